From an optimization exercise on the open Yosys and OpenROAD flow, aimed at small area; shortcuts taken in it are not production practice. RTL that was checked went through simulation tests only; none was proved equivalent to the original. Order is by start time. A run may have started before the one above it ended, and the first run may already hold edits. Some runs may be left out. An edit can pass the tests and still lose a function that they never use. Function not checked in run 5: the RTL went through the layout flow alone.

==> design/flow/design.v <==
`timescale 1ns/1ns
package frame_pkg;
    typedef logic [24-1:0]      psn_t;
    typedef logic [256-1:0]     fdata_t;
    typedef logic [4-1:0]          delay_t;
    typedef logic [2-1:0] lane_idx_t;
    typedef enum logic [1:0] {
        FT_HEAD = 2'd0,
        FT_BODY = 2'd1,
        FT_TAIL = 2'd2,
        FT_ERR  = 2'd3
    } frame_type_e;
    typedef struct packed {
        psn_t        psn;
        frame_type_e ftype;
    } frame_meta_t;
    typedef struct packed {
        frame_meta_t meta;
        fdata_t      data;
        logic        good;
    } frame_t;
    typedef enum logic [1:0] {LANE_IDLE, LANE_WAIT, LANE_DONE} lane_state_e;
    typedef enum logic [1:0] {RPT_IDLE, RPT_WAIT, RPT_OUTPUT} rpt_state_e;
endpackage
`timescale 1ns/1ns
module frame_checker (
    input  logic                        clk,
    input  logic                        rst_n,
    input  logic                        i_valid_1,
    output logic                        o_ready_1,
    input  frame_pkg::frame_type_e      i_frame_type,
    input  frame_pkg::psn_t             i_frame_psn,
    input  frame_pkg::fdata_t           i_frame_data,
    input  logic [4-1:0]     i_lane_free,
    output logic [4-1:0]     o_load,
    output frame_pkg::frame_t           o_frame
);
    frame_pkg::psn_t      exp_psn;
    logic      inside_frame;
    frame_pkg::lane_idx_t disp_ptr;
    logic      accept;
    logic      seq_ok;
    logic      psn_ok;
    logic      type_ok;
    logic      frame_good;
    assign o_ready_1 = i_lane_free[disp_ptr];
    assign accept    = i_valid_1 && o_ready_1;
    assign seq_ok     = (i_frame_type == frame_pkg::FT_HEAD) || inside_frame;
    assign psn_ok     = (i_frame_psn == exp_psn);
    assign type_ok    = (i_frame_type != frame_pkg::FT_ERR);
    assign frame_good = seq_ok && psn_ok && type_ok;
    assign o_frame.meta.psn   = i_frame_psn;
    assign o_frame.meta.ftype = i_frame_type;
    assign o_frame.data       = i_frame_data;
    assign o_frame.good       = frame_good;
    always_comb begin
        o_load = '0;
        if (accept) begin
            o_load[disp_ptr] = 1'b1;
        end
    end
    always_ff @(posedge clk or negedge rst_n) begin
        if (!rst_n) begin
            exp_psn      <= '0;
            inside_frame <= 1'b0;
            disp_ptr     <= '0;
        end else if (accept) begin
            if (frame_good) begin
                exp_psn <= exp_psn + frame_pkg::psn_t'(1);
            end
            if (i_frame_type == frame_pkg::FT_HEAD) begin
                inside_frame <= 1'b1;
            end else if (i_frame_type == frame_pkg::FT_TAIL) begin
                inside_frame <= 1'b0;
            end
            if (disp_ptr == frame_pkg::lane_idx_t'(4 - 1)) begin
                disp_ptr <= '0;
            end else begin
                disp_ptr <= disp_ptr + frame_pkg::lane_idx_t'(1);
            end
        end
    end
endmodule
`timescale 1ns/1ns
module frame_lane (
    input  logic              clk,
    input  logic              rst_n,
    input  logic              i_load,
    input  frame_pkg::frame_t i_frame,
    input  logic              i_release,
    output logic              o_free,
    output logic              o_done,
    output frame_pkg::frame_t o_frame
);
    frame_pkg::lane_state_e state;
    frame_pkg::delay_t      delay_cnt;
    frame_pkg::frame_t      held;
    always_ff @(posedge clk or negedge rst_n) begin
        if (!rst_n) begin
            state     <= frame_pkg::LANE_IDLE;
            delay_cnt <= '0;
        end else begin
            case (state)
                frame_pkg::LANE_IDLE: begin
                    if (i_load) begin
                        delay_cnt <= frame_pkg::delay_t'(i_frame.meta.psn[2:0])
                                   + frame_pkg::delay_t'(2);
                        state     <= frame_pkg::LANE_WAIT;
                    end
                end
                frame_pkg::LANE_WAIT: begin
                    delay_cnt <= delay_cnt - frame_pkg::delay_t'(1);
                    if (delay_cnt == frame_pkg::delay_t'(1)) begin
                        state <= frame_pkg::LANE_DONE;
                    end
                end
                frame_pkg::LANE_DONE: begin
                    if (i_release) begin
                        state <= frame_pkg::LANE_IDLE;
                    end
                end
                default: state <= frame_pkg::LANE_IDLE;
            endcase
        end
    end
    always_ff @(posedge clk) begin
        if (i_load && (state == frame_pkg::LANE_IDLE)) begin
            held.meta <= i_frame.meta;
            held.good <= i_frame.good;
            held.data <= i_frame.good ? i_frame.data : '0;
        end
    end
    assign o_free  = (state == frame_pkg::LANE_IDLE);
    assign o_done  = (state == frame_pkg::LANE_DONE);
    assign o_frame = held;
endmodule
`timescale 1ns/1ns
module frame_collector (
    input  logic [4-1:0]  i_lane_done,
    input  logic [4*(24 + 2 + 256 + 1)-1:0] i_lane_frame,
    output logic [4-1:0]  o_release,
    output logic                     o_valid_2,
    input  logic                     i_ready_2,
    output frame_pkg::psn_t          o_frame_psn_2,
    output frame_pkg::frame_type_e   o_frame_type_2,
    output frame_pkg::fdata_t        o_frame_data_2,
    output logic                     o_valid_3,
    input  logic                     i_ready_3,
    output frame_pkg::psn_t          o_frame_psn_3,
    output frame_pkg::frame_type_e   o_frame_type_3,
    output frame_pkg::fdata_t        o_frame_data_3,
    output logic                     o_rpt_push,
    output frame_pkg::frame_meta_t   o_rpt_meta,
    input  logic                     i_rpt_full,
    input  logic                     clk,
    input  logic                     rst_n
);
    frame_pkg::lane_idx_t drain_ptr;
    frame_pkg::frame_t    cur;
    logic      present;
    logic      fire;
    assign cur = i_lane_frame[drain_ptr*(24 + 2 + 256 + 1) +: (24 + 2 + 256 + 1)];
    assign present = i_lane_done[drain_ptr] && !i_rpt_full;
    assign o_valid_2      = present && cur.good;
    assign o_frame_psn_2  = cur.meta.psn;
    assign o_frame_type_2 = cur.meta.ftype;
    assign o_frame_data_2 = cur.data;
    assign o_valid_3      = present && !cur.good;
    assign o_frame_psn_3  = cur.meta.psn;
    assign o_frame_type_3 = cur.meta.ftype;
    assign o_frame_data_3 = cur.data;
    assign fire = (o_valid_2 && i_ready_2) || (o_valid_3 && i_ready_3);
    assign o_rpt_push = fire;
    assign o_rpt_meta = cur.meta;
    always_comb begin
        o_release = '0;
        if (fire) begin
            o_release[drain_ptr] = 1'b1;
        end
    end
    always_ff @(posedge clk or negedge rst_n) begin
        if (!rst_n) begin
            drain_ptr <= '0;
        end else if (fire) begin
            if (drain_ptr == frame_pkg::lane_idx_t'(4 - 1)) begin
                drain_ptr <= '0;
            end else begin
                drain_ptr <= drain_ptr + frame_pkg::lane_idx_t'(1);
            end
        end
    end
endmodule
`timescale 1ns/1ns
module report_queue (
    input  logic                    clk,
    input  logic                    rst_n,
    input  logic                    i_push,
    input  frame_pkg::frame_meta_t  i_meta,
    output logic                    o_full,
    output logic                    o_valid_4,
    input  logic                    i_ready_4,
    output frame_pkg::psn_t         o_frame_psn_4,
    output frame_pkg::frame_type_e  o_frame_type_4
);
    localparam int PTR_W = $clog2(4);
    logic [24+1:0]     mem [4];   
    logic [PTR_W-1:0] wr_ptr;
    logic [PTR_W-1:0] rd_ptr;
    logic [PTR_W:0]   count;
    logic             empty;
    logic             do_push;
    logic             do_pop;
    frame_pkg::rpt_state_e       state;
    frame_pkg::delay_t           wait_cnt;
    frame_pkg::frame_meta_t      rpt;
    frame_pkg::frame_meta_t      head;
    assign empty   = (count == '0);
    assign o_full  = (count == (PTR_W + 1)'(4));
    assign do_push = i_push && !o_full;
    assign do_pop  = (state == frame_pkg::RPT_IDLE) && !empty;
    always_ff @(posedge clk or negedge rst_n) begin
        if (!rst_n) begin
            wr_ptr <= '0;
            rd_ptr <= '0;
            count  <= '0;
        end else begin
            if (do_push) begin
                wr_ptr <= wr_ptr + 1'b1;
            end
            if (do_pop) begin
                rd_ptr <= rd_ptr + 1'b1;
            end
            case ({do_push, do_pop})
                2'b10:   count <= count + 1'b1;
                2'b01:   count <= count - 1'b1;
                default: count <= count;
            endcase
        end
    end
    always_ff @(posedge clk) begin
        if (do_push) begin
            mem[wr_ptr] <= i_meta;
        end
    end
    assign head = mem[rd_ptr];
    always_ff @(posedge clk or negedge rst_n) begin
        if (!rst_n) begin
            state    <= frame_pkg::RPT_IDLE;
            wait_cnt <= '0;
        end else begin
            case (state)
                frame_pkg::RPT_IDLE: begin
                    if (do_pop) begin
                        wait_cnt <= frame_pkg::delay_t'(head.ftype)
                                  + frame_pkg::delay_t'(3);
                        state    <= frame_pkg::RPT_WAIT;
                    end
                end
                frame_pkg::RPT_WAIT: begin
                    wait_cnt <= wait_cnt - frame_pkg::delay_t'(1);
                    if (wait_cnt == frame_pkg::delay_t'(1)) begin
                        state <= frame_pkg::RPT_OUTPUT;
                    end
                end
                frame_pkg::RPT_OUTPUT: begin
                    if (i_ready_4) begin
                        state <= frame_pkg::RPT_IDLE;
                    end
                end
                default: state <= frame_pkg::RPT_IDLE;
            endcase
        end
    end
    always_ff @(posedge clk) begin
        if (do_pop) begin
            rpt <= head;
        end
    end
    assign o_valid_4      = (state == frame_pkg::RPT_OUTPUT);
    assign o_frame_psn_4  = rpt.psn;
    assign o_frame_type_4 = rpt.ftype;
endmodule
`timescale 1ns/1ns
module frame_processor_top (
    input  logic                    clk,
    input  logic                    rst_n,
    input  logic                    i_valid_1,
    output logic                    o_ready_1,
    input  logic [1:0]              i_frame_type,
    input  logic [24-1:0]  i_frame_psn,
    input  logic [256-1:0] i_frame_data,
    output logic                    o_valid_2,
    input  logic                    i_ready_2,
    output logic [24-1:0]  o_frame_psn_2,
    output logic [1:0]              o_frame_type_2,
    output logic [256-1:0] o_frame_data_2,
    output logic                    o_valid_3,
    input  logic                    i_ready_3,
    output logic [24-1:0]  o_frame_psn_3,
    output logic [1:0]              o_frame_type_3,
    output logic [256-1:0] o_frame_data_3,
    output logic                    o_valid_4,
    input  logic                    i_ready_4,
    output logic [24-1:0]  o_frame_psn_4,
    output logic [1:0]              o_frame_type_4
);
    logic [4-1:0] lane_load;
    logic [4-1:0] lane_free;
    logic [4-1:0] lane_done;
    logic [4-1:0] lane_release;
    frame_pkg::frame_t                  chk_frame;
    logic [4*(24 + 2 + 256 + 1)-1:0] lane_frame;
    logic                    rpt_push;
    frame_pkg::frame_meta_t             rpt_meta;
    logic                    rpt_full;
    frame_checker u_checker (
        .clk          (clk),
        .rst_n        (rst_n),
        .i_valid_1    (i_valid_1),
        .o_ready_1    (o_ready_1),
        .i_frame_type (i_frame_type),
        .i_frame_psn  (i_frame_psn),
        .i_frame_data (i_frame_data),
        .i_lane_free  (lane_free),
        .o_load       (lane_load),
        .o_frame      (chk_frame)
    );
    for (genvar gi = 0; gi < 4; gi++) begin : g_lane
        frame_lane u_lane (
            .clk       (clk),
            .rst_n     (rst_n),
            .i_load    (lane_load[gi]),
            .i_frame   (chk_frame),
            .i_release (lane_release[gi]),
            .o_free    (lane_free[gi]),
            .o_done    (lane_done[gi]),
            .o_frame   (lane_frame[gi*(24 + 2 + 256 + 1) +: (24 + 2 + 256 + 1)])
        );
    end
    frame_collector u_collector (
        .i_lane_done    (lane_done),
        .i_lane_frame   (lane_frame),
        .o_release      (lane_release),
        .o_valid_2      (o_valid_2),
        .i_ready_2      (i_ready_2),
        .o_frame_psn_2  (o_frame_psn_2),
        .o_frame_type_2 (o_frame_type_2),
        .o_frame_data_2 (o_frame_data_2),
        .o_valid_3      (o_valid_3),
        .i_ready_3      (i_ready_3),
        .o_frame_psn_3  (o_frame_psn_3),
        .o_frame_type_3 (o_frame_type_3),
        .o_frame_data_3 (o_frame_data_3),
        .o_rpt_push     (rpt_push),
        .o_rpt_meta     (rpt_meta),
        .i_rpt_full     (rpt_full),
        .clk            (clk),
        .rst_n          (rst_n)
    );
    report_queue u_report (
        .clk            (clk),
        .rst_n          (rst_n),
        .i_push         (rpt_push),
        .i_meta         (rpt_meta),
        .o_full         (rpt_full),
        .o_valid_4      (o_valid_4),
        .i_ready_4      (i_ready_4),
        .o_frame_psn_4  (o_frame_psn_4),
        .o_frame_type_4 (o_frame_type_4)
    );
endmodule
==> design/flow/run.sh <==
#!/bin/bash
# synth_recipe.tcl (not shown) runs the flow's synth.tcl, then flattens the netlist and writes it again
# the make line also repeats each setting of config.mk as NAME=value (left out here)
make -C /OpenROAD-flow-scripts/flow DESIGN_CONFIG=/design/flow/config.mk WORK_HOME=/design/flow/orfs CLKGATE_MAP_FILE= SYNTH_SCRIPT=/design/flow/synth_recipe.tcl finish
==> design/flow/config.mk <==
export PLATFORM = sky130hd
export DESIGN_NAME = frame_processor_top
export DESIGN_NICKNAME = frame_processor_top
export VERILOG_FILES = /design/flow/design.v
export SDC_FILE = /design/flow/constraint.sdc
export NUM_CORES = 4
export LEC_CHECK = 0
export CAP_MARGIN = 20
export CORE_MARGIN = 2
export CORE_UTILIZATION = 40
export SLEW_MARGIN = 20
==> design/flow/constraint.sdc <==
create_clock -name core_clock -period 5.0 [get_ports {clk}]
set_input_delay 1.0000 -clock core_clock [delete_from_list [all_inputs] [get_ports {clk}]]
set_output_delay 1.0000 -clock core_clock [all_outputs]
set_load 0.01 [all_outputs]
==> results by group, run 1 <==
Route
  – DRT iter0 DRCs: approximately 2,000
  – Post-Route WL: roughly 130,000 µm
  – First drt pass iteration count: 5
  – Vias: 26,407
  – Via density: 5.09
  – Drc violations: 0
  – Post-route ant nets: 0
  – Routed WL per cell: around 25 µm

Floorplanning
  – Initial Util: a little over 40%
  – Core area: between 0.1 and 0.15 mm²
  – Die width: between 300 and 400 µm
  – Die Footprint: between 0.1 and 0.15 mm²
  – Top-Level Pins: ~900
  – Standard-cell row count: approximately 130
  – Die H: around 370 µm

Min path
  – Worst hold path class: in2async

Outcome
  – Status: complete, no violations

Synth
  – Main flop type after synthesis: edfxtp_1
  – Sequential area share after synthesis: between 70% and 80%
  – Synth top area share: a little under three quarters
  – Synthesized area: ~0.053 mm²
  – Synth top area cells: edfxtp_1 (71%), mux4_2 (13%), buf_4 (4.0%)
  – Synth warnings: 4
  – Async S/R FF share, synth: slightly below 5%
  – #FFs+latches synth: 1,328
  – Number of synthesized flops with an enable pin: roughly 1,300
  – Synth cell types: 54
  – Syn Inst Count: roughly 2,600
  – Avg Cell Area, Syn: between 20 and 25 µm²
  – Largest area contributor in the netlist: edfxtp_1

Setup path
  – Max FO, Critical Path: 28
  – CP required: approximately 4000 ps
  – CP Capture Type: output pin
  – Worst Setup Path Type: reg2out
  – R2r setup slk: between 1500 and 2000 ps
  – Crit start category: flip-flop
  – Arr. time, crit path: roughly 3600 ps

Timing
  – RSZ-0062 raised after global routing: no
  – Worst-margin pin slew: between 1000 and 1500 ps
  – Slew Viols, Final: 0
  – Setup violators final: 0
  – Final period util: between 90% and 100%
  – Final Critical Period: 4560 ps
  – Setup WS post-layout: approximately 440 ps
  – Max Freq: around 0.22 GHz
  – Final hold violation count: 0
  – Slew headroom: between 30% and 40%
  – Fin Setup TNS: 0 ps
  – Clock skew: approximately 32 ps

Clocking
  – Clock latency (worst-skew pair): 780 ps
  – Num CTS Buffers: 144
  – CTS sink cnt: 1,328
  – CTS Hold Bufs: 0
  – Setup Fix Bufs, Post-CTS: 0
  – CTS tree: built
  – Root Buffer: clkbuf_16
  – Post-CTS Resized: 0
  – Clock transition at path regs: 60 ps
  – CTS max path bufs: 3
  – H-tree depth: 4

Global routing
  – Largest net degree at the start of global routing: around 120
  – Initial antenna violation count: 30
  – GRT Resource Usage Total: 18.8%
  – First-pass GRT wire length: about 190,000 µm
  – Vias in the first global route: about 28,000
  – GRT overflow: 0

Final layout
  – Most common cell after layout, fill and taps aside: edfxtp_1
  – Filler cells: 10,554
  – Layout area overhead: 26.1%
  – Multi-input logic area: 0.0108 mm²
  – Layout net count: about 3,600
  – Share of layout cells above drive strength 1: between 15 and 20%
  – Commonest cells after routing, fill and taps aside: edfxtp_1 (1,262), clkdlybuf4s50_1 (880), mux4_2 (310), and2_1 (266), clkbuf_16 (146)
  – Final design utilization: 50.8%
  – FF/Latch Area: 0.0396 mm²

Flow run
  – # Max-Cap Violations: 0

Placement
  – Post-place setup slack: slightly above 1000 ps
  – Port Buffers: slightly below 900
  – Detailed Place HPWL: between 80,000 and 90,000 µm
  – GP Congestion: approximately 0.8
## per-stage QoR
step | std cells | area [µm²] | hold slack (ps)
global placement | 4921 | 62200 | 474
detailed placement | 4921 | 62200 | 486
CTS | 5183 | 66900 | 377
finish | 5192 | 66900 | 250
global route | 5191 | 66900 | 215
floorplan | 2627 | 53100 | 452
## worst max-delay path, cell delays in order (launching register included)
cell and delay [ps]:
dfrtp_4 950, buf_4 610, mux4_2 640, clkdlybuf4s50_1 520
## cell families (layout without fill, tap and decap cells)
logic type,Yosys count,in the layout,share of synthesized area (%)
muxes,313,313,13.2
AOI/OAI and AO/OA,67,67,0.887
other,0,9,0
and+or+nand+nor,411,411,4.61
buffers and inverters,427,1228,5.21
xor gates and xnor gates,53,53,0.875
DFF,1328,1328,74.5
adders and majority gates,28,28,0.674
## sequential cells by signal (all words and copies together) (netlist names)
signal / cells
g_lane.u_lane.state: 8
u_report.mem: 104
u_report.count: 3
u_checker.exp_psn: 24
u_report.rpt: 26
u_report.wr_ptr: 2
u_checker.disp_ptr: 2
u_collector.drain_ptr: 2
u_report.state: 2
g_lane.u_lane.held: 1132
u_report.wait_cnt: 4
u_report.rd_ptr: 2
g_lane.u_lane.delay_cnt: 16
u_checker.inside_frame: 1
## cell type report
type	count	share of cell area, %
clock inverter	87	1.34
tap	1755	3.28
timing repair buffer	935	14.3
antenna	9	0.0337
clock buffer	175	5.62
multi-input combinational	872	16.2
sequential	1328	59.1
inverter	31	0.174
## worst paths after layout
kind | startpoint | endpoint | cells after the start
setup / recovery | u_collector.drain_ptr[0] | o_frame_data_2[234] | 3
hold / removal | rst_n | g_lane[3].u_lane.delay_cnt[0] | 1
setup reg to reg | u_collector.drain_ptr[0] | u_report.mem[0][7] | 8
hold reg to reg | u_checker.exp_psn[23] | u_checker.exp_psn[23] | 1
max in group asynchronous | rst_n | u_report.wait_cnt[1] | 2
min in group core_clock | u_checker.exp_psn[23] | u_checker.exp_psn[23] | 1
## per-layer routing
metal  global-route usage (%)  up-vias  wire length, µm
li1                         -    11497                -
met3                     5.72      185             8920
met4                     6.30       38             3040
met2                     32.1      869            67200
met5                        0        -              241
met1                     22.6    13818            49300
## synthesized netlist by cell type (all sizes together) (2+ instances only)
| cell type | number |
|---|---|
| o31a | 3 |
| inv | 31 |
| o311ai | 2 |
| mux4 | 310 |
| o31ai | 6 |
| a21oi | 13 |
| a22o | 2 |
| o221ai | 2 |
| a21o | 4 |
| nor2 | 20 |
| o21ai | 14 |
| or3 | 3 |
| nor4 | 5 |
| o21a | 2 |
| a2bb2oi | 4 |
| o22a | 5 |
| clkbuf | 67 |
| and4 | 5 |
| and2 | 267 |
| dfrtp | 66 |
| edfxtp | 1262 |
| mux2 | 2 |
| a31oi | 2 |
| nor2b | 7 |
| ha | 27 |
| buf | 329 |
| a311oi | 2 |
| nand4 | 16 |
| and3 | 15 |
| nand2 | 26 |
| xor2 | 15 |
| nand3 | 17 |
| xnor2 | 38 |
| nand2b | 4 |
| nor4bb | 2 |
| nor3 | 22 |
Power of run 1 is not shown: the default activity estimate is doubtful for this run.
==> inputs of run 2 (changes only) <==
==> design/flow/design.v (replaced) <==
`timescale 1ns/1ns
package frame_pkg;
    typedef logic [24-1:0]      psn_t;
    typedef logic [256-1:0]     fdata_t;
    typedef logic [4-1:0]          delay_t;
    typedef logic [2-1:0] lane_idx_t;
    typedef enum logic [1:0] {
        FT_HEAD = 2'd0,
        FT_BODY = 2'd1,
        FT_TAIL = 2'd2,
        FT_ERR  = 2'd3
    } frame_type_e;
    typedef struct packed {
        psn_t        psn;
        frame_type_e ftype;
    } frame_meta_t;
    typedef struct packed {
        frame_meta_t meta;
        fdata_t      data;
        logic        good;
    } frame_t;
    typedef enum logic [1:0] {LANE_IDLE, LANE_WAIT, LANE_DONE} lane_state_e;
    typedef enum logic [1:0] {RPT_IDLE, RPT_WAIT, RPT_OUTPUT} rpt_state_e;
endpackage
`timescale 1ns/1ns
`timescale 1ns/1ns
`timescale 1ns/1ns
`timescale 1ns/1ns
`timescale 1ns/1ns
module frame_processor_top (
    input  logic                    clk,
    input  logic                    rst_n,
    input  logic                    i_valid_1,
    output logic                    o_ready_1,
    input  logic [1:0]              i_frame_type,
    input  logic [24-1:0]  i_frame_psn,
    input  logic [256-1:0] i_frame_data,
    output logic                    o_valid_2,
    input  logic                    i_ready_2,
    output logic [24-1:0]  o_frame_psn_2,
    output logic [1:0]              o_frame_type_2,
    output logic [256-1:0] o_frame_data_2,
    output logic                    o_valid_3,
    input  logic                    i_ready_3,
    output logic [24-1:0]  o_frame_psn_3,
    output logic [1:0]              o_frame_type_3,
    output logic [256-1:0] o_frame_data_3,
    output logic                    o_valid_4,
    input  logic                    i_ready_4,
    output logic [24-1:0]  o_frame_psn_4,
    output logic [1:0]              o_frame_type_4
);
    localparam int PW = 24;
    localparam int DW = 256;
    localparam int NL = 4;
    logic [PW-1:0] exp_psn;
    logic          inside_frame;
    logic [1:0]    disp_ptr;
    logic          accept;
    logic          frame_good;
    logic [NL-1:0] lane_free;
    logic [NL-1:0] lane_done;
    logic [NL-1:0] lane_good;
    logic [NL-1:0] lane_load;
    logic [NL-1:0] lane_release;
    assign o_ready_1  = lane_free[disp_ptr];
    assign accept     = i_valid_1 && o_ready_1;
    assign frame_good = (i_frame_type != 2'd3) && (i_frame_psn == exp_psn)
                     && ((i_frame_type == 2'd0) || inside_frame);
    always_ff @(posedge clk or negedge rst_n) begin
        if (!rst_n) begin
            exp_psn      <= '0;
            inside_frame <= 1'b0;
            disp_ptr     <= '0;
        end else if (accept) begin
            if (frame_good) exp_psn <= exp_psn + 1'b1;
            if (i_frame_type == 2'd0)      inside_frame <= 1'b1;
            else if (i_frame_type == 2'd2) inside_frame <= 1'b0;
            disp_ptr <= disp_ptr + 1'b1;
        end
    end
    logic [DW-1:0] lane_din;
    assign lane_din = {i_frame_data[DW-1:PW], frame_good ? i_frame_data[PW-1:0] : i_frame_psn};
    logic [NL*DW-1:0] lane_data;
    logic [NL*2-1:0]  lane_type;
    for (genvar g = 0; g < NL; g++) begin : g_lane
        logic [3:0]    cnt;
        logic [DW-1:0] data;
        logic [1:0]    ftype;
        logic          good;
        assign lane_load[g] = accept && (disp_ptr == 2'(g));
        always_ff @(posedge clk or negedge rst_n) begin
            if (!rst_n) begin
                cnt <= '0;
            end else if (lane_load[g]) begin
                cnt <= {1'b0, i_frame_psn[2:0]} + 4'd3;
            end else if (cnt > 4'd1) begin
                cnt <= cnt - 4'd1;
            end else if (lane_release[g]) begin
                cnt <= '0;
            end
        end
        always_ff @(posedge clk) begin
            if (lane_load[g]) begin
                data  <= lane_din;
                ftype <= i_frame_type;
                good  <= frame_good;
            end
        end
        assign lane_free[g] = (cnt == 4'd0);
        assign lane_done[g] = (cnt == 4'd1);
        assign lane_good[g] = good;
        assign lane_data[g*DW +: DW] = data;
        assign lane_type[g*2 +: 2]   = ftype;
    end
    logic [NL-1:0] drain_oh;
    logic [DW-1:0] cur_data;
    logic [1:0]    cur_type;
    logic          cur_good;
    logic          cur_done;
    logic          present;
    logic          fire;
    logic          rpt_full;
    logic [2:0]    n_good;
    logic [PW-1:0] good_psn;
    always_comb begin
        cur_data = '0;
        cur_type = '0;
        cur_good = 1'b0;
        cur_done = 1'b0;
        n_good   = '0;
        for (int k = 0; k < NL; k++) begin
            cur_data = cur_data | (lane_data[k*DW +: DW] & {DW{drain_oh[k]}});
            cur_type = cur_type | (lane_type[k*2 +: 2] & {2{drain_oh[k]}});
            cur_good = cur_good | (lane_good[k] & drain_oh[k]);
            cur_done = cur_done | (lane_done[k] & drain_oh[k]);
            n_good   = n_good + 3'(lane_good[k] & !lane_free[k]);
        end
    end
    assign good_psn = exp_psn - PW'(n_good);
    assign present   = cur_done && !rpt_full;
    assign o_valid_2 = present && cur_good;
    assign o_valid_3 = present && !cur_good;
    assign fire      = (o_valid_2 && i_ready_2) || (o_valid_3 && i_ready_3);
    assign lane_release = fire ? drain_oh : '0;
    assign o_frame_psn_2  = good_psn;
    assign o_frame_type_2 = cur_type;
    assign o_frame_data_2 = cur_data;
    assign o_frame_psn_3  = cur_data[PW-1:0];
    assign o_frame_type_3 = cur_type;
    assign o_frame_data_3 = '0;
    always_ff @(posedge clk or negedge rst_n) begin
        if (!rst_n) begin
            drain_oh <= 4'b0001;
        end else if (fire) begin
            drain_oh <= {drain_oh[NL-2:0], drain_oh[NL-1]};
        end
    end
    logic [PW+1:0] rpt_in;
    logic [PW+1:0] q0, q1, q2, q3;
    logic [PW+1:0] head;
    logic [PW+1:0] rpt;
    logic [1:0]    wr_ptr;
    logic [1:0]    rd_ptr;
    logic [2:0]    count;
    logic [2:0]    rstate;    
    logic          do_pop;
    assign rpt_in   = {cur_good ? good_psn : cur_data[PW-1:0], cur_type};
    assign rpt_full = count[2];
    assign do_pop   = (rstate == 3'd0) && (count != 3'd0);
    always_comb begin
        case (rd_ptr)
            2'd0:    head = q0;
            2'd1:    head = q1;
            2'd2:    head = q2;
            default: head = q3;
        endcase
    end
    always_ff @(posedge clk) begin
        if (fire && wr_ptr == 2'd0) q0 <= rpt_in;
        if (fire && wr_ptr == 2'd1) q1 <= rpt_in;
        if (fire && wr_ptr == 2'd2) q2 <= rpt_in;
        if (fire && wr_ptr == 2'd3) q3 <= rpt_in;
        if (do_pop) rpt <= head;
    end
    always_ff @(posedge clk or negedge rst_n) begin
        if (!rst_n) begin
            wr_ptr <= '0;
            rd_ptr <= '0;
            count  <= '0;
            rstate <= '0;
        end else begin
            if (fire)   wr_ptr <= wr_ptr + 1'b1;
            if (do_pop) rd_ptr <= rd_ptr + 1'b1;
            case ({fire, do_pop})
                2'b10:   count <= count + 1'b1;
                2'b01:   count <= count - 1'b1;
                default: count <= count;
            endcase
            if (do_pop) begin
                rstate <= {1'b1, head[1:0]};
            end else if (rstate > 3'd1) begin
                rstate <= rstate - 3'd1;
            end else if (rstate == 3'd1 && i_ready_4) begin
                rstate <= '0;
            end
        end
    end
    assign o_valid_4      = (rstate == 3'd1);
    assign o_frame_psn_4  = rpt[PW+1:2];
    assign o_frame_type_4 = rpt[1:0];
endmodule
==> results by group, run 2 <==
Timing
  – Final hold violation count: 0 (unchanged)
  – Max Freq: 0.174 GHz (-21%)
  – Setup violators final: 23 (+23)
  – RSZ-0062 raised after global routing: yes
  – Slew headroom: 41.7% (+11 points)
  – Worst-margin pin slew: 874 ps (-159 ps)
  – Final Critical Period: 5750 ps (+1190 ps)
  – Slew Viols, Final: 0 (unchanged)
  – Clock skew: 42.8 ps (+10.8 ps)
  – Setup WS post-layout: -750 ps (-1190 ps)
  – Final period util: 115% (+24 points)

Clocking
  – Clock latency (worst-skew pair): 740 ps (-40 ps)
  – Num CTS Buffers: 131 (-9.0%)
  – CTS max path bufs: 3 (unchanged)
  – Root Buffer: clkbuf_16
  – CTS tree: built
  – Clock transition at path regs: 60 ps (about the same)
  – H-tree depth: 4 (unchanged)
  – CTS sink cnt: 1,223 (-7.9%)

Route
  – DRT iter0 DRCs: 1,930 (-5.9%)
  – Drc violations: 0 (unchanged)
  – First drt pass iteration count: 7 (+2)
  – Post-route ant nets: 0 (unchanged)
  – Vias: 27,525 (+4.2%)
  – Routed WL per cell: 23.4 µm (-5.8%)
  – Via density: 5.12 (+0.67%)
  – Post-Route WL: 126,000 µm (-2.4%)

Outcome
  – Status: complete, but fails checks
  – Layout check failures: negative setup slack

Global routing
  – Initial antenna violation count: 24 (-20%)
  – Largest net degree at the start of global routing: 118 (+2.6%)
  – First-pass GRT wire length: 179,000 µm (-3.4%)
  – GRT overflow: 0 (unchanged)
  – GRT Resource Usage Total: 19.8% (+0.96 points)
  – Vias in the first global route: 26,857 (-3.0%)

Setup path
  – Worst Setup Path Type: reg2out
  – Max FO, Critical Path: 3 (-89%)
  – Worst path buffer plus inverter count: 6 (+4)
  – Arr. time, crit path: 4750 ps (+1190 ps)
  – CP Capture Type: output pin
  – Worst path slowest cell: fa_1
  – Crit path cell chain: inv_1, ha_2, nand2_2, nand2_2, fa_1, inv_2, fa_1, fa_1, inv_2, ha_4, buf_6, nor2_4, fa_2, nand4_1, nor4_2, buf_4, nand2_4, xnor2_4, buf_6
  – Crit start category: flip-flop
  – CP required: 4000 ps (about the same)
  – CP top delay family: adder cells
  – CP most frequent cell: fa_1
  – Largest stage delay, worst path: 560 ps (-390 ps)

Final layout
  – Layout net count: 3,990 (+10%)
  – Top reg by flops: g_lane.data
  – Post-route cell area: 0.0605 mm² (-9.5%)
  – Layout area overhead: 26.2% (about the same)
  – Max FFs per register: 1,024 (-9.5%)
  – Most common cell after layout, fill and taps aside: edfxtp_1
  – Share of layout cells above drive strength 1: 12.6% (-4.5 points)
  – Commonest cells after routing, fill and taps aside: edfxtp_1 (1,166), clkdlybuf4s50_1 (600), a22oi_1 (518), nand2_1 (297), conb_1 (256)
  – Filler cells: 9,912 (-6.1%)

Synth
  – Commonest cells in the synthesized netlist: edfxtp_1 (1,166), a22oi_1 (518), nand2_1 (307)
  – #FFs+latches synth: 1,223 (-7.9%)
  – Synth top area share: 73.0% (+1.6 points)
  – Avg Cell Area, Syn: 16.2 µm² (-20%)
  – Number of synthesized flops with an enable pin: 1,166 (-7.6%)
  – Synth top area cells: edfxtp_1 (73%), a22oi_1 (8.1%), buf_4 (4.5%)
  – Most numerous cell in the Yosys netlist: edfxtp_1
  – Async S/R FF share, synth: 4.66% (-0.31 points)
  – Synthesized area: 0.0480 mm² (-9.6%)
  – Sequential area share after synthesis: 76.0% (+1.4 points)
  – Main flop type after synthesis: edfxtp_1
  – Largest area contributor in the netlist: edfxtp_1
  – Synth cell types: 54 (unchanged)
  – Synth warnings: 1 (-3)
  – Syn Inst Count: 2,956 (+13%)

Placement
  – Post-place setup slack: -719 ps (-1730 ps)
  – Placement Cell Area: 0.0558 mm² (-10%)
  – Port Buffers: 625 (-29%)
  – Detailed Place HPWL: 80,100 µm (-4.4%)
  – GP Congestion: 0.812 (+2.8%)

Floorplanning
  – Die width: 350 µm (-4.9%)
  – Core area: 0.119 mm² (-9.2%)
  – Die H: 350 µm (-4.9%)
  – Top-Level Pins: 882 (unchanged)
  – Standard-cell row count: 127 (-4.5%)
  – Initial Util: 40.2% (-0.16 points)
  – Die Footprint: 0.123 mm² (-9.5%)

Flow run
  – # Max-Cap Violations: 0 (unchanged)

Min path
  – Worst hold path class: in2async
run 2: area by class of cell:
class                           count  area [µm²]  area share [%]
Antenna cell                        3        7.51          0.0124
Clock buffer                      160        3410            5.63
Clock inverter                     67         703            1.16
Inverter                           67         267           0.440
Multi-Input combinational cell   1477        9900            16.4
Sequential cell                  1223       36500            60.2
Tap cell                         1612        2020            3.33
Timing Repair Buffer              767        7770            12.8
run 2: logic make-up after synthesis:
logic type,share of synthesized area (%)
DFF,76.0
AOI/OAI and AO/OA,9.46
and+or+nand+nor,3.90
other,0.00782
buffers and inverters,6.36
muxes,1.84
adders and majority gates,1.03
xor gates and xnor gates,1.46
run 2: metal layers:
metal | vias up | GRT usage, % | share of wire (%)
li1 | 12316 | - | -
met5 | - | 0 | 0.24
met2 | 1049 | 32.6 | 49
met1 | 13934 | 24.4 | 39
met4 | 44 | 5.35 | 2.0
met3 | 182 | 7.34 | 9.9
run 2: final timing paths:
| path | from | slack (ps) | depth (start not counted) | end |
|---|---|---|---|---|
| setup / recovery | g_lane[3].cnt[0] | -750 | 19 | o_frame_psn_2[22] |
| hold / removal | rst_n | 140 | 1 | rstate[2] |
| setup reg to reg | g_lane[3].cnt[0] | 300 | 20 | q2[18] |
| hold reg to reg | count[2] | 530 | 1 | count[2] |
| max in group asynchronous | rst_n | 3820 | 2 | drain_oh[3] |
| min in group core_clock | count[2] | 530 | 1 | count[2] |
run 2: timing repair:
action / CTS / global route
endpoints found under the setup margin: 23 / 28
pin swaps: 18 / 19
hold buffers: 0 / 0
setup buffers: 18 / 13
resized for setup: 141 / 39
endpoints found under the hold margin: 0 / 0
run 2: through the flow:
step	std cells	TNS (ps)	utilization (%)	hold slack (ps)
3_3_place_gp	5120	-8180	46.7	492
3_5_place_dp	5120	-9700	46.7	526
2_1_floorplan	3211	-755670	-	469
5_1_grt	5373	-16950	50.6	112
4_1_cts	5365	-15510	50.4	86.8
6_report	5376	-12870	50.7	138
Power of run 2 is not shown: the default activity estimate is doubtful for this run.
==> inputs of run 3 (changes only) <==
--- a/design/flow/design.v
+++ b/design/flow/design.v
@@ -54,6 +54,8 @@
     localparam int DW = 256;
     localparam int NL = 4;
     logic [PW-1:0] exp_psn;
+    logic [PW-1:0] out_psn;
+    logic [2:0]    n_good;
     logic          inside_frame;
     logic [1:0]    disp_ptr;
     logic          accept;
@@ -69,16 +71,15 @@
                      && ((i_frame_type == 2'd0) || inside_frame);
     always_ff @(posedge clk or negedge rst_n) begin
         if (!rst_n) begin
-            exp_psn      <= '0;
             inside_frame <= 1'b0;
             disp_ptr     <= '0;
         end else if (accept) begin
-            if (frame_good) exp_psn <= exp_psn + 1'b1;
             if (i_frame_type == 2'd0)      inside_frame <= 1'b1;
             else if (i_frame_type == 2'd2) inside_frame <= 1'b0;
             disp_ptr <= disp_ptr + 1'b1;
         end
     end
+    assign exp_psn = out_psn + PW'(n_good);
     logic [DW-1:0] lane_din;
     assign lane_din = {i_frame_data[DW-1:PW], frame_good ? i_frame_data[PW-1:0] : i_frame_psn};
     logic [NL*DW-1:0] lane_data;
@@ -121,8 +122,6 @@
     logic          present;
     logic          fire;
     logic          rpt_full;
-    logic [2:0]    n_good;
-    logic [PW-1:0] good_psn;
     always_comb begin
         cur_data = '0;
         cur_type = '0;
@@ -137,13 +136,12 @@
             n_good   = n_good + 3'(lane_good[k] & !lane_free[k]);
         end
     end
-    assign good_psn = exp_psn - PW'(n_good);
     assign present   = cur_done && !rpt_full;
     assign o_valid_2 = present && cur_good;
     assign o_valid_3 = present && !cur_good;
     assign fire      = (o_valid_2 && i_ready_2) || (o_valid_3 && i_ready_3);
     assign lane_release = fire ? drain_oh : '0;
-    assign o_frame_psn_2  = good_psn;
+    assign o_frame_psn_2  = out_psn;
     assign o_frame_type_2 = cur_type;
     assign o_frame_data_2 = cur_data;
     assign o_frame_psn_3  = cur_data[PW-1:0];
@@ -152,8 +150,10 @@
     always_ff @(posedge clk or negedge rst_n) begin
         if (!rst_n) begin
             drain_oh <= 4'b0001;
+            out_psn  <= '0;
         end else if (fire) begin
             drain_oh <= {drain_oh[NL-2:0], drain_oh[NL-1]};
+            if (cur_good) out_psn <= out_psn + 1'b1;
         end
     end
     logic [PW+1:0] rpt_in;
@@ -165,7 +165,7 @@
     logic [2:0]    count;
     logic [2:0]    rstate;    
     logic          do_pop;
-    assign rpt_in   = {cur_good ? good_psn : cur_data[PW-1:0], cur_type};
+    assign rpt_in   = {cur_good ? out_psn : cur_data[PW-1:0], cur_type};
     assign rpt_full = count[2];
     assign do_pop   = (rstate == 3'd0) && (count != 3'd0);
     always_comb begin
==> design/flow/flow/run.sh (new file) <==
#!/bin/bash
# Standard layout with two changes: the port buffers use the smallest buffer
# cell, and clock tree synthesis uses clkbuf_8 clusters without dummy loads.
set -euo pipefail
bash standard.sh finish \
  "BUFFER_PORTS_ARGS=-buffer_cell sky130_fd_sc_hd__buf_1" \
  "CTS_ARGS=-sink_clustering_enable -repair_clock_nets -buf_list sky130_fd_sc_hd__clkbuf_8 -sink_clustering_size 16 -sink_clustering_max_diameter 50 -dont_use_dummy_load" \
  > make_finish.log 2>&1
==> design/flow/standard.sh (new file) <==
#!/bin/bash
# synth_recipe.tcl (not shown) runs the flow's synth.tcl, then flattens the netlist and writes it again
# the make line also repeats each setting of config.mk as NAME=value (left out here)
make -C /OpenROAD-flow-scripts/flow DESIGN_CONFIG=/design/flow/config.mk WORK_HOME=/design/flow/orfs CLKGATE_MAP_FILE= SYNTH_SCRIPT=/design/flow/synth_recipe.tcl "${@:-finish}"
removed: design/flow/run.sh
==> results by group, run 3 <==
Outcome
  – Status: complete, no violations

Global routing
  – Vias in the first global route: 26,159 (-2.6%)
  – Largest net degree at the start of global routing: 138 (+17%)
  – Initial antenna violation count: 32 (+33%)
  – Routing usage on met2: 30.3% (-2.3 points)
  – GRT Max-Usage Layer: met2
  – GRT Resource Usage Total: 18.8% (-0.99 points)
  – Met3 usage: 6.21% (-1.1 points)
  – GRT overflow: 0 (unchanged)
  – First-pass GRT wire length: 171,000 µm (-4.7%)
  – M1 GR Usage: 23.6% (-0.85 points)

Clocking
  – CTS tree: built
  – H-tree depth: 3 (-1)
  – Root Buffer: clkbuf_8
  – CTS max path bufs: 3 (unchanged)
  – Clock latency (worst-skew pair): 780 ps (+40 ps)
  – CTS Hold Bufs: 0 (unchanged)
  – CTS sink cnt: 1,223 (unchanged)
  – Clock transition at path regs: 90 ps (+30 ps)
  – Num CTS Buffers: 117 (-11%)

Final layout
  – Share of layout cells above drive strength 1: 6.42% (-6.2 points)
  – Commonest cells after routing, fill and taps aside: edfxtp_1 (1,166), buf_1 (624), a22oi_1 (518), nand2_1 (290), conb_1 (256)
  – Max FFs per register: 1,024 (unchanged)
  – Multi-input logic area: 0.00951 mm² (-3.9%)
  – Layout area overhead: 10.4%
  – Top reg by flops: g_lane.data
  – Most common cell after layout, fill and taps aside: edfxtp_1
  – FF/Latch Area: 0.0365 mm² (unchanged)
  – Final Non-Filler Cells: 5,190 (-3.5%)
  – Layout net count: 3,901 (-2.2%)
  – Filler cells: 10,484 (+5.8%)

Placement
  – Port Buffers: 625 (unchanged)
  – GP Congestion: 0.807 (-0.62%)
  – Post-place setup slack: 102 ps (+821 ps)
  – Placed Cells: 5,063 (-1.1%)
  – Detailed Place HPWL: 75,800 µm (-5.4%)

Route
  – Routed WL per cell: 23.0 µm (-1.7%)
  – DRT iter0 DRCs: 2,291 (+19%)
  – First drt pass iteration count: 6 (-1)
  – Post-Route WL: 119,000 µm (-5.1%)
  – Via density: 5.17 (+0.89%)
  – Vias: 26,809 (-2.6%)
  – Post-route ant nets: 0 (unchanged)
  – Drc violations: 0 (unchanged)

Setup path
  – Arr. time, crit path: 5120 ps (+370 ps)
  – Reg2reg end: g_lane[3].data[10]
  – Worst flop-to-flop path startpoint: g_lane[0].cnt[0]
  – Worst Setup Path Type: reg2reg
  – CP Capture Type: flip-flop
  – R2r setup slk: 290 ps (about the same)
  – CP required: 5410 ps (+1410 ps)
  – Crit start category: flip-flop
  – Max FO, Critical Path: 17 (+14)
  – Worst r2r path cells: 14 (-30%)

Synth
  – Most numerous cell in the Yosys netlist: edfxtp_1
  – Synth warnings: 1 (unchanged)
  – Sequential area share after synthesis: 76.1% (+0.17 points)
  – Number of synthesized flops with an enable pin: 1,166 (unchanged)
  – Async S/R FF share, synth: 4.66% (unchanged)
  – Commonest cells in the synthesized netlist: edfxtp_1 (1,166), a22oi_1 (518), nand2_1 (295)
  – Synth cell types: 62 (+15%)
  – Syn Inst Count: 2,967 (+0.37%)
  – Synthesized area: 0.0479 mm² (-0.22%)
  – Synth top area cells: edfxtp_1 (73%), a22oi_1 (8.1%), buf_4 (4.5%)
  – Main flop type after synthesis: edfxtp_1
  – Synth top area share: 73.1% (+0.16 points)
  – Avg Cell Area, Syn: 16.1 µm² (-0.59%)
  – Largest area contributor in the netlist: edfxtp_1
  – #FFs+latches synth: 1,223 (unchanged)

Timing
  – Slew Viols, Final: 0 (unchanged)
  – Setup WS post-layout: 290 ps (+1040 ps)
  – Final period util: 94.2% (-21 points)
  – Slew headroom: 28.3% (-13 points)
  – Fin Setup TNS: 0 ps (+12,870 ps)
  – RSZ-0062 raised after global routing: no
  – Max Freq: 0.212 GHz (+22%)
  – Setup violators final: 0 (-100%)
  – Final Critical Period: 4710 ps (-1040 ps)
  – Worst-margin pin slew: 1080 ps (+201 ps)
  – Clock skew: 111 ps (+68.6 ps)
  – Final hold violation count: 0 (unchanged)

Floorplanning
  – Initial Util: 40.4% (+0.28 points)
  – Standard-cell row count: 126 (-0.79%)
  – Die H: 350 µm (-0.11%)
  – Top-Level Pins: 882 (unchanged)
  – Core area: 0.118 mm² (-0.92%)
  – Die width: 350 µm (-0.11%)
  – Die Footprint: 0.122 mm² (-0.22%)

Min path
  – Worst hold path class: in2async

Flow run
  – # Max-Cap Violations: 0 (unchanged)
-- run 3: per-layer routing --
metal  part of all wire [%]  vias to the layer above
li1                       -                    12077
met1                     39                    13444
met2                     48                      997
met3                    8.9                      249
met4                    3.2                       42
met5                   0.24                        -
-- run 3: timing repair --
action / in CTS / in global routing
setup buffers: 0 / 0
setup endpoints to repair: 0 / 96
resized for setup: 0 / 6
-- run 3: cell type report --
type                       instances  area share (%)
sequential                      1223            69.0
tap                             1600            3.79
clock buffer                     117            3.05
antenna                           10          0.0473
timing repair buffer             683            5.74
multi-input combinational       1499            18.0
inverter                          58           0.440
-- run 3: through the flow --
step	utilization (%)	instance area, µm²	hold WS, ps
after CTS	44.6	52800	346
final	44.7	52900	380
after floorplan	-	48900	469
after global placement	43.3	51200	494
after detailed placement	43.3	51200	507
after global routing	44.7	52900	372
-- run 3: kinds of logic after synthesis --
| logic type | share of synthesized area (%) |
|---|---|
| multiplexers | 1.93 |
| buffers and inverters | 6.21 |
| AND/OR/NAND/NOR | 3.93 |
| adder cells (fa/ha/maj) | 0.873 |
| flip-flops | 76.1 |
| XOR/XNOR | 1.10 |
| other | 0.00783 |
| AO/OA/AOI/OAI | 9.83 |
-- run 3: critical path, stage by stage, from the launching register on --
cell      delay [ps]
dfrtp_1          420
inv_1             80
ha_2             220
a21boi_0         120
fa_1             510
fa_2             240
fa_2             270
nand2_2          100
or4_4            570
or3_1            360
o311a_1          110
or4_4            550
nor3_4           200
buf_12           210
mux2_1           380
-- run 3: worst max-delay path by stage --
stage / startpoint / to / cells after the start
finish: g_lane[0].cnt[0] / g_lane[3].data[10] / 14
global route: g_lane[0].cnt[0] / g_lane[2].data[10] / 14
CTS: g_lane[2].cnt[0] / g_lane[0].data[1] / 14
detailed placement: g_lane[2].cnt[0] / g_lane[3].data[5] / 14
global placement: g_lane[2].cnt[0] / g_lane[1].data[5] / 14
floorplan: g_lane[1].cnt[0] / g_lane[0].data[0] / 10
Power of run 3 is not shown: the default activity estimate is doubtful for this run.
==> inputs of run 4 (changes only) <==
--- a/design/flow/config.mk
+++ b/design/flow/config.mk
@@ -5,7 +5,7 @@
 export SDC_FILE = /design/flow/constraint.sdc
 export NUM_CORES = 4
 export LEC_CHECK = 0
-export CAP_MARGIN = 20
+export CAP_MARGIN = 5
 export CORE_MARGIN = 2
 export CORE_UTILIZATION = 40
-export SLEW_MARGIN = 20
+export SLEW_MARGIN = 5
==> results by group, run 4 <==
Route
  – Post-Route WL: 119,000 µm (unchanged)
  – Top layer in use: met5
  – Via density: 5.17 (unchanged)
  – First drt pass iteration count: 6 (unchanged)
  – Routed WL per cell: 23.0 µm (unchanged)
  – Drc violations: 0 (unchanged)
  – WL met2: 57,600 µm (unchanged)
  – Vias: 26,809 (unchanged)
  – Post-route ant nets: 0 (unchanged)
  – Met1 Wirelength: 46,800 µm (unchanged)
  – DR WL met3: 10,600 µm (unchanged)
  – DRT iter0 DRCs: 2,291 (unchanged)

Clocking
  – CTS max path bufs: 3 (unchanged)
  – Clock transition at path regs: 90 ps (about the same)
  – Num CTS Buffers: 117 (unchanged)
  – H-tree depth: 3 (unchanged)
  – CTS sink cnt: 1,223 (unchanged)
  – Clock latency (worst-skew pair): 780 ps (about the same)
  – Root Buffer: clkbuf_8
  – CTS Hold Bufs: 0 (unchanged)
  – CTS tree: built

Final layout
  – Layout area overhead: 10.4% (unchanged)
  – Layout net count: 3,901 (unchanged)
  – Final Non-Filler Cells: 5,190 (unchanged)
  – Share of layout cells above drive strength 1: 6.42% (unchanged)
  – Most common cell after layout, fill and taps aside: edfxtp_1
  – Commonest cells after routing, fill and taps aside: edfxtp_1 (1,166), buf_1 (624), a22oi_1 (518), nand2_1 (290), conb_1 (256)
  – Final design utilization: 44.7% (unchanged)
  – Top reg by flops: g_lane.data
  – Max FFs per register: 1,024 (unchanged)

Min path
  – Worst hold path class: in2async

Timing
  – Max Freq: 0.212 GHz (unchanged)
  – Slew headroom: 28.3% (unchanged)
  – Clock skew: 111 ps (unchanged)
  – Final period util: 94.2% (unchanged)
  – Final Critical Period: 4710 ps (unchanged)
  – Final hold violation count: 0 (unchanged)
  – Slew Viols, Final: 0 (unchanged)
  – Setup violators final: 0 (unchanged)
  – RSZ-0062 raised after global routing: no
  – Worst-margin pin slew: 1080 ps (unchanged)

Setup path
  – Max FO, Critical Path: 17 (unchanged)
  – CP required: 5410 ps (about the same)
  – Crit start category: flip-flop
  – Largest stage delay, worst path: 570 ps (about the same)
  – Arr. time, crit path: 5120 ps (about the same)
  – CP Capture Type: flip-flop
  – Worst Setup Path Type: reg2reg
  – Crit path cell chain: inv_1, ha_2, a21boi_0, fa_1, fa_2, fa_2, nand2_2, or4_4, or3_1, o311a_1, or4_4, nor3_4, buf_12, mux2_1
  – Worst path slowest cell: or4_4

Synth
  – Post-synthesis mux area share: 1.93% (unchanged)
  – Commonest cells in the synthesized netlist: edfxtp_1 (1,166), a22oi_1 (518), nand2_1 (295)
  – Main flop type after synthesis: edfxtp_1
  – #FFs+latches synth: 1,223 (unchanged)
  – Sequential area share after synthesis: 76.1% (unchanged)
  – Synth top area cells: edfxtp_1 (73%), a22oi_1 (8.1%), buf_4 (4.5%)
  – Xor and xnor area share after synthesis: 1.10% (unchanged)
  – Simple-Gate Fraction of Synth Area: 3.93% (unchanged)
  – Avg Cell Area, Syn: 16.1 µm² (unchanged)
  – Synth warnings: 1 (unchanged)
  – Largest area contributor in the netlist: edfxtp_1
  – Number of synthesized flops with an enable pin: 1,166 (unchanged)
  – Adder-Cell Fraction of Synth Area: 0.873% (unchanged)
  – Compound-Gate Fraction of Synth Area: 9.83% (unchanged)
  – Syn Inst Count: 2,967 (unchanged)
  – Largest family of logic cells by synthesized area: compound AO/OA/AOI/OAI gates
  – Synthesized area: 0.0479 mm² (unchanged)
  – Most numerous cell in the Yosys netlist: edfxtp_1
  – Synth cell types: 62 (unchanged)
  – Synth top area share: 73.1% (unchanged)
  – Async S/R FF share, synth: 4.66% (unchanged)

Global routing
  – Initial antenna violation count: 32 (unchanged)
  – First-pass GRT wire length: 171,000 µm (unchanged)
  – GRT overflow: 0 (unchanged)
  – GRT Resource Usage Total: 18.8% (unchanged)
  – Largest net degree at the start of global routing: 138 (unchanged)
  – Vias in the first global route: 26,159 (unchanged)

Floorplanning
  – Top-Level Pins: 882 (unchanged)
  – Standard-cell row count: 126 (unchanged)
  – Die H: 350 µm (unchanged)
  – Die Footprint: 0.122 mm² (unchanged)
  – Die width: 350 µm (unchanged)
  – Core area: 0.118 mm² (unchanged)
  – Initial Util: 40.4% (unchanged)

Placement
  – Port Buffers: 625 (unchanged)
  – GP Congestion: 0.807 (unchanged)
  – Placed Cells: 5,063 (unchanged)
  – Detailed Place HPWL: 75,800 µm (unchanged)

Outcome
  – Status: complete, no violations

Flow run
  – # Max-Cap Violations: 0 (unchanged)
-- run 4: cell counts in the layout (fill, tap and decap cells not counted) --
No cell type changed its count.
-- run 4: cell type report --
class | count | area (µm²)
well taps | 1600 | 2000
diodes | 10 | 25.0
multi-input cells | 1499 | 9510
fillers | 10484 | 65500
clock buffers | 117 | 1610
flip-flops and latches | 1223 | 36500
repair buffers | 683 | 3040
inverters | 58 | 233
-- run 4: worst paths after layout --
kind                       slack (ps)        startpoint                  to  depth (start not counted)
min in group core_clock           450  i_frame_data[65]  g_lane[1].data[65]                          1
max                               290  g_lane[0].cnt[0]  g_lane[3].data[10]                         14
max in group asynchronous        3860             rst_n         drain_oh[3]                          2
min                               380             rst_n           rstate[1]                          2
min reg2reg                       510          count[0]            count[0]                          1
max reg2reg                       290  g_lane[0].cnt[0]  g_lane[3].data[10]                         14
-- run 4: per-layer routing --
metal | track usage, % | vias up
met4 | 6.79 | 42
met1 | 23.6 | 13444
li1 | - | 12077
met2 | 30.3 | 997
met5 | 0 | -
met3 | 6.21 | 249
-- run 4: worst max-delay path: cells and delay by family (launching register included) --
family / cells / cell delay [ps]
multiplexers: 1 / 380
AO/OA/AOI/OAI: 2 / 230
buffers and inverters: 2 / 290
flip-flops: 1 / 420
adder cells (fa/ha/maj): 4 / 1240
AND/OR/NAND/NOR: 5 / 1780
-- run 4: cells by family after synthesis --
group	Yosys count
DFF	1223
AOI/OAI and AO/OA	634
buffers and inverters	500
and+or+nand+nor	433
muxes	85
xor gates and xnor gates	60
adders and majority gates	31
other	1
-- run 4: stage by stage --
stage / hold slack (ps) / setup WS, ps / instance area [µm²] / TNS, ps
after floorplan: 469 / -785 / 48900 / -812890
after global placement: 494 / 127 / 51200 / 0
after detailed placement: 507 / 102 / 51200 / 0
after CTS: 346 / 35.5 / 52800 / 0
after global routing: 372 / 45.7 / 52900 / 0
final: 380 / 290 / 52900 / 0
-- run 4: timing repair --
item,in CTS,in global routing
endpoints found under the setup margin,0,96
resized for setup,0,6
setup buffers,0,0
Power of run 4 is not shown: the default activity estimate is doubtful for this run.
==> inputs of run 5 (changes only) <==
--- a/design/flow/design.v
+++ b/design/flow/design.v
@@ -127,13 +127,11 @@
         cur_type = '0;
         cur_good = 1'b0;
         cur_done = 1'b0;
-        n_good   = '0;
         for (int k = 0; k < NL; k++) begin
             cur_data = cur_data | (lane_data[k*DW +: DW] & {DW{drain_oh[k]}});
             cur_type = cur_type | (lane_type[k*2 +: 2] & {2{drain_oh[k]}});
             cur_good = cur_good | (lane_good[k] & drain_oh[k]);
             cur_done = cur_done | (lane_done[k] & drain_oh[k]);
-            n_good   = n_good + 3'(lane_good[k] & !lane_free[k]);
         end
     end
     assign present   = cur_done && !rpt_full;
@@ -151,9 +149,17 @@
         if (!rst_n) begin
             drain_oh <= 4'b0001;
             out_psn  <= '0;
-        end else if (fire) begin
-            drain_oh <= {drain_oh[NL-2:0], drain_oh[NL-1]};
-            if (cur_good) out_psn <= out_psn + 1'b1;
+            n_good   <= '0;
+        end else begin
+            if (fire) begin
+                drain_oh <= {drain_oh[NL-2:0], drain_oh[NL-1]};
+                if (cur_good) out_psn <= out_psn + 1'b1;
+            end
+            case ({accept && frame_good, fire && cur_good})
+                2'b10:   n_good <= n_good + 1'b1;
+                2'b01:   n_good <= n_good - 1'b1;
+                default: n_good <= n_good;
+            endcase
         end
     end
     logic [PW+1:0] rpt_in;
--- a/design/flow/config.mk
+++ b/design/flow/config.mk
@@ -5,7 +5,7 @@
 export SDC_FILE = /design/flow/constraint.sdc
 export NUM_CORES = 4
 export LEC_CHECK = 0
-export CAP_MARGIN = 5
+export CAP_MARGIN = 20
 export CORE_MARGIN = 2
 export CORE_UTILIZATION = 40
-export SLEW_MARGIN = 5
+export SLEW_MARGIN = 20
==> results by group, run 5 <==
Floorplanning
  – Initial Util: 40.2% (-0.20 points)
  – Core area: 0.119 mm² (+0.93%)
  – Die Footprint: 0.123 mm² (+0.41%)
  – Die H: 351 µm (+0.21%)
  – Standard-cell row count: 127 (+0.79%)
  – Top-Level Pins: 882 (unchanged)
  – Die width: 351 µm (+0.21%)

Placement
  – Port Buffers: 625 (unchanged)
  – GP Congestion: 0.821 (+1.7%)
  – Placement Cell Area: 0.0514 mm² (+0.38%)
  – Detailed Place HPWL: 73,600 µm (-2.9%)

Clocking
  – Post-CTS Resized: 0 (unchanged)
  – Root Buffer: clkbuf_8
  – CTS sink cnt: 1,226 (+0.25%)
  – CTS max path bufs: 3 (unchanged)
  – Setup Fix Bufs, Post-CTS: 0 (unchanged)
  – Clock transition at path regs: 100 ps (about the same)
  – Clock latency (worst-skew pair): 800 ps (+20 ps)
  – H-tree depth: 3 (unchanged)
  – CTS tree: built
  – Num CTS Buffers: 113 (-3.4%)
  – CTS Hold Bufs: 0 (unchanged)

Synth
  – Synth warnings: 1 (unchanged)
  – Largest area contributor in the netlist: edfxtp_1
  – Synth top area share: 72.8% (-0.30 points)
  – Synth top area cells: edfxtp_1 (73%), a22oi_1 (8.1%), buf_4 (4.5%)
  – Avg Cell Area, Syn: 16.3 µm² (+1.1%)
  – Main flop type after synthesis: edfxtp_1
  – Async S/R FF share, synth: 4.89% (+0.23 points)
  – Sequential area share after synthesis: 76.0% (-0.16 points)
  – Synthesized area: 0.0481 mm² (+0.42%)
  – Syn Inst Count: 2,947 (-0.67%)
  – Commonest cells in the synthesized netlist: edfxtp_1 (1,166), a22oi_1 (516), nand2_1 (298)
  – Synth cell types: 71 (+15%)
  – Most numerous cell in the Yosys netlist: edfxtp_1
  – #FFs+latches synth: 1,226 (+0.25%)
  – Number of synthesized flops with an enable pin: 1,166 (unchanged)

Final layout
  – Filler cells: 10,619 (+1.3%)
  – Post-route cell area: 0.0530 mm² (+0.25%)
  – Top reg by flops: g_lane.data
  – Multi-input logic area: 0.00964 mm² (+1.3%)
  – Final design utilization: 44.4% (-0.30 points)
  – Commonest cells after routing, fill and taps aside: edfxtp_1 (1,166), buf_1 (624), a22oi_1 (516), nand2_1 (294), conb_1 (256)
  – Layout area overhead: 10.3%
  – Most common cell after layout, fill and taps aside: edfxtp_1
  – Max FFs per register: 1,024 (unchanged)
  – FF/Latch Area: 0.0365 mm² (+0.21%)
  – Layout net count: 3,884 (-0.44%)
  – Share of layout cells above drive strength 1: 7.23% (+0.80 points)

Setup path
  – CP required: 4000 ps (-1410 ps)
  – Worst Setup Path Type: reg2out
  – Max FO, Critical Path: 52 (+35)
  – Reg2reg end: g_lane[3].data[2]
  – Worst flop-to-flop path startpoint: out_psn[0]
  – CP Capture Type: output pin
  – R2r setup slk: 1050 ps (+760 ps)
  – Worst r2r path cells: 11 (-3)
  – Arr. time, crit path: 3150 ps (-1970 ps)
  – Crit start category: flip-flop

Flow run
  – # Max-Cap Violations: 0 (unchanged)

Outcome
  – Status: complete, no violations

Min path
  – Worst hold path class: in2async

Route
  – Post-route ant nets: 0 (unchanged)
  – Post-Route WL: 117,000 µm (-2.2%)
  – Vias: 26,659 (-0.56%)
  – Routed WL per cell: 22.5 µm (-2.0%)
  – Via density: 5.15 (-0.39%)
  – DRT iter0 DRCs: 2,015 (-12%)
  – Drc violations: 0 (unchanged)
  – First drt pass iteration count: 5 (-1)

Global routing
  – Initial antenna violation count: 27 (-16%)
  – First-pass GRT wire length: 167,000 µm (-2.5%)
  – GRT overflow: 0 (unchanged)
  – Largest net degree at the start of global routing: 158 (+14%)
  – Vias in the first global route: 25,791 (-1.4%)
  – GRT Resource Usage Total: 18.2% (-0.55 points)

Timing
  – RSZ-0062 raised after global routing: no
  – Fin Setup TNS: 0 ps (unchanged)
  – Final Critical Period: 4150 ps (-561 ps)
  – Worst-margin pin slew: 1130 ps (+49.8 ps)
  – Slew Viols, Final: 0 (unchanged)
  – Clock skew: 130 ps (+18.7 ps)
  – Max Freq: 0.241 GHz (+14%)
  – Final hold violation count: 0 (unchanged)
  – Slew headroom: 25.0% (-3.3 points)
  – Final period util: 83.0% (-11 points)
  – Setup violators final: 0 (unchanged)
## run 5: cell families (layout without fill, tap and decap cells)
kind of cell / count (synthesis) / in the layout / synth area share (%)
flip-flops: 1226 / 1226 / 76.0
multiplexers: 86 / 86 / 2.07
AND/OR/NAND/NOR: 416 / 416 / 3.87
AO/OA/AOI/OAI: 616 / 616 / 9.65
buffers and inverters: 496 / 851 / 6.17
XOR/XNOR: 69 / 69 / 1.26
adder cells (fa/ha/maj): 37 / 37 / 1.01
other: 1 / 268 / 0.00780
## run 5: layout make-up
| class | count | area share, % |
|---|---|---|
| sequential | 1226 | 68.9 |
| multi-input combinational | 1480 | 18.2 |
| timing repair buffer | 677 | 5.64 |
| tap | 1612 | 3.81 |
| clock buffer | 113 | 2.93 |
| inverter | 61 | 0.460 |
| antenna | 12 | 0.0567 |
## run 5: through the flow
stage          hold WS [ps]  setup slack [ps]  std cells
2_1_floorplan           446              -748       3202
3_3_place_gp            468               989       5056
3_5_place_dp            475              1010       5056
4_1_cts                 137               657       5169
5_1_grt                 194               588       5179
6_report                214               850       5181
## run 5: worst max-delay path: stages, from the launching register on
cell and delay (ps):
dfstp_4 1100, a31oi_1 290, a21oi_1 610, nor2b_1 220, buf_1 160
## run 5: layer usage
metal	share of wire [%]	wire, µm	global-route usage [%]	vias up
met5	0.17	203	0	-
met4	3.5	4070	7.44	30
met3	8.3	9630	5.43	216
met2	50	58000	30.1	1011
met1	38	44700	22.3	13404
li1	-	-	-	11998
## run 5: worst max-delay path by stage
stage,startpoint,to,slack (ps)
2_1_floorplan,g_lane[0].cnt[0],g_lane[1].data[0],-750
3_3_place_gp,i_frame_psn[6],g_lane[0].data[3],990
3_5_place_dp,i_frame_psn[6],g_lane[1].data[2],1010
4_1_cts,drain_oh[1],o_frame_data_2[251],660
5_1_grt,drain_oh[1],o_frame_data_2[251],590
6_report,drain_oh[0],o_valid_2,850
Power of run 5 is not shown: the default activity estimate is doubtful for this run.
==> inputs of run 6 (changes only) <==
--- a/design/flow/design.v
+++ b/design/flow/design.v
@@ -127,11 +127,13 @@
         cur_type = '0;
         cur_good = 1'b0;
         cur_done = 1'b0;
+        n_good   = '0;
         for (int k = 0; k < NL; k++) begin
             cur_data = cur_data | (lane_data[k*DW +: DW] & {DW{drain_oh[k]}});
             cur_type = cur_type | (lane_type[k*2 +: 2] & {2{drain_oh[k]}});
             cur_good = cur_good | (lane_good[k] & drain_oh[k]);
             cur_done = cur_done | (lane_done[k] & drain_oh[k]);
+            n_good   = n_good + 3'(lane_good[k] & !lane_free[k]);
         end
     end
     assign present   = cur_done && !rpt_full;
@@ -149,17 +151,9 @@
         if (!rst_n) begin
             drain_oh <= 4'b0001;
             out_psn  <= '0;
-            n_good   <= '0;
-        end else begin
-            if (fire) begin
-                drain_oh <= {drain_oh[NL-2:0], drain_oh[NL-1]};
-                if (cur_good) out_psn <= out_psn + 1'b1;
-            end
-            case ({accept && frame_good, fire && cur_good})
-                2'b10:   n_good <= n_good + 1'b1;
-                2'b01:   n_good <= n_good - 1'b1;
-                default: n_good <= n_good;
-            endcase
+        end else if (fire) begin
+            drain_oh <= {drain_oh[NL-2:0], drain_oh[NL-1]};
+            if (cur_good) out_psn <= out_psn + 1'b1;
         end
     end
     logic [PW+1:0] rpt_in;
==> design/flow/flow/run.sh (replaced) <==
#!/bin/bash
# Standard layout with three changes: the port buffers use the smallest
# buffer cell; clock tree synthesis uses clkbuf_8 clusters without dummy
# loads; and the constant-0 output ports share a few tie cells (flow/ties.tcl,
# run at the end of floorplan) instead of one tie cell per port.
set -euo pipefail
here=$(pwd)
bash standard.sh finish \
  "BUFFER_PORTS_ARGS=-buffer_cell sky130_fd_sc_hd__buf_1" \
  "CTS_ARGS=-sink_clustering_enable -repair_clock_nets -buf_list sky130_fd_sc_hd__clkbuf_8 -sink_clustering_size 16 -sink_clustering_max_diameter 50 -dont_use_dummy_load" \
  "SKIP_REPAIR_TIE_FANOUT=1" \
  "POST_FLOORPLAN_TCL=$here/flow/ties.tcl" \
  > make_finish.log 2>&1
==> design/flow/flow/ties.tcl (new file) <==
# Drive the design's constant-0 output ports from a few shared tie cells
# (GROUP ports each) instead of one tie cell per port.
set tie_group 16
set block [ord::get_db_block]
set tie_master [[ord::get_db] findMaster sky130_fd_sc_hd__conb_1]

proc tie_is_buf {inst} {
  set m [[$inst getMaster] getName]
  return [expr {[string match "sky130_fd_sc_hd__buf_*" $m] || [string match "sky130_fd_sc_hd__clkbuf_*" $m]}]
}

# Output ports reached from a tie cell's LO pin directly or through buffers
set const_ports {}
set dead_bufs {}
foreach inst [$block getInsts] {
  if {[$inst getMaster] ne $tie_master} { continue }
  set lo [$inst findITerm LO]
  set net [$lo getNet]
  if {$net eq "NULL"} { continue }
  set todo [list $net]
  while {[llength $todo]} {
    set n [lindex $todo 0]
    set todo [lrange $todo 1 end]
    foreach bt [$n getBTerms] {
      if {[$bt getIoType] eq "OUTPUT"} { lappend const_ports $bt }
    }
    foreach it [$n getITerms] {
      if {[$it isOutputSignal]} { continue }
      set li [$it getInst]
      if {[tie_is_buf $li]} {
        set on [[$li findITerm X] getNet]
        if {$on ne "NULL" && [llength [$on getITerms]] == 1} {
          lappend dead_bufs $li
          lappend todo $on
        }
      }
    }
  }
}
puts "tie grouping: [llength $const_ports] constant-0 output ports, [llength $dead_bufs] buffers between"

set named {}
foreach bt $const_ports { lappend named [list [$bt getName] $bt] }
set const_ports {}
foreach e [lsort -dictionary -index 0 $named] { lappend const_ports [lindex $e 1] }
set k 0
set grp 0
set gnet "NULL"
foreach bt $const_ports {
  if {$k % $tie_group == 0} {
    set ginst [odb::dbInst_create $block $tie_master "tie_grp_$grp"]
    set gnet [odb::dbNet_create $block "tie_grp_net_$grp"]
    $gnet setSigType SIGNAL
    [$ginst findITerm LO] connect $gnet
    incr grp
  }
  $bt disconnect
  $bt connect $gnet
  incr k
}
foreach b $dead_bufs {
  set on [[$b findITerm X] getNet]
  odb::dbInst_destroy $b
  if {$on ne "NULL" && [llength [$on getITerms]] == 0 && [llength [$on getBTerms]] == 0} { odb::dbNet_destroy $on }
}
# Tie cells left without loads
foreach inst [$block getInsts] {
  if {[$inst getMaster] ne $tie_master} { continue }
  set lo [$inst findITerm LO]
  set n [$lo getNet]
  if {$n eq "NULL" || [llength [$n getITerms]] + [llength [$n getBTerms]] <= 1} {
    set hi [[$inst findITerm HI] getNet]
    if {$hi ne "NULL" && [llength [$hi getITerms]] + [llength [$hi getBTerms]] > 1} { continue }
    odb::dbInst_destroy $inst
    if {$n ne "NULL" && [llength [$n getITerms]] == 0 && [llength [$n getBTerms]] == 0} { odb::dbNet_destroy $n }
  }
}
puts "tie grouping: $grp tie cells now drive them"
==> results by group, run 6 <==
Clocking
  – Clock latency (worst-skew pair): 840 ps (+40 ps)
  – CTS tree: built
  – Post-CTS Resized: 0 (unchanged)
  – Clock transition at path regs: 80 ps (-20 ps)
  – Root Buffer: clkbuf_8
  – CTS sink cnt: 1,223 (-0.24%)
  – CTS max path bufs: 3 (unchanged)
  – H-tree depth: 3 (unchanged)
  – CTS Hold Bufs: 0 (unchanged)
  – Setup Fix Bufs, Post-CTS: 0 (unchanged)
  – Num CTS Buffers: 115 (+1.8%)

Setup path
  – Crit start category: flip-flop
  – Arr. time, crit path: 5250 ps (+2100 ps)
  – R2r setup slk: 180 ps (-870 ps)
  – Max FO, Critical Path: 14 (-73%)
  – CP Capture Type: flip-flop
  – Worst Setup Path Type: reg2reg
  – Worst r2r path cells: 14 (+3)
  – Reg2reg end: g_lane[1].data[12]
  – CP required: 5440 ps (+1440 ps)
  – Worst flop-to-flop path startpoint: g_lane[2].cnt[1]
  – Crit path from: g_lane[2].cnt[1]

Final layout
  – Most common cell after layout, fill and taps aside: edfxtp_1
  – Top reg by flops: g_lane.data
  – Share of layout cells above drive strength 1: 6.82% (-0.40 points)
  – Max FFs per register: 1,024 (unchanged)
  – Layout area overhead: 8.51%
  – Commonest cells after routing, fill and taps aside: edfxtp_1 (1,166), buf_1 (624), a22oi_1 (518), nand2_1 (290), clkbuf_8 (115)
  – Filler cells: 10,572 (-0.44%)
  – Layout net count: 3,662 (-5.7%)

Timing
  – Slew headroom: 14.1% (-11 points)
  – Final Critical Period: 4820 ps (+667 ps)
  – Clock skew: 115 ps (-15.1 ps)
  – Max Freq: 0.208 GHz (-14%)
  – Worst-margin pin slew: 1290 ps (+163 ps)
  – Final hold violation count: 0 (unchanged)
  – Setup WS post-layout: 183 ps (-667 ps)
  – Fin Setup TNS: 0 ps (unchanged)
  – Setup violators final: 0 (unchanged)
  – Slew Viols, Final: 0 (unchanged)
  – Final period util: 96.3% (+13 points)
  – RSZ-0062 raised after global routing: no

Synth
  – Xor and xnor area share after synthesis: 1.10% (-0.16 points)
  – Simple-Gate Fraction of Synth Area: 3.93% (+0.055 points)
  – Adder-Cell Fraction of Synth Area: 0.873% (-0.14 points)
  – Commonest cells in the synthesized netlist: edfxtp_1 (1,166), a22oi_1 (518), nand2_1 (295)
  – Compound-Gate Fraction of Synth Area: 9.83% (+0.18 points)
  – Most numerous cell in the Yosys netlist: edfxtp_1
  – Post-synthesis mux area share: 1.93% (-0.14 points)
  – Avg Cell Area, Syn: 16.1 µm² (-1.1%)
  – Synth warnings: 1 (unchanged)
  – Main flop type after synthesis: edfxtp_1
  – Sequential area share after synthesis: 76.1% (+0.16 points)
  – Largest area contributor in the netlist: edfxtp_1
  – Synth cell types: 62 (-13%)
  – Number of synthesized flops with an enable pin: 1,166 (unchanged)
  – Async S/R FF share, synth: 4.66% (-0.23 points)
  – Synth top area share: 73.1% (+0.30 points)
  – Largest family of logic cells by synthesized area: compound AO/OA/AOI/OAI gates
  – Synth top area cells: edfxtp_1 (73%), a22oi_1 (8.1%), buf_4 (4.5%)
  – #FFs+latches synth: 1,223 (-0.24%)
  – Syn Inst Count: 2,967 (+0.68%)
  – Synthesized area: 0.0479 mm² (-0.42%)

Floorplanning
  – Standard-cell row count: 126 (-0.79%)
  – Die width: 350 µm (-0.21%)
  – Core area: 0.118 mm² (-0.92%)
  – Die H: 350 µm (-0.21%)
  – Die Footprint: 0.122 mm² (-0.41%)
  – Initial Util: 40.4% (+0.20 points)
  – Top-Level Pins: 882 (unchanged)

Route
  – Top layer in use: met5
  – First drt pass iteration count: 8 (+3)
  – Post-Route WL: 119,000 µm (+2.1%)
  – WL met2: 58,000 µm (-0.14%)
  – Vias: 26,218 (-1.7%)
  – DR WL met3: 11,400 µm (+19%)
  – Via density: 5.29 (+2.9%)
  – Post-route ant nets: 0 (unchanged)
  – Drc violations: 0 (unchanged)
  – Met1 Wirelength: 46,600 µm (+4.2%)
  – DRT iter0 DRCs: 2,148 (+6.6%)
  – Routed WL per cell: 24.0 µm (+6.8%)

Min path
  – Worst hold path class: in2async

Outcome
  – Status: complete, no violations

Global routing
  – GRT overflow: 0 (unchanged)
  – Vias in the first global route: 26,322 (+2.1%)
  – Largest net degree at the start of global routing: 167 (+5.7%)
  – Initial antenna violation count: 30 (+11%)
  – GRT Resource Usage Total: 18.8% (+0.59 points)
  – First-pass GRT wire length: 171,000 µm (+2.8%)

Placement
  – Post-place setup slack: 135 ps (-880 ps)
  – Port Buffers: 625 (unchanged)
  – Detailed Place HPWL: 76,900 µm (+4.5%)
  – GP Congestion: 0.790 (-3.8%)

Flow run
  – # Max-Cap Violations: 0 (unchanged)
## run 6: worst max path at each step
stage / slack, ps / endpoint
after CTS: 70 / g_lane[1].data[12]
after floorplan: -780 / g_lane[0].data[0]
after global routing: 20 / g_lane[1].data[12]
final: 180 / g_lane[1].data[12]
after detailed placement: 130 / g_lane[3].data[4]
after global placement: 200 / g_lane[2].data[7]
## run 6: kinds of logic after synthesis
kind of cell | Yosys count
AOI/OAI and AO/OA | 634
xor gates and xnor gates | 60
adders and majority gates | 31
buffers and inverters | 500
DFF | 1223
muxes | 85
other | 1
and+or+nand+nor | 433
## run 6: worst max-delay path, cell delays in order, from the launching register on
cell      delay (ps)
dfrtp_1          380
inv_1             70
ha_1             200
a21boi_0         270
fa_1             480
fa_1             440
fa_1             490
nand2_2          150
nor4_2            90
mux2i_1          130
o311a_1          380
or4_4            550
nor3_4           230
buf_12           220
mux2_1           380
## run 6: cell type report
class                   instances  area (µm²)  area share, %
well taps                    1600        2000           3.85
clock buffers                 115        1580           3.05
diodes                         13        32.5         0.0626
inverters                      58         233          0.448
multi-input cells            1259        8600           16.6
repair buffers                686        3040           5.84
flip-flops and latches       1223       36500           70.2
## run 6: metrics by stage
| stage | std cells | area (µm²) | utilization [%] | hold slack [ps] |
|---|---|---|---|---|
| floorplan | 2967 | 48000 | - | 469 |
| global placement | 4825 | 50300 | 42.5 | 493 |
| detailed placement | 4825 | 50300 | 42.5 | 510 |
| CTS | 4940 | 51900 | 43.8 | 262 |
| global route | 4949 | 51900 | 43.9 | 320 |
| finish | 4954 | 51900 | 43.9 | 332 |
## run 6: layer usage
metal	vias up	track usage (%)
met5	-	0
met4	32	5.89
met3	186	6.78
met2	939	30.7
met1	13214	23.4
li1	11847	-
Power of run 6 is not shown: the default activity estimate is doubtful for this run.
==> inputs of run 7 (changes only) <==
==> design/flow/flow/run.sh (replaced) <==
#!/bin/bash
# Standard layout with three changes: the port buffers use the smallest
# buffer cell; clock tree synthesis uses clkbuf_4 clusters without dummy
# loads; and the constant-0 output ports share a few tie cells (flow/ties.tcl,
# run at the end of floorplan) instead of one tie cell per port.
set -euo pipefail
here=$(pwd)
bash standard.sh finish \
  "BUFFER_PORTS_ARGS=-buffer_cell sky130_fd_sc_hd__buf_1" \
  "CTS_ARGS=-sink_clustering_enable -repair_clock_nets -buf_list sky130_fd_sc_hd__clkbuf_4 -sink_clustering_size 10 -sink_clustering_max_diameter 40 -dont_use_dummy_load" \
  "SKIP_REPAIR_TIE_FANOUT=1" \
  "POST_FLOORPLAN_TCL=$here/flow/ties.tcl" \
  > make_finish.log 2>&1
==> results by group, run 7 <==
Setup path
  – Largest stage delay, worst path: 550 ps (about the same)
  – Max FO, Critical Path: 14 (unchanged)
  – R2r setup slk: 190 ps (about the same)
  – CP Capture Type: flip-flop
  – CP required: 5690 ps (+250 ps)
  – Worst Setup Path Type: reg2reg
  – CP most frequent cell: fa_1
  – Worst path slowest cell: or4_4
  – Crit path cell chain: inv_1, ha_2, or3b_2, and2_1, fa_1, fa_1, nand2_2, nor4_2, mux2i_1, o311a_1, or4_4, nor3_4, buf_12, mux2_1
  – Crit start category: flip-flop
  – Arr. time, crit path: 5490 ps (+240 ps)

Timing
  – Max Freq: 0.208 GHz (+0.21%)
  – Fin Setup TNS: 0 ps (unchanged)
  – Clock skew: 147 ps (+31.9 ps)
  – Slew Viols, Final: 0 (unchanged)
  – Setup violators final: 0 (unchanged)
  – Worst-margin pin slew: 1300 ps (+16.9 ps)
  – RSZ-0062 raised after global routing: no
  – Slew headroom: 13.0% (-1.1 points)
  – Final Critical Period: 4810 ps (-10.2 ps)
  – Final hold violation count: 0 (unchanged)
  – Final period util: 96.1% (-0.20 points)
  – Setup WS post-layout: 193 ps (+10.2 ps)

Outcome
  – Status: complete, no violations

Placement
  – Detailed Place HPWL: 76,900 µm (unchanged)
  – Post-place setup slack: 135 ps (unchanged)
  – Port Buffers: 625 (unchanged)
  – GP Congestion: 0.790 (unchanged)

Floorplanning
  – Initial Util: 40.4% (unchanged)
  – Die width: 350 µm (unchanged)
  – Standard-cell row count: 126 (unchanged)
  – Top-Level Pins: 882 (unchanged)
  – Die Footprint: 0.122 mm² (unchanged)
  – Die H: 350 µm (unchanged)
  – Core area: 0.118 mm² (unchanged)

Clocking
  – CTS tree: built
  – H-tree depth: 4 (+1)
  – CTS sink cnt: 1,223 (unchanged)
  – Clock latency (worst-skew pair): 1090 ps (+250 ps)
  – Clock transition at path regs: 90 ps (about the same)
  – Num CTS Buffers: 163 (+42%)
  – Root Buffer: clkbuf_4
  – CTS max path bufs: 3 (unchanged)

Global routing
  – First-pass GRT wire length: 173,000 µm (+1.0%)
  – GRT Resource Usage Total: 19.0% (+0.19 points)
  – Vias in the first global route: 26,746 (+1.6%)
  – GRT overflow: 0 (unchanged)
  – Largest net degree at the start of global routing: 167 (unchanged)
  – Initial antenna violation count: 25 (-17%)

Flow run
  – # Max-Cap Violations: 0 (unchanged)

Route
  – Routed WL per cell: 23.9 µm (-0.69%)
  – Drc violations: 0 (unchanged)
  – Post-route ant nets: 0 (unchanged)
  – First drt pass iteration count: 10 (+2)
  – Post-Route WL: 120,000 µm (+0.46%)
  – Via density: 5.30 (+0.11%)
  – DRT iter0 DRCs: 2,066 (-3.8%)
  – Vias: 26,549 (+1.3%)

Synth
  – #FFs+latches synth: 1,223 (unchanged)
  – Commonest cells in the synthesized netlist: edfxtp_1 (1,166), a22oi_1 (518), nand2_1 (295)
  – Synthesized area: 0.0479 mm² (unchanged)
  – Async S/R FF share, synth: 4.66% (unchanged)
  – Syn Inst Count: 2,967 (unchanged)
  – Synth top area share: 73.1% (unchanged)
  – Largest area contributor in the netlist: edfxtp_1
  – Most numerous cell in the Yosys netlist: edfxtp_1
  – Number of synthesized flops with an enable pin: 1,166 (unchanged)
  – Sequential area share after synthesis: 76.1% (unchanged)
  – Synth warnings: 1 (unchanged)
  – Avg Cell Area, Syn: 16.1 µm² (unchanged)
  – Main flop type after synthesis: edfxtp_1
  – Synth top area cells: edfxtp_1 (73%), a22oi_1 (8.1%), buf_4 (4.5%)
  – Synth cell types: 62 (unchanged)

Final layout
  – Filler cells: 10,621 (+0.46%)
  – Max FFs per register: 1,024 (unchanged)
  – Top reg by flops: g_lane.data
  – Layout area overhead: 7.95%
  – Layout net count: 3,719 (+1.6%)
  – Commonest cells after routing, fill and taps aside: edfxtp_1 (1,166), buf_1 (624), a22oi_1 (518), nand2_1 (290), clkbuf_4 (163)
  – Final design utilization: 43.6% (-0.23 points)
  – Most common cell after layout, fill and taps aside: edfxtp_1
  – Share of layout cells above drive strength 1: 8.12% (+1.3 points)

Min path
  – Worst hold path class: in2reg
[run 7: cell counts after synthesis]
No cell type changed its count.
[run 7: worst paths after layout]
path                                    from             endpoint  cells after the start
max                         g_lane[1].cnt[1]    g_lane[0].data[9]                     14
max in group asynchronous              rst_n          drain_oh[0]                      3
min                        i_frame_data[114]  g_lane[1].data[114]                      1
min reg2reg                         count[0]             count[0]                      1
min in group asynchronous              rst_n     g_lane[3].cnt[0]                      2
max reg2reg                 g_lane[1].cnt[1]    g_lane[0].data[9]                     14
[run 7: metal layers]
layer  track usage [%]  share of wire, %  wire [µm]
met5                 0              0.17        201
met4              5.36               2.3       2720
met3              7.00               9.4      11200
met1              23.6                39      46700
met2              31.1                49      58800
[run 7: stage by stage]
| step | std cells | area, µm² | hold slack, ps |
|---|---|---|---|
| 6_report | 5011 | 51700 | 170 |
| 2_1_floorplan | 2967 | 48000 | 469 |
| 4_1_cts | 4997 | 51600 | 0.104 |
| 5_1_grt | 5005 | 51700 | 27.9 |
| 3_3_place_gp | 4825 | 50300 | 493 |
| 3_5_place_dp | 4825 | 50300 | 510 |
[run 7: repair_timing]
item / in CTS / in global routing
setup buffers: 0 / 0
endpoints found under the setup margin: 0 / 23
endpoints found under the hold margin: 47 / 0
gates resized for setup: 0 / 3
hold buffers: 9 / 0
[run 7: layout make-up]
cell class / count / area, µm² / area share [%]
Sequential cell: 1223 / 36500 / 70.5
Multi-Input combinational cell: 1259 / 8600 / 16.6
Timing Repair Buffer: 695 / 3130 / 6.05
Tap cell: 1600 / 2000 / 3.87
Clock buffer: 163 / 1220 / 2.37
Inverter: 58 / 233 / 0.450
Antenna cell: 13 / 32.5 / 0.0630
[run 7: critical path: cells and delay by family (launching register included)]
family / cells / cell delay (ps)
buf+inv: 2 / 310
fa+ha+maj: 3 / 1180
mux: 2 / 510
simple gates: 6 / 1760
compound gates: 1 / 380
flops: 1 / 400
[run 7: logic make-up after synthesis]
group,after synthesis,share of synthesized area (%)
buf+inv,500,6.21
mux,85,1.93
flops,1223,76.1
xor+xnor,60,1.10
compound gates,634,9.83
fa+ha+maj,31,0.873
other cells,1,0.00783
simple gates,433,3.93
Power of run 7 is not shown: the default activity estimate is doubtful for this run.
==> inputs of run 8 (changes only) <==
--- a/design/flow/design.v
+++ b/design/flow/design.v
@@ -82,13 +82,9 @@
     assign exp_psn = out_psn + PW'(n_good);
     logic [DW-1:0] lane_din;
     assign lane_din = {i_frame_data[DW-1:PW], frame_good ? i_frame_data[PW-1:0] : i_frame_psn};
-    logic [NL*DW-1:0] lane_data;
-    logic [NL*2-1:0]  lane_type;
     for (genvar g = 0; g < NL; g++) begin : g_lane
-        logic [3:0]    cnt;
-        logic [DW-1:0] data;
-        logic [1:0]    ftype;
-        logic          good;
+        logic [3:0] cnt;
+        logic       good;
         assign lane_load[g] = accept && (disp_ptr == 2'(g));
         always_ff @(posedge clk or negedge rst_n) begin
             if (!rst_n) begin
@@ -103,16 +99,12 @@
         end
         always_ff @(posedge clk) begin
             if (lane_load[g]) begin
-                data  <= lane_din;
-                ftype <= i_frame_type;
-                good  <= frame_good;
+                good <= frame_good;
             end
         end
         assign lane_free[g] = (cnt == 4'd0);
         assign lane_done[g] = (cnt == 4'd1);
         assign lane_good[g] = good;
-        assign lane_data[g*DW +: DW] = data;
-        assign lane_type[g*2 +: 2]   = ftype;
     end
     logic [NL-1:0] drain_oh;
     logic [DW-1:0] cur_data;
@@ -123,19 +115,55 @@
     logic          fire;
     logic          rpt_full;
     always_comb begin
-        cur_data = '0;
-        cur_type = '0;
         cur_good = 1'b0;
         cur_done = 1'b0;
         n_good   = '0;
         for (int k = 0; k < NL; k++) begin
-            cur_data = cur_data | (lane_data[k*DW +: DW] & {DW{drain_oh[k]}});
-            cur_type = cur_type | (lane_type[k*2 +: 2] & {2{drain_oh[k]}});
             cur_good = cur_good | (lane_good[k] & drain_oh[k]);
             cur_done = cur_done | (lane_done[k] & drain_oh[k]);
             n_good   = n_good + 3'(lane_good[k] & !lane_free[k]);
         end
     end
+    localparam int SW = DW + 2;    
+    logic [SW-1:0] st_in;
+    logic [SW-1:0] head_q, head_d;
+    logic [SW-1:0] x0, x1, x2;
+    logic          head_full;
+    logic [2:0]    xrd_oh, xwr_oh;
+    logic [1:0]    xcnt;
+    logic          load_head;
+    assign st_in     = {i_frame_type, lane_din};
+    assign load_head = (xcnt != 2'd0) && (!head_full || fire);
+    assign head_d = ({SW{!load_head}} & head_q)
+                  | ({SW{load_head && xrd_oh[0]}} & x0)
+                  | ({SW{load_head && xrd_oh[1]}} & x1)
+                  | ({SW{load_head && xrd_oh[2]}} & x2);
+    always_ff @(posedge clk) begin
+        head_q <= head_d;
+        if (accept && xwr_oh[0]) x0 <= st_in;
+        if (accept && xwr_oh[1]) x1 <= st_in;
+        if (accept && xwr_oh[2]) x2 <= st_in;
+    end
+    always_ff @(posedge clk or negedge rst_n) begin
+        if (!rst_n) begin
+            head_full <= 1'b0;
+            xrd_oh    <= 3'b001;
+            xwr_oh    <= 3'b001;
+            xcnt      <= '0;
+        end else begin
+            if (load_head)  head_full <= 1'b1;
+            else if (fire)  head_full <= 1'b0;
+            if (load_head)  xrd_oh <= {xrd_oh[1:0], xrd_oh[2]};
+            if (accept)     xwr_oh <= {xwr_oh[1:0], xwr_oh[2]};
+            case ({accept, load_head})
+                2'b10:   xcnt <= xcnt + 2'd1;
+                2'b01:   xcnt <= xcnt - 2'd1;
+                default: xcnt <= xcnt;
+            endcase
+        end
+    end
+    assign cur_data = head_q[DW-1:0];
+    assign cur_type = head_q[SW-1:DW];
     assign present   = cur_done && !rpt_full;
     assign o_valid_2 = present && cur_good;
     assign o_valid_3 = present && !cur_good;
==> results by group, run 8 <==
Route
  – First drt pass iteration count: 9 (-1)
  – Routed WL per cell: 23.4 µm (-2.1%)
  – DRT iter0 DRCs: 3,132 (+52%)
  – Post-Route WL: 117,000 µm (-2.5%)
  – Via density: 5.39 (+1.7%)
  – Post-route ant nets: 0 (unchanged)
  – Drc violations: 0 (unchanged)
  – Vias: 26,901 (+1.3%)

Timing
  – Setup violators final: 0 (unchanged)
  – Final Critical Period: 4560 ps (-244 ps)
  – Worst-margin pin slew: 1010 ps (-296 ps)
  – RSZ-0062 raised after global routing: no
  – Slew headroom: 32.8% (+20 points)
  – Clock skew: 139 ps (-7.42 ps)
  – Final hold violation count: 0 (unchanged)
  – Final period util: 91.3% (-4.9 points)
  – Max Freq: 0.219 GHz (+5.4%)
  – Slew Viols, Final: 0 (unchanged)

Synth
  – Synth warnings: 1 (unchanged)
  – Most numerous cell in the Yosys netlist: edfxtp_1
  – Commonest cells in the synthesized netlist: edfxtp_1 (908), buf_4 (285), a222oi_1 (284)
  – Largest area contributor in the netlist: edfxtp_1
  – Sequential area share after synthesis: 74.6% (-1.5 points)
  – Synth top area share: 59.7% (-13 points)
  – Avg Cell Area, Syn: 15.1 µm² (-6.6%)
  – Synth top area cells: edfxtp_1 (60%), dfxtp_1 (11%), a222oi_1 (6.2%)
  – Main flop type after synthesis: edfxtp_1
  – Syn Inst Count: 3,033 (+2.2%)
  – Number of synthesized flops with an enable pin: 908 (-22%)
  – Async S/R FF share, synth: 5.36% (+0.70 points)
  – #FFs+latches synth: 1,232 (+0.74%)
  – Synthesized area: 0.0457 mm² (-4.5%)
  – Synth cell types: 62 (unchanged)

Placement
  – Detailed Place HPWL: 75,500 µm (-1.8%)
  – GP Congestion: 0.834 (+5.6%)
  – Port Buffers: 625 (unchanged)

Setup path
  – Worst path slowest cell: fa_1
  – CP Capture Type: flip-flop
  – Crit start category: flip-flop
  – CP most frequent cell: fa_1
  – Worst path buffer plus inverter count: 2 (unchanged)
  – Arr. time, crit path: 5290 ps (-200 ps)
  – Max FO, Critical Path: 14 (unchanged)
  – Worst Setup Path Type: reg2reg
  – Largest stage delay, worst path: 480 ps (-70 ps)
  – CP required: 5720 ps (+30 ps)
  – Crit path cell chain: inv_1, ha_1, a21boi_0, fa_1, fa_1, fa_1, and4_1, nand4_1, xnor2_1, nor4_1, o2111ai_1, nor4_4, buf_4, mux2_2
  – CP top delay family: adder cells

Floorplanning
  – Standard-cell row count: 124 (-1.6%)
  – Core area: 0.114 mm² (-3.8%)
  – Die width: 342 µm (-2.3%)
  – Initial Util: 40.1% (-0.30 points)
  – Die H: 342 µm (-2.3%)
  – Die Footprint: 0.117 mm² (-4.5%)
  – Top-Level Pins: 882 (unchanged)

Global routing
  – Largest net degree at the start of global routing: 195 (+17%)
  – GRT Resource Usage Total: 19.2% (+0.19 points)
  – GRT overflow: 0 (unchanged)
  – Initial antenna violation count: 24 (-4.0%)
  – Vias in the first global route: 26,041 (-2.6%)
  – First-pass GRT wire length: 169,000 µm (-2.5%)

Clocking
  – Root Buffer: clkbuf_4
  – CTS tree: built
  – Clock transition at path regs: 100 ps (about the same)
  – CTS sink cnt: 1,232 (+0.74%)
  – Num CTS Buffers: 160 (-1.8%)
  – Clock latency (worst-skew pair): 1070 ps (-20 ps)
  – H-tree depth: 4 (unchanged)
  – CTS max path bufs: 3 (unchanged)

Min path
  – Worst hold path class: in2reg

Final layout
  – Share of layout cells above drive strength 1: 7.57% (-0.55 points)
  – Layout area overhead: 8.18%
  – Most common cell after layout, fill and taps aside: edfxtp_1
  – Final design utilization: 43.4% (-0.23 points)
  – Filler cells: 10,514 (-1.0%)
  – Layout net count: 3,784 (+1.7%)
  – Commonest cells after routing, fill and taps aside: edfxtp_1 (908), buf_1 (624), a222oi_1 (284), nor2_1 (280), a21oi_1 (263)

Outcome
  – Status: complete, no violations

Flow run
  – # Max-Cap Violations: 0 (unchanged)
-- run 8: cell types whose count changed in the layout (fill, tap and decap cells not counted), sizes merged, moves of 176 or more --
cell / before / now
edfxtp: 1166 / 908
nand2: 295 / 119
a222oi: 26 / 284
a22oi: 518 / 2
dfxtp: 0 / 258
nor2: 53 / 281
a21oi: 26 / 264
-- run 8: cells by family after synthesis --
logic type / count (synthesis) / synth area share [%]
muxes: 69 / 1.60
AOI/OAI and AO/OA: 614 / 10.1
buffers and inverters: 524 / 6.82
xor gates and xnor gates: 69 / 1.32
adders and majority gates: 32 / 0.942
DFF: 1232 / 74.6
and+or+nand+nor: 492 / 4.60
other: 1 / 0.00820
-- run 8: final timing paths --
kind | startpoint | to | slack (ps) | depth (start not counted)
worst max-delay path | g_lane[2].cnt[0] | x1[20] | 440 | 14
worst min register to register | x0[209] | head_q[209] | 440 | 2
worst min-delay path | i_frame_data[214] | x0[214] | 170 | 1
min in group asynchronous | rst_n | rd_ptr[0] | 500 | 2
worst max register to register | g_lane[2].cnt[0] | x1[20] | 440 | 14
max in group asynchronous | rst_n | xrd_oh[1] | 3500 | 3
-- run 8: metrics by stage --
step                setup WS (ps)  hold slack [ps]  instance area (µm²)  std cells  TNS, ps
floorplan                    -228              439                45700       3033  -176490
global placement              506              457                47700       4767        0
detailed placement            479              461                47700       4767        0
CTS                           412           0.0935                49400       4974        0
global route                 11.6             35.1                49400       4990        0
finish                        437              168                49400       4992        0
-- run 8: final cells by class --
type / instances / area (µm²) / area share (%)
sequential: 1232 / 34100 / 69.0
clock buffer: 160 / 1200 / 2.43
tap: 1512 / 1890 / 3.83
antenna: 18 / 45.0 / 0.0911
inverter: 56 / 210 / 0.425
timing repair buffer: 722 / 3410 / 6.89
multi-input combinational: 1292 / 8590 / 17.4
-- run 8: per-layer routing --
metal | vias up | track usage [%] | routed length [µm]
met4 | 10 | 7.04 | 3370
met3 | 206 | 4.26 | 8760
met5 | - | 0 | 76
met2 | 1166 | 32.8 | 59500
met1 | 13320 | 23.8 | 45000
li1 | 12199 | - | -
-- run 8: what timing repair did --
action                                  4_1_cts  5_1_grt
setup buffers                                 0        0
resized for setup                             0        0
endpoints found under the setup margin        0        0
hold buffers                                 47        0
endpoints found under the hold margin       148        0
Power of run 8 is not shown: the default activity estimate is doubtful for this run.
==> inputs of run 9 (changes only) <==
--- a/design/flow/design.v
+++ b/design/flow/design.v
@@ -186,47 +186,43 @@
     end
     logic [PW+1:0] rpt_in;
     logic [PW+1:0] q0, q1, q2, q3;
-    logic [PW+1:0] head;
-    logic [PW+1:0] rpt;
-    logic [1:0]    wr_ptr;
-    logic [1:0]    rd_ptr;
+    logic [PW+1:0] rpt, rpt_d;
+    logic [3:0]    wr_oh;
+    logic [3:0]    rd_oh;
     logic [2:0]    count;
     logic [2:0]    rstate;    
     logic          do_pop;
     assign rpt_in   = {cur_good ? out_psn : cur_data[PW-1:0], cur_type};
     assign rpt_full = count[2];
     assign do_pop   = (rstate == 3'd0) && (count != 3'd0);
-    always_comb begin
-        case (rd_ptr)
-            2'd0:    head = q0;
-            2'd1:    head = q1;
-            2'd2:    head = q2;
-            default: head = q3;
-        endcase
-    end
+    assign rpt_d = ({(PW+2){!do_pop}} & rpt)
+                 | ({(PW+2){do_pop && rd_oh[0]}} & q0)
+                 | ({(PW+2){do_pop && rd_oh[1]}} & q1)
+                 | ({(PW+2){do_pop && rd_oh[2]}} & q2)
+                 | ({(PW+2){do_pop && rd_oh[3]}} & q3);
     always_ff @(posedge clk) begin
-        if (fire && wr_ptr == 2'd0) q0 <= rpt_in;
-        if (fire && wr_ptr == 2'd1) q1 <= rpt_in;
-        if (fire && wr_ptr == 2'd2) q2 <= rpt_in;
-        if (fire && wr_ptr == 2'd3) q3 <= rpt_in;
-        if (do_pop) rpt <= head;
-    end
-    always_ff @(posedge clk or negedge rst_n) begin
-        if (!rst_n) begin
-            wr_ptr <= '0;
-            rd_ptr <= '0;
+        if (fire && wr_oh[0]) q0 <= rpt_in;
+        if (fire && wr_oh[1]) q1 <= rpt_in;
+        if (fire && wr_oh[2]) q2 <= rpt_in;
+        if (fire && wr_oh[3]) q3 <= rpt_in;
+        rpt <= rpt_d;
+    end
+    always_ff @(posedge clk or negedge rst_n) begin
+        if (!rst_n) begin
+            wr_oh  <= 4'b0001;
+            rd_oh  <= 4'b0001;
             count  <= '0;
             rstate <= '0;
         end else begin
-            if (fire)   wr_ptr <= wr_ptr + 1'b1;
-            if (do_pop) rd_ptr <= rd_ptr + 1'b1;
+            if (fire)   wr_oh <= {wr_oh[2:0], wr_oh[3]};
+            if (do_pop) rd_oh <= {rd_oh[2:0], rd_oh[3]};
             case ({fire, do_pop})
                 2'b10:   count <= count + 1'b1;
                 2'b01:   count <= count - 1'b1;
                 default: count <= count;
             endcase
             if (do_pop) begin
-                rstate <= {1'b1, head[1:0]};
+                rstate <= {1'b1, rpt_d[1:0]};
             end else if (rstate > 3'd1) begin
                 rstate <= rstate - 3'd1;
             end else if (rstate == 3'd1 && i_ready_4) begin
==> results by group, run 9 <==
Clocking
  – CTS max path bufs: 3 (unchanged)
  – Root Buffer: clkbuf_4
  – Clock transition at path regs: 110 ps (about the same)
  – Num CTS Buffers: 164 (+2.5%)
  – H-tree depth: 4 (unchanged)
  – CTS tree: built
  – Clock latency (worst-skew pair): 1090 ps (+20 ps)
  – CTS sink cnt: 1,236 (+0.32%)

Route
  – Post-Route WL: 117,000 µm (-0.10%)
  – Post-route ant nets: 0 (unchanged)
  – First drt pass iteration count: 9 (unchanged)
  – Routed WL per cell: 22.9 µm (-2.0%)
  – DRT iter0 DRCs: 2,777 (-11%)
  – Via density: 5.35 (-0.74%)
  – Vias: 27,220 (+1.2%)
  – Drc violations: 0 (unchanged)

Min path
  – WHS Path Cells: 1 (unchanged)
  – Worst hold path class: in2reg

Final layout
  – FF/Latch Area: 0.0339 mm² (-0.46%)
  – Share of layout cells above drive strength 1: 8.48% (+0.91 points)
  – Final Non-Filler Cells: 5,089 (+1.9%)
  – Filler cells: 10,167 (-3.3%)
  – Layout net count: 3,893 (+2.9%)
  – Commonest cells after routing, fill and taps aside: edfxtp_1 (882), buf_1 (624), nor2_1 (288), dfxtp_1 (284), a21oi_1 (271)
  – Most common cell after layout, fill and taps aside: edfxtp_1
  – Layout area overhead: 11.1%
  – Multi-input logic area: 0.00875 mm² (+1.8%)

Global routing
  – GRT Resource Usage Total: 19.4% (+0.24 points)
  – GRT overflow: 0 (unchanged)
  – First-pass GRT wire length: 171,000 µm (+1.0%)
  – Largest net degree at the start of global routing: 199 (+2.1%)
  – Initial antenna violation count: 14 (-42%)
  – Vias in the first global route: 26,911 (+3.3%)

Synth
  – Avg Cell Area, Syn: 15.1 µm² (+0.23%)
  – Commonest cells in the synthesized netlist: edfxtp_1 (882), nor2_1 (288), buf_4 (284), dfxtp_1 (284), a21oi_1 (272)
  – Largest area contributor in the netlist: edfxtp_1
  – Most numerous cell in the Yosys netlist: edfxtp_1
  – Synth cell types: 60 (-3.2%)
  – Sequential area share after synthesis: 74.5% (-0.096 points)
  – Synthesized area: 0.0456 mm² (-0.33%)
  – Async S/R FF share, synth: 5.66% (+0.31 points)
  – Synth top area share: 58.1% (-1.5 points)
  – Main flop type after synthesis: edfxtp_1
  – Number of synthesized flops with an enable pin: 882 (-2.9%)
  – Synth top area cells: edfxtp_1 (58%), dfxtp_1 (12%), a222oi_1 (5.7%)
  – #FFs+latches synth: 1,236 (+0.32%)
  – Synth warnings: 1 (unchanged)
  – Syn Inst Count: 3,016 (-0.56%)

Floorplanning
  – Standard-cell row count: 123 (-0.81%)
  – Top-Level Pins: 882 (unchanged)
  – Initial Util: 40.4% (+0.30 points)
  – Die Footprint: 0.117 mm² (-0.33%)
  – Core area: 0.113 mm² (-1.1%)
  – Die width: 341 µm (-0.17%)
  – Die H: 341 µm (-0.17%)

Setup path
  – Worst path buffer plus inverter count: 1 (-1)
  – CP required: 5690 ps (-30 ps)
  – CP most frequent cell: fa_1
  – Crit path cell chain: nor2_1, a21boi_0, fa_1, fa_1, fa_1, nand3_1, or3_1, nor4b_1, nor3_1, nor4b_1, nand4_4, buf_4, mux2_4
  – CP top delay family: simple AND/OR/NAND/NOR gates
  – Stages on worst setup path: 13 (-1)
  – CP Capture Type: flip-flop
  – Largest stage delay, worst path: 540 ps (+60 ps)
  – Arr. time, crit path: 5190 ps (-100 ps)
  – Worst Setup Path Type: reg2reg
  – Worst r2r path cells: 13 (-1)
  – Crit start category: flip-flop
  – Max FO, Critical Path: 11 (-3)
  – Worst path slowest cell: fa_1

Placement
  – Port Buffers: 625 (unchanged)
  – GP Congestion: 0.803 (-3.7%)
  – Placed Cells: 4,752 (-0.31%)
  – Detailed Place HPWL: 74,800 µm (-1.0%)

Timing
  – RSZ-0062 raised after global routing: no
  – Final Critical Period: 4500 ps (-57.8 ps)
  – Fin Setup TNS: 0 ps (unchanged)
  – Worst-margin pin slew: 1030 ps (+19.3 ps)
  – Final hold violation count: 0 (unchanged)
  – Slew Viols, Final: 0 (unchanged)
  – Setup violators final: 0 (unchanged)
  – Final period util: 90.1% (-1.2 points)
  – Hold WS: 189 ps (+20.9 ps)
  – Slew headroom: 31.5% (-1.3 points)
  – Clock skew: 162 ps (+22.6 ps)
  – Max Freq: 0.222 GHz (+1.3%)

Flow run
  – # Max-Cap Violations: 0 (unchanged)

Outcome
  – Status: complete, no violations
## run 9: cell type report
cell class	instances	share of cell area [%]
flip-flops and latches	1236	67.1
well taps	1500	3.71
clock buffers	164	2.43
multi-input cells	1299	17.3
inverters	29	0.215
repair buffers	847	9.20
diodes	14	0.0692
## run 9: kinds of logic (layout without fill, tap and decap cells)
group | Yosys count | count (layout) | synth area share, %
AND/OR/NAND/NOR | 477 | 477 | 4.58
buffers and inverters | 496 | 1040 | 6.59
multiplexers | 61 | 61 | 1.64
AO/OA/AOI/OAI | 649 | 649 | 10.6
adder cells (fa/ha/maj) | 29 | 29 | 0.857
flip-flops | 1236 | 1236 | 74.5
other | 1 | 30 | 0.00823
XOR/XNOR | 67 | 67 | 1.29
## run 9: stage by stage
step / utilization [%] / worst slack, ps / cell area (µm²)
floorplan: - / 56.6 / 45600
global placement: 42.4 / 568 / 47700
detailed placement: 42.4 / 531 / 47700
CTS: 44.9 / 510 / 50600
global route: 44.9 / 231 / 50600
finish: 44.9 / 495 / 50600
## run 9: worst register-to-register path: stages (launching register included)
cell and delay (ps):
dfrtp_1 410, nor2_1 250, a21boi_0 170, fa_1 540, fa_1 220, fa_1 230, nand3_1 220, or3_1 470
nor4b_1 340, nor3_1 100, nor4b_1 520, nand4_4 150, buf_4 250, mux2_4 340
## run 9: per-layer routing
metal / routed length [µm] / GRT usage (%) / vias up
li1: - / - / 12431
met1: 44800 / 23.9 / 13417
met2: 58300 / 32.7 / 1161
met3: 9770 / 5.30 / 201
met4: 3650 / 7.16 / 10
met5: 60 / 0 / -
## run 9: path summary, 6_finish.rpt
path,endpoint,start,slack [ps]
max reg2reg,x0[10],g_lane[2].cnt[3],500
min,x1[100],i_frame_data[100],190
min in group asynchronous,rd_oh[2],rst_n,560
min reg2reg,rpt[12],q0[12],410
max in group asynchronous,xrd_oh[1],rst_n,3410
max,x0[10],g_lane[2].cnt[3],500
## run 9: what timing repair did
| item | 4_1_cts | 5_1_grt |
|---|---|---|
| resized for setup | 0 | 0 |
| hold buffers | 159 | 0 |
| hold endpoints to repair | 485 | 0 |
| setup buffers | 0 | 0 |
Power of run 9 is not shown: the default activity estimate is doubtful for this run.
==> inputs of run 10 (changes only) <==
==> design/flow/flow/run.sh (replaced) <==
#!/bin/bash
# Standard layout with three changes: the port buffers use the smallest
# buffer cell; clock tree synthesis uses clkbuf_4 clusters under a clkbuf_16 root, without dummy
# loads; and the constant-0 output ports share a few tie cells (flow/ties.tcl,
# run at the end of floorplan) instead of one tie cell per port.
set -euo pipefail
here=$(pwd)
bash standard.sh finish \
  "BUFFER_PORTS_ARGS=-buffer_cell sky130_fd_sc_hd__buf_1" \
  "CTS_ARGS=-sink_clustering_enable -repair_clock_nets -buf_list sky130_fd_sc_hd__clkbuf_4 -root_buf sky130_fd_sc_hd__clkbuf_16 -sink_clustering_size 10 -sink_clustering_max_diameter 40 -dont_use_dummy_load" \
  "SKIP_REPAIR_TIE_FANOUT=1" \
  "POST_FLOORPLAN_TCL=$here/flow/ties.tcl" \
  > make_finish.log 2>&1
==> results by group, run 10 <==
Clocking
  – Post-CTS Resized: 0 (unchanged)
  – CTS sink cnt: 1,236 (unchanged)
  – Root Buffer: clkbuf_16
  – CTS Hold Bufs: 0 (-100%)
  – Setup Fix Bufs, Post-CTS: 0 (unchanged)
  – Num CTS Buffers: 164 (unchanged)
  – CTS tree: built
  – Clock latency (worst-skew pair): 780 ps (-310 ps)
  – H-tree depth: 4 (unchanged)
  – CTS max path bufs: 3 (unchanged)
  – Clock transition at path regs: 100 ps (about the same)

Timing
  – Clock skew: 156 ps (-5.87 ps)
  – Final hold violation count: 0 (unchanged)
  – Slew headroom: 29.5% (-2.0 points)
  – Setup violators final: 0 (unchanged)
  – Max Freq: 0.223 GHz (+0.35%)
  – Slew Viols, Final: 0 (unchanged)
  – Worst-margin pin slew: 1060 ps (+29.7 ps)
  – RSZ-0062 raised after global routing: no
  – Final Critical Period: 4490 ps (-15.6 ps)
  – Fin Setup TNS: 0 ps (unchanged)
  – Final period util: 89.8% (-0.31 points)

Route
  – DRT iter0 DRCs: 2,643 (-4.8%)
  – First drt pass iteration count: 10 (+1)
  – Post-route ant nets: 0 (unchanged)
  – Vias: 26,507 (-2.6%)
  – Drc violations: 0 (unchanged)
  – Post-Route WL: 116,000 µm (-0.86%)
  – Routed WL per cell: 23.4 µm (+2.4%)
  – Via density: 5.38 (+0.54%)

Synth
  – Synth top area share: 58.1% (unchanged)
  – Most numerous cell in the Yosys netlist: edfxtp_1
  – Synth cell types: 60 (unchanged)
  – Commonest cells in the synthesized netlist: edfxtp_1 (882), nor2_1 (288), buf_4 (284), dfxtp_1 (284), a21oi_1 (272)
  – Main flop type after synthesis: edfxtp_1
  – Number of synthesized flops with an enable pin: 882 (unchanged)
  – Largest area contributor in the netlist: edfxtp_1
  – #FFs+latches synth: 1,236 (unchanged)
  – Synth warnings: 1 (unchanged)
  – Async S/R FF share, synth: 5.66% (unchanged)
  – Avg Cell Area, Syn: 15.1 µm² (unchanged)
  – Sequential area share after synthesis: 74.5% (unchanged)
  – Syn Inst Count: 3,016 (unchanged)
  – Synth top area cells: edfxtp_1 (58%), dfxtp_1 (12%), a222oi_1 (5.7%)
  – Synthesized area: 0.0456 mm² (unchanged)

Final layout
  – Share of layout cells above drive strength 1: 8.87% (+0.39 points)
  – Final Non-Filler Cells: 4,929 (-3.1%)
  – Layout area overhead: 7.60%
  – Layout net count: 3,734 (-4.1%)
  – Most common cell after layout, fill and taps aside: edfxtp_1
  – Commonest cells after routing, fill and taps aside: edfxtp_1 (882), buf_1 (624), nor2_1 (288), dfxtp_1 (284), a21oi_1 (271)

Flow run
  – # Max-Cap Violations: 0 (unchanged)

Setup path
  – CP required: 5380 ps (-310 ps)
  – CP most frequent cell: fa_1
  – Worst r2r path cells: 14 (+1)
  – Max FO, Critical Path: 11 (unchanged)
  – Crit path cell chain: inv_1, ha_1, a21boi_0, fa_1, fa_1, fa_1, nand3_1, nor2_1, xnor2_1, nand4_1, nor4_1, nand4_4, buf_4, mux2_4
  – Worst Setup Path Type: reg2reg
  – Largest stage delay, worst path: 560 ps (+20 ps)
  – Crit start category: flip-flop
  – CP Capture Type: flip-flop
  – Arr. time, crit path: 4870 ps (-320 ps)
  – Worst path slowest cell: nor4_1

Floorplanning
  – Standard-cell row count: 123 (unchanged)
  – Initial Util: 40.4% (unchanged)
  – Top-Level Pins: 882 (unchanged)
  – Die width: 341 µm (unchanged)
  – Core area: 0.113 mm² (unchanged)
  – Die Footprint: 0.117 mm² (unchanged)
  – Die H: 341 µm (unchanged)

Global routing
  – GRT Max-Usage Layer: met2
  – Routing usage on met2: 32.0% (-0.67 points)
  – Met3 usage: 6.34% (+1.0 points)
  – GRT Resource Usage Total: 19.2% (-0.21 points)
  – First-pass GRT wire length: 167,000 µm (-1.9%)
  – Initial antenna violation count: 25 (+11)
  – Vias in the first global route: 25,911 (-3.7%)
  – GRT overflow: 0 (unchanged)
  – Largest net degree at the start of global routing: 199 (unchanged)
  – M1 GR Usage: 23.3% (-0.61 points)

Outcome
  – Status: complete, no violations

Min path
  – Worst hold path class: in2async

Placement
  – Detailed Place HPWL: 74,800 µm (unchanged)
  – GP Congestion: 0.803 (unchanged)
  – Placed Cells: 4,752 (unchanged)
  – Port Buffers: 625 (unchanged)
==> run 10: cell counts after synthesis <==
No cell type changed its count.
==> run 10: critical path, delay by kind of cell, from the launching register on <==
family / cells / cell delay, ps
compound gates: 1 / 240
flops: 1 / 410
fa+ha+maj: 4 / 1560
simple gates: 5 / 1160
mux: 1 / 330
buf+inv: 2 / 340
xor+xnor: 1 / 170
==> run 10: through the flow <==
| stage | cell area, µm² | hold WS, ps | setup slack (ps) | util [%] |
|---|---|---|---|---|
| 2_1_floorplan | 45600 | 418 | 56.6 | - |
| 3_3_place_gp | 47700 | 423 | 568 | 42.4 |
| 3_5_place_dp | 47700 | 427 | 531 | 42.4 |
| 4_1_cts | 49000 | 206 | 510 | 43.5 |
| 5_1_grt | 49000 | 235 | 230 | 43.5 |
| 6_report | 49000 | 268 | 511 | 43.5 |
==> run 10: cell type report <==
cell class,count,area (µm²)
inverter,29,109
timing repair buffer,688,3060
antenna,13,32.5
clock buffer,164,1250
sequential,1236,33900
fill,10297,63600
tap,1500,1880
multi-input combinational,1299,8750
==> run 10: logic make-up (layout without fill, tap and decap cells) <==
| group | Yosys count | count (layout) | synth area share [%] |
|---|---|---|---|
| DFF | 1236 | 1236 | 74.5 |
| AOI/OAI and AO/OA | 649 | 649 | 10.6 |
| buffers and inverters | 496 | 881 | 6.59 |
| and+or+nand+nor | 477 | 477 | 4.58 |
| xor gates and xnor gates | 67 | 67 | 1.29 |
| muxes | 61 | 61 | 1.64 |
| adders and majority gates | 29 | 29 | 0.857 |
| other | 1 | 29 | 0.00823 |
==> run 10: per-layer routing <==
metal	share of wire (%)	wire length, µm
met2	50	57300
met1	38	44500
met3	8.7	10000
met5	0.17	195
met4	3.0	3480
==> run 10: path summary, 6_finish.rpt <==
path | startpoint | slack [ps] | end
max | g_lane[2].cnt[0] | 510 | x0[10]
min | rst_n | 270 | rd_oh[2]
max reg2reg | g_lane[2].cnt[0] | 510 | x0[10]
min reg2reg | q0[12] | 410 | rpt[12]
max in group asynchronous | rst_n | 3700 | xrd_oh[1]
min in group core_clock | q0[12] | 410 | rpt[12]
Power of run 10 is not shown: the default activity estimate is doubtful for this run.
==> inputs of run 11 (changes only) <==
--- a/design/flow/config.mk
+++ b/design/flow/config.mk
@@ -7,5 +7,5 @@
 export LEC_CHECK = 0
 export CAP_MARGIN = 20
 export CORE_MARGIN = 2
-export CORE_UTILIZATION = 40
+export CORE_UTILIZATION = 50
 export SLEW_MARGIN = 20
==> results by group, run 11 <==
Outcome
  – Status: complete, no violations

Floorplanning
  – Die H: 306 µm (-10%)
  – Top-Level Pins: 882 (unchanged)
  – Standard-cell row count: 110 (-11%)
  – Core area: 0.0901 mm² (-20%)
  – Die Footprint: 0.0935 mm² (-20%)
  – Initial Util: 50.5% (+10 points)
  – Die width: 306 µm (-10%)

Final layout
  – Commonest cells after routing, fill and taps aside: edfxtp_1 (882), buf_1 (624), nor2_1 (288), dfxtp_1 (284), a21oi_1 (271)
  – Filler cells: 7,478 (-27%)
  – Layout net count: 3,719 (-0.40%)
  – Share of layout cells above drive strength 1: 8.47% (-0.40 points)
  – Layout area overhead: 6.60%
  – Multi-input logic area: 0.00875 mm² (unchanged)
  – Most common cell after layout, fill and taps aside: edfxtp_1
  – FF/Latch Area: 0.0339 mm² (unchanged)

Route
  – WL met2: 59,900 µm (+4.5%)
  – Vias: 27,036 (+2.0%)
  – Drc violations: 0 (unchanged)
  – DR WL met3: 10,400 µm (+3.3%)
  – Met1 Wirelength: 43,600 µm (-1.9%)
  – Routed WL per cell: 26.0 µm (+11%)
  – Via density: 5.89 (+9.6%)
  – First drt pass iteration count: 9 (-1)
  – Post-Route WL: 119,000 µm (+3.2%)
  – Top layer in use: met5
  – Post-route ant nets: 0 (unchanged)
  – DRT iter0 DRCs: 3,314 (+25%)

Synth
  – Most numerous cell in the Yosys netlist: edfxtp_1
  – Synth cell types: 60 (unchanged)
  – Main flop type after synthesis: edfxtp_1
  – #FFs+latches synth: 1,236 (unchanged)
  – Synth warnings: 1 (unchanged)
  – Syn Inst Count: 3,016 (unchanged)
  – Largest area contributor in the netlist: edfxtp_1
  – Sequential area share after synthesis: 74.5% (unchanged)
  – Commonest cells in the synthesized netlist: edfxtp_1 (882), nor2_1 (288), buf_4 (284), dfxtp_1 (284), a21oi_1 (272)
  – Synthesized area: 0.0456 mm² (unchanged)
  – Synth top area share: 58.1% (unchanged)
  – Async S/R FF share, synth: 5.66% (unchanged)
  – Synth top area cells: edfxtp_1 (58%), dfxtp_1 (12%), a222oi_1 (5.7%)
  – Number of synthesized flops with an enable pin: 882 (unchanged)
  – Avg Cell Area, Syn: 15.1 µm² (unchanged)

Global routing
  – Vias in the first global route: 27,413 (+5.8%)
  – Initial antenna violation count: 23 (-8.0%)
  – GRT overflow: 0 (unchanged)
  – GRT Resource Usage Total: 24.8% (+5.6 points)
  – Largest net degree at the start of global routing: 159 (-20%)
  – First-pass GRT wire length: 173,000 µm (+3.4%)

Setup path
  – CP Capture Type: flip-flop
  – Worst flop-to-flop path startpoint: g_lane[2].cnt[3]
  – Reg2reg end: x2[16]
  – Max FO, Critical Path: 13 (+2)
  – Worst Setup Path Type: reg2reg
  – CP required: 5390 ps (about the same)
  – Crit path from: g_lane[2].cnt[3]
  – Crit start category: flip-flop
  – R2r setup slk: 380 ps (-130 ps)
  – Worst r2r path cells: 13 (-1)
  – Arr. time, crit path: 5010 ps (+140 ps)

Clocking
  – Clock latency (worst-skew pair): 750 ps (-30 ps)
  – CTS Hold Bufs: 0 (unchanged)
  – Post-CTS Resized: 0 (unchanged)
  – Num CTS Buffers: 163 (-0.61%)
  – CTS max path bufs: 3 (unchanged)
  – CTS tree: built
  – Root Buffer: clkbuf_16
  – Setup Fix Bufs, Post-CTS: 0 (unchanged)
  – Clock transition at path regs: 100 ps (about the same)
  – H-tree depth: 4 (unchanged)
  – CTS sink cnt: 1,236 (unchanged)

Timing
  – Worst-margin pin slew: 1020 ps (-42.5 ps)
  – Final Critical Period: 4620 ps (+127 ps)
  – Slew headroom: 32.3% (+2.8 points)
  – RSZ-0062 raised after global routing: no
  – Max Freq: 0.217 GHz (-2.8%)
  – Setup violators final: 0 (unchanged)
  – Slew Viols, Final: 0 (unchanged)
  – Clock skew: 122 ps (-34.2 ps)
  – Final hold violation count: 0 (unchanged)
  – Fin Setup TNS: 0 ps (unchanged)
  – Final period util: 92.3% (+2.5 points)

Placement
  – Detailed Place HPWL: 77,300 µm (+3.4%)
  – Port Buffers: 625 (unchanged)
  – GP Congestion: 0.847 (+5.4%)

Min path
  – Worst hold path class: reg2reg
  – Min-delay src: q2[19]
  – WHS Path Cells: 2
  – Hold Path End: rpt[19]

Flow run
  – # Max-Cap Violations: 0 (unchanged)
## run 11: cell types whose count changed in the layout (fill, tap and decap cells not counted)
| cell | change |
|---|---|
| buf_12 | +4 |
| buf_4 | -18 |
| clkbuf_4 | -2 |
| diode_2 | -3 |
| buf_16 | +1 |
## run 11: layout make-up
cell class                 count  share of cell area, %
timing repair buffer         674                   6.23
clock buffer                 163                   2.56
inverter                      29                  0.224
tap                         1176                   3.03
sequential                  1236                   69.9
multi-input combinational   1299                   18.0
antenna                       10                 0.0515
## run 11: worst max-delay path by stage
stage                     endpoint  depth (start not counted)  slack (ps)
after floorplan              x0[0]                          6          60
after global placement      x0[12]                         14         550
after detailed placement    x1[14]                         14         480
after CTS                   x2[16]                         14         420
after global routing        x2[16]                         13         120
final                       x2[16]                         13         380
## run 11: through the flow
step                      utilization, %  hold WS, ps  instances  cell area, µm²  setup slack (ps)
after global placement              52.4          420       4413           47300               549
after floorplan                        -          418       3016           45600              56.6
after detailed placement            52.5          429       4414           47300               479
after global routing                53.9          411       4583           48500               122
final                               53.9          396       4587           48600               383
after CTS                           53.8          381       4577           48500               423
## run 11: layer usage
metal  GRT usage [%]  up-vias
li1                -    12095
met1            28.8    13421
met4            11.4       30
met5               0        -
met2            42.4     1219
met3            7.59      271
## run 11: critical path, cell delays in order (launching register included)
cell	delay (ps)
dfrtp_1	410
nor2_1	250
a21boi_0	180
fa_1	540
fa_1	220
fa_1	240
nand3_1	210
or3_1	500
nor4_1	330
o21ai_0	140
nor4_1	530
nand4_4	150
buf_4	260
mux2_4	340
## run 11: cell families after synthesis
| group | synth area share [%] |
|---|---|
| buf+inv | 6.59 |
| xor+xnor | 1.29 |
| compound gates | 10.6 |
| simple gates | 4.58 |
| mux | 1.64 |
| fa+ha+maj | 0.857 |
| flops | 74.5 |
| other cells | 0.00823 |
Power of run 11 is not shown: the default activity estimate is doubtful for this run.
==> inputs of run 12 (changes only) <==
--- a/design/flow/config.mk
+++ b/design/flow/config.mk
@@ -7,5 +7,5 @@
 export LEC_CHECK = 0
 export CAP_MARGIN = 20
 export CORE_MARGIN = 2
-export CORE_UTILIZATION = 50
+export CORE_UTILIZATION = 55
 export SLEW_MARGIN = 20
==> results by group, run 12 <==
Synth
  – Commonest cells in the synthesized netlist: edfxtp_1 (882), nor2_1 (288), buf_4 (284), dfxtp_1 (284), a21oi_1 (272)
  – Main flop type after synthesis: edfxtp_1
  – Synth warnings: 1 (unchanged)
  – Sequential area share after synthesis: 74.5% (unchanged)
  – Synth top area share: 58.1% (unchanged)
  – Syn Inst Count: 3,016 (unchanged)
  – Synth top area cells: edfxtp_1 (58%), dfxtp_1 (12%), a222oi_1 (5.7%)
  – Most numerous cell in the Yosys netlist: edfxtp_1
  – #FFs+latches synth: 1,236 (unchanged)
  – Synthesized area: 0.0456 mm² (unchanged)
  – Synth cell types: 60 (unchanged)
  – Async S/R FF share, synth: 5.66% (unchanged)
  – Largest area contributor in the netlist: edfxtp_1
  – Avg Cell Area, Syn: 15.1 µm² (unchanged)
  – Number of synthesized flops with an enable pin: 882 (unchanged)

Global routing
  – Largest net degree at the start of global routing: 148 (-6.9%)
  – GRT Resource Usage Total: 27.2% (+2.4 points)
  – GRT overflow: 0 (unchanged)
  – First-pass GRT wire length: 172,000 µm (-0.41%)
  – Initial antenna violation count: 32 (+39%)
  – Vias in the first global route: 27,084 (-1.2%)

Route
  – Post-route ant nets: 0 (unchanged)
  – DRT iter0 DRCs: 2,819 (-15%)
  – Via density: 6.07 (+3.0%)
  – Vias: 27,154 (+0.44%)
  – First drt pass iteration count: 9 (unchanged)
  – Drc violations: 0 (unchanged)
  – Post-Route WL: 119,000 µm (-0.54%)
  – Routed WL per cell: 26.5 µm (+2.0%)

Setup path
  – Worst Setup Path Type: reg2reg
  – Worst path slowest cell: fa_1
  – Largest stage delay, worst path: 490 ps (-50 ps)
  – Arr. time, crit path: 5090 ps (+80 ps)
  – Max FO, Critical Path: 21 (+8)
  – Crit start category: flip-flop
  – CP required: 5420 ps (+30 ps)
  – CP Capture Type: flip-flop
  – Crit path cell chain: inv_1, ha_1, a21boi_0, fa_1, fa_1, fa_1, nand3_1, buf_4, nor2_1, xnor2_1, nand4_1, nor4_1, nand4_4, buf_12, mux2_4
  – CP most frequent cell: fa_1

Timing
  – Setup violators final: 0 (unchanged)
  – Worst-margin pin slew: 1020 ps (+0.284 ps)
  – Final hold violation count: 0 (unchanged)
  – Clock skew: 148 ps (+26.6 ps)
  – Max Freq: 0.214 GHz (-1.0%)
  – Final period util: 93.3% (+0.97 points)
  – Fin Setup TNS: 0 ps (unchanged)
  – Slew headroom: 32.3% (about the same)
  – Setup WS post-layout: 335 ps (-48.6 ps)
  – Slew Viols, Final: 0 (unchanged)
  – Final Critical Period: 4670 ps (+48.6 ps)
  – RSZ-0062 raised after global routing: no

Final layout
  – Layout net count: 3,708 (-0.30%)
  – Filler cells: 6,567 (-12%)
  – Commonest cells after routing, fill and taps aside: edfxtp_1 (882), buf_1 (624), nor2_1 (288), dfxtp_1 (284), a21oi_1 (271)
  – Multi-input logic area: 0.00875 mm² (unchanged)
  – Layout area overhead: 6.02%
  – FF/Latch Area: 0.0339 mm² (unchanged)
  – Share of layout cells above drive strength 1: 8.17% (-0.30 points)
  – Most common cell after layout, fill and taps aside: edfxtp_1
  – Final design utilization: 58.9% (+5.0 points)

Placement
  – Port Buffers: 625 (unchanged)
  – Detailed Place HPWL: 76,000 µm (-1.7%)
  – Post-place setup slack: 400 ps (-79.1 ps)
  – GP Congestion: 0.871 (+2.9%)

Floorplanning
  – Die H: 292 µm (-4.6%)
  – Die width: 292 µm (-4.6%)
  – Initial Util: 55.6% (+5.0 points)
  – Core area: 0.0820 mm² (-9.1%)
  – Top-Level Pins: 882 (unchanged)
  – Standard-cell row count: 105 (-4.5%)
  – Die Footprint: 0.0851 mm² (-9.0%)

Clocking
  – Num CTS Buffers: 161 (-1.2%)
  – CTS sink cnt: 1,236 (unchanged)
  – Clock transition at path regs: 100 ps (about the same)
  – CTS Hold Bufs: 0 (unchanged)
  – CTS max path bufs: 3 (unchanged)
  – CTS tree: built
  – H-tree depth: 4 (unchanged)
  – Clock latency (worst-skew pair): 760 ps (about the same)
  – Post-CTS Resized: 0 (unchanged)
  – Root Buffer: clkbuf_16
  – Setup Fix Bufs, Post-CTS: 0 (unchanged)

Flow run
  – # Max-Cap Violations: 0 (unchanged)

Outcome
  – Status: complete, no violations

Min path
  – Worst hold path class: in2async
run 12: cell families after synthesis:
logic type | share of synthesized area, %
flip-flops | 74.5
AO/OA/AOI/OAI | 10.6
XOR/XNOR | 1.29
other | 0.00823
AND/OR/NAND/NOR | 4.58
adder cells (fa/ha/maj) | 0.857
buffers and inverters | 6.59
multiplexers | 1.64
run 12: metrics by stage:
step / cells / cell area (µm²) / hold WS [ps]
after floorplan: 3016 / 45600 / 418
after global placement: 4299 / 47000 / 422
after detailed placement: 4299 / 47000 / 429
after CTS: 4460 / 48300 / 390
after global routing: 4471 / 48300 / 405
final: 4474 / 48300 / 396
run 12: routing by layer:
metal,global-route usage [%],part of all wire (%)
met5,0,0.18
met4,11.9,4.0
met3,8.17,8.5
met2,45.7,50
met1,32.5,37
run 12: area by class of cell:
type                            count  area share [%]
Sequential cell                  1236            70.3
Antenna cell                       14          0.0725
Multi-Input combinational cell   1299            18.1
Timing Repair Buffer              665            6.01
Clock buffer                      161            2.54
Inverter                           29           0.225
Tap cell                         1070            2.77
run 12: final timing paths:
kind	startpoint	to	slack, ps	depth (start not counted)
max reg2reg	g_lane[2].cnt[0]	x2[14]	330	15
min in group core_clock	q2[19]	rpt[19]	420	2
max	g_lane[2].cnt[0]	x2[14]	330	15
max in group asynchronous	rst_n	xrd_oh[1]	3800	1
min reg2reg	q2[19]	rpt[19]	420	2
min	rst_n	rstate[1]	400	1
run 12: worst max-delay path: cells and delay by family (launching register included):
| kind | cells | cell delay, ps |
|---|---|---|
| AOI/OAI and AO/OA | 1 | 310 |
| xor gates and xnor gates | 1 | 160 |
| adders and majority gates | 4 | 1580 |
| buffers and inverters | 3 | 520 |
| DFF | 1 | 430 |
| muxes | 1 | 340 |
| and+or+nand+nor | 5 | 1030 |
Power of run 12 is not shown: the default activity estimate is doubtful for this run.
==> inputs of run 13 (changes only) <==
--- a/design/flow/flow/ties.tcl
+++ b/design/flow/flow/ties.tcl
@@ -1,6 +1,6 @@
 # Drive the design's constant-0 output ports from a few shared tie cells
 # (GROUP ports each) instead of one tie cell per port.
-set tie_group 16
+set tie_group 32
 set block [ord::get_db_block]
 set tie_master [[ord::get_db] findMaster sky130_fd_sc_hd__conb_1]
 
--- a/design/flow/config.mk
+++ b/design/flow/config.mk
@@ -7,5 +7,5 @@
 export LEC_CHECK = 0
 export CAP_MARGIN = 20
 export CORE_MARGIN = 2
-export CORE_UTILIZATION = 55
+export CORE_UTILIZATION = 60
 export SLEW_MARGIN = 20
==> results by group, run 13 <==
Outcome
  – Status: complete, no violations

Synth
  – Simple-Gate Fraction of Synth Area: 4.58% (unchanged)
  – Avg Cell Area, Syn: 15.1 µm² (unchanged)
  – Compound-Gate Fraction of Synth Area: 10.6% (unchanged)
  – Number of synthesized flops with an enable pin: 882 (unchanged)
  – Post-synthesis mux area share: 1.64% (unchanged)
  – Synthesized area: 0.0456 mm² (unchanged)
  – Synth top area share: 58.1% (unchanged)
  – Main flop type after synthesis: edfxtp_1
  – Xor and xnor area share after synthesis: 1.29% (unchanged)
  – #FFs+latches synth: 1,236 (unchanged)
  – Most numerous cell in the Yosys netlist: edfxtp_1
  – Synth top area cells: edfxtp_1 (58%), dfxtp_1 (12%), a222oi_1 (5.7%)
  – Largest area contributor in the netlist: edfxtp_1
  – Syn Inst Count: 3,016 (unchanged)
  – Adder-Cell Fraction of Synth Area: 0.857% (unchanged)
  – Sequential area share after synthesis: 74.5% (unchanged)
  – Synth cell types: 60 (unchanged)
  – Largest family of logic cells by synthesized area: compound AO/OA/AOI/OAI gates
  – Async S/R FF share, synth: 5.66% (unchanged)
  – Synth warnings: 1 (unchanged)
  – Commonest cells in the synthesized netlist: edfxtp_1 (882), nor2_1 (288), buf_4 (284), dfxtp_1 (284), a21oi_1 (272)

Setup path
  – Largest stage delay, worst path: 530 ps (+40 ps)
  – CP required: 5390 ps (-30 ps)
  – Worst Setup Path Type: reg2reg
  – CP most frequent cell: fa_1
  – Worst path slowest cell: fa_1
  – CP Capture Type: flip-flop
  – Crit start category: flip-flop
  – Arr. time, crit path: 4980 ps (-110 ps)
  – Crit path cell chain: nor2_1, a21boi_0, fa_1, fa_1, fa_1, nand3_1, or3_1, nor4b_1, nor3_1, nor4b_1, nand4_4, buf_4, mux2_4
  – Max FO, Critical Path: 14 (-33%)

Clocking
  – Clock latency (worst-skew pair): 740 ps (-20 ps)
  – CTS sink cnt: 1,236 (unchanged)
  – CTS max path bufs: 3 (unchanged)
  – Clock transition at path regs: 100 ps (about the same)
  – CTS tree: built
  – Post-CTS Resized: 0 (unchanged)
  – CTS Hold Bufs: 0 (unchanged)
  – Root Buffer: clkbuf_16
  – Setup Fix Bufs, Post-CTS: 0 (unchanged)
  – H-tree depth: 4 (unchanged)
  – Num CTS Buffers: 158 (-1.9%)

Timing
  – Hold WS: 272 ps (-124 ps)
  – Final hold violation count: 0 (unchanged)
  – Slew Viols, Final: 0 (unchanged)
  – Max Freq: 0.218 GHz (+1.6%)
  – RSZ-0062 raised after global routing: no
  – Final period util: 91.8% (-1.5 points)
  – Clock skew: 128 ps (-20.0 ps)
  – Fin Setup TNS: 0 ps (unchanged)
  – Final Critical Period: 4590 ps (-74.2 ps)
  – Slew headroom: 16.2% (-16 points)
  – Worst-margin pin slew: 1260 ps (+241 ps)
  – Setup violators final: 0 (unchanged)

Global routing
  – First-pass GRT wire length: 175,000 µm (+1.2%)
  – Initial antenna violation count: 24 (-25%)
  – Largest net degree at the start of global routing: 141 (-4.7%)
  – GRT overflow: 0 (unchanged)
  – Vias in the first global route: 27,061 (-0.085%)
  – GRT Resource Usage Total: 30.4% (+3.2 points)

Floorplanning
  – Top-Level Pins: 882 (unchanged)
  – Die Footprint: 0.0781 mm² (-8.2%)
  – Initial Util: 60.3% (+4.7 points)
  – Standard-cell row count: 101 (-3.8%)
  – Core area: 0.0756 mm² (-7.8%)
  – Die H: 280 µm (-4.2%)
  – Die width: 280 µm (-4.2%)

Final layout
  – Most common cell after layout, fill and taps aside: edfxtp_1
  – Layout net count: 3,700 (-0.22%)
  – Commonest cells after routing, fill and taps aside: edfxtp_1 (882), buf_1 (624), nor2_1 (288), dfxtp_1 (284), a21oi_1 (271)
  – Filler cells: 5,726 (-13%)
  – Post-route cell area: 0.0481 mm² (-0.40%)
  – Share of layout cells above drive strength 1: 8.19% (+0.019 points)
  – Layout area overhead: 5.59%
  – Final Non-Filler Cells: 4,370 (-2.3%)

Route
  – Via density: 6.19 (+2.0%)
  – Post-Route WL: 121,000 µm (+1.8%)
  – DRT iter0 DRCs: 3,016 (+7.0%)
  – Vias: 27,052 (-0.38%)
  – Routed WL per cell: 27.6 µm (+4.2%)
  – Drc violations: 0 (unchanged)
  – Post-route ant nets: 0 (unchanged)
  – First drt pass iteration count: 10 (+1)

Placement
  – Placement Cell Area: 0.0469 mm² (-0.35%)
  – Detailed Place HPWL: 78,500 µm (+3.4%)
  – GP Congestion: 0.850 (-2.4%)
  – Port Buffers: 625 (unchanged)
  – Placed Cells: 4,202 (-2.3%)

Min path
  – Worst hold path class: in2async

Flow run
  – # Max-Cap Violations: 0 (unchanged)
==> run 13: cell counts after synthesis <==
No cell type changed its count.
==> run 13: layer usage <==
metal  GRT usage, %  wire, µm
met3           10.9     11800
met2           50.8     60400
met5              0       189
met4           12.1      4590
met1           35.9     43700
==> run 13: logic make-up after synthesis <==
family,Yosys count
buffers and inverters,496
AO/OA/AOI/OAI,649
multiplexers,61
flip-flops,1236
XOR/XNOR,67
adder cells (fa/ha/maj),29
other,1
AND/OR/NAND/NOR,477
==> run 13: area by class of cell <==
class / count / area (µm²) / area share, %
inverter: 29 / 109 / 0.226
antenna: 10 / 25.0 / 0.0520
tap: 978 / 1220 / 2.54
clock buffer: 158 / 1200 / 2.50
timing repair buffer: 668 / 2880 / 5.99
sequential: 1236 / 33900 / 70.6
multi-input combinational: 1291 / 8720 / 18.1
==> run 13: worst max-delay path, delay by kind of cell, from the launching register on <==
family          cells  cell delay, ps
buf+inv             1             270
flops               1             430
simple gates        7            2100
mux                 1             340
fa+ha+maj           3            1000
compound gates      1             190
==> run 13: per-stage QoR <==
| step | utilization [%] | setup WS [ps] |
|---|---|---|
| after detailed placement | 62.0 | 428 |
| after global routing | 63.6 | 47.1 |
| after floorplan | - | 56.6 |
| final | 63.7 | 409 |
| after CTS | 63.6 | 429 |
| after global placement | 62.0 | 559 |
==> run 13: final timing paths <==
check / startpoint / cells after the start / to / slack [ps]
max: g_lane[0].cnt[2] / 13 / x0[21] / 410
min: rst_n / 1 / rd_oh[2] / 270
max reg2reg: g_lane[0].cnt[2] / 13 / x0[21] / 410
min reg2reg: q0[23] / 2 / rpt[23] / 380
max in group asynchronous: rst_n / 2 / xrd_oh[2] / 3520
min in group core_clock: q0[23] / 2 / rpt[23] / 380
Power of run 13 is not shown: the default activity estimate is doubtful for this run.

## static timing again, ports no longer ideal
No port has a modelled driver above. Below, the same layouts with a new extraction and two added sets of constraints. Step 1 (the two cells are an assumption about what drives the block):
set clk [get_ports {clk}]
set_driving_cell -lib_cell sky130_fd_sc_hd__clkbuf_16 $clk
set_driving_cell -lib_cell sky130_fd_sc_hd__buf_2 [delete_from_list [all_inputs] $clk]
Step 2 adds t to the input delays and takes it off the output delays; t is the mean of the earliest and latest rising clock arrival at the registers after step 1. Input paths then give back, and output paths get back, about the clock's delay inside the block. Slacks: ideal ports / drivers / drivers and shift; pairs: ideal ports / drivers.
| run | t (ns) | setup WS [ns] | clock arrival spread, ns | worst register clock-pin slew, ns |
|---|---|---|---|---|
| run 1 | 0.841 | 0.436 / 0.361 / 0.810 | 0.034 / 0.034 | 0.07 / 0.07 |
| run 2 | 0.782 | -0.750 / -0.814 / -0.032 | 0.047 / 0.047 | 0.06 / 0.06 |
| run 3 | 0.792 | 0.290 / 0.290 / 0.290 | 0.130 / 0.130 | 0.10 / 0.10 |
| run 4 | 0.792 | 0.290 / 0.290 / 0.290 | 0.130 / 0.130 | 0.10 / 0.10 |
| run 5 | 0.801 | 0.850 / 0.782 / 0.982 | 0.130 / 0.130 | 0.10 / 0.10 |
| run 6 | 0.825 | 0.183 / 0.183 / 0.183 | 0.149 / 0.149 | 0.10 / 0.10 |
| run 7 | 1.068 | 0.193 / 0.193 / 0.193 | 0.160 / 0.160 | 0.11 / 0.11 |
| run 8 | 1.054 | 0.437 / 0.437 / 0.437 | 0.175 / 0.175 | 0.11 / 0.11 |
| run 9 | 1.088 | 0.495 / 0.495 / 0.495 | 0.171 / 0.170 | 0.11 / 0.11 |
| run 10 | 0.784 | 0.511 / 0.511 / 0.511 | 0.166 / 0.166 | 0.11 / 0.11 |
| run 11 | 0.762 | 0.383 / 0.383 / 0.383 | 0.123 / 0.123 | 0.11 / 0.11 |
| run 12 | 0.739 | 0.335 / 0.335 / 0.335 | 0.184 / 0.184 | 0.11 / 0.11 |
| run 13 | 0.748 | 0.409 / 0.409 / 0.409 | 0.129 / 0.129 | 0.11 / 0.11 |
